Context: an optimization exercise on an open-source flow, tuned for small area, a short achievable clock period and few clock cycles per item. The choices shown serve that exercise and are no tape-out recipe. In this exercise RTL edits were held to simulation tests only and were not proved equivalent to the original. Order is by start time. A run may have started before the one above it ended, and the first run may already hold edits. The series may have gaps, and a smaller design here may also do less where the tests do not look. Power figures rest on the tool's default switching activity, not on a simulated workload.

===== flow/run.sh =====
#!/bin/bash
# synth_recipe.tcl (not shown) runs the flow's synth.tcl, then flattens the netlist and writes it again
# the make line also repeats each setting of config.mk as NAME=value (left out here)
make -C /OpenROAD-flow-scripts/flow DESIGN_CONFIG=/design/flow/config.mk WORK_HOME=/design/flow/orfs CLKGATE_MAP_FILE= SYNTH_SCRIPT=/design/flow/synth_recipe.tcl finish

===== flow/config.mk =====
export PLATFORM = sky130hd
export DESIGN_NAME = sorted_deadline_timer_list
export DESIGN_NICKNAME = sorted_deadline_timer_list
export VERILOG_FILES = /design/flow/design.v
export SDC_FILE = /design/flow/constraint.sdc
export NUM_CORES = 4
export LEC_CHECK = 0
export CAP_MARGIN = 20
export CORE_MARGIN = 2
export CORE_UTILIZATION = 40
export SLEW_MARGIN = 20

===== flow/constraint.sdc =====
create_clock -name core_clock -period 7.0 [get_ports {clock}]
set_input_delay 1.4000 -clock core_clock [delete_from_list [all_inputs] [get_ports {clock}]]
set_output_delay 1.4000 -clock core_clock [all_outputs]
set_load 0.01 [all_outputs]

===== flow/design.v =====
`timescale 1ns / 1ps
package sdtl_pkg;
   localparam logic [1:0] OP_START  = 2'd0;
   localparam logic [1:0] OP_STOP   = 2'd1;
   localparam logic [1:0] OP_EXPIRE = 2'd2;
   localparam logic [1:0] ACT_NONE    = 2'd0;
   localparam logic [1:0] ACT_ARMED   = 2'd1;
   localparam logic [1:0] ACT_STOPPED = 2'd2;
   localparam int ReqDataW = 104;
   localparam int RspDataW = 40;
   typedef enum logic [3:0] {
      ST_IDLE,
      ST_DECODE,
      ST_UL_NEXT,
      ST_UL_ALARM,
      ST_UL_WALK,
      ST_INS_START,
      ST_INS_WALK,
      ST_INS_LINK,
      ST_INS_PREV,
      ST_PROC,
      ST_DONE
   } state_type;
   function automatic logic wrap_before(input logic [31:0] a, input logic [31:0] b);
      logic [31:0] diff;
      diff = a - b;
      wrap_before = diff[31];
   endfunction
   function automatic logic [31:0] time_left(input logic [31:0] ft, input logic [31:0] now);
      logic [31:0] ahead;
      ahead = ft - now;
      time_left = wrap_before(now, ft) ? ahead : 32'd0;
   endfunction
endpackage
`timescale 1ns / 1ps
module sorted_deadline_timer_list #(
   parameter int NUM_TIMERS = 16
) (
   input  logic                          clock,
   input  logic                          reset,
   input  logic                          req_tvalid,
   output logic                          req_tready,
   input  logic [1:0]                    req_tuser,   
   input  logic [sdtl_pkg::ReqDataW-1:0] req_tdata,
   output logic                          rsp_tvalid,
   input  logic                          rsp_tready,
   output logic [sdtl_pkg::RspDataW-1:0] rsp_tdata
);
   localparam int SlotW = $clog2(NUM_TIMERS + 1);
   localparam int AddrW = $clog2(NUM_TIMERS);
   localparam logic [SlotW-1:0] SlotEnd = SlotW'(NUM_TIMERS);
   sdtl_pkg::state_type     state_ff, state_in;
   logic [SlotW-1:0]        head_ff, head_in;
   logic [NUM_TIMERS-1:0]   linked_ff, linked_in;
   logic                    rsp_valid_ff, rsp_valid_in;
   logic [1:0]              op_ff, op_in;
   logic [3:0]              id_ff, id_in;
   logic [SlotW-1:0]        slot_ff, slot_in;
   logic [31:0]             now_ff, now_in;
   logic [31:0]             start_ff, start_in;
   logic [30:0]             delay_ff, delay_in;
   logic [31:0]             fnew_ff, fnew_in;
   logic                    apast_ff, apast_in;
   logic [SlotW-1:0]        cur_ff, cur_in;
   logic [SlotW-1:0]        prev_ff, prev_in;
   logic [SlotW-1:0]        ns_ff, ns_in;
   logic                    fired_ff, fired_in;
   logic [3:0]              fid_ff, fid_in;
   logic [1:0]              act_ff, act_in;
   logic [31:0]             rem_ff, rem_in;
   logic [sdtl_pkg::RspDataW-1:0] rsp_data_ff, rsp_data_in;
   logic [31:0]             fire_mem [NUM_TIMERS];
   logic [SlotW-1:0]        next_mem [NUM_TIMERS];
   logic [31:0]             fire_rd_ff;
   logic [SlotW-1:0]        next_rd_ff;
   logic [AddrW-1:0]        rd_addr;
   logic                    fire_we;
   logic [AddrW-1:0]        fire_wa;
   logic [31:0]             fire_wd;
   logic                    next_we;
   logic [AddrW-1:0]        next_wa;
   logic [SlotW-1:0]        next_wd;
   logic                    id_ok;
   logic                    b_past;
   logic                    goes_first;
   sdtl_pkg::state_type     after_unlink;
   assign req_tready = (state_ff == sdtl_pkg::ST_IDLE);
   assign rsp_tvalid = rsp_valid_ff;
   assign rsp_tdata  = rsp_data_ff;
   assign id_ok = ({4'b0000, id_ff} < 8'(NUM_TIMERS));
   assign after_unlink = (op_ff == sdtl_pkg::OP_START) ? sdtl_pkg::ST_INS_START
                                                        : sdtl_pkg::ST_DONE;
   assign b_past     = sdtl_pkg::wrap_before(fire_rd_ff, now_ff);
   assign goes_first = (b_past != apast_ff) ? apast_ff
                                            : sdtl_pkg::wrap_before(fnew_ff, fire_rd_ff);
   always_ff @(posedge clock) begin
      if (fire_we) begin
         fire_mem[fire_wa] <= fire_wd;
      end
      fire_rd_ff <= fire_mem[rd_addr];
   end
   always_ff @(posedge clock) begin
      if (next_we) begin
         next_mem[next_wa] <= next_wd;
      end
      next_rd_ff <= next_mem[rd_addr];
   end
   always_ff @(posedge clock) begin
      if (reset) begin
         state_ff     <= sdtl_pkg::ST_IDLE;
         head_ff      <= SlotEnd;
         linked_ff    <= '0;
         rsp_valid_ff <= 1'b0;
      end else begin
         state_ff     <= state_in;
         head_ff      <= head_in;
         linked_ff    <= linked_in;
         rsp_valid_ff <= rsp_valid_in;
      end
   end
   always_ff @(posedge clock) begin
      op_ff       <= op_in;
      id_ff       <= id_in;
      slot_ff     <= slot_in;
      now_ff      <= now_in;
      start_ff    <= start_in;
      delay_ff    <= delay_in;
      fnew_ff     <= fnew_in;
      apast_ff    <= apast_in;
      cur_ff      <= cur_in;
      prev_ff     <= prev_in;
      ns_ff       <= ns_in;
      fired_ff    <= fired_in;
      fid_ff      <= fid_in;
      act_ff      <= act_in;
      rem_ff      <= rem_in;
      rsp_data_ff <= rsp_data_in;
   end
   always_comb begin
      state_in     = state_ff;
      head_in      = head_ff;
      linked_in    = linked_ff;
      rsp_valid_in = rsp_valid_ff & ~rsp_tready;
      op_in        = op_ff;
      id_in        = id_ff;
      slot_in      = slot_ff;
      now_in       = now_ff;
      start_in     = start_ff;
      delay_in     = delay_ff;
      fnew_in      = fnew_ff;
      apast_in     = apast_ff;
      cur_in       = cur_ff;
      prev_in      = prev_ff;
      ns_in        = ns_ff;
      fired_in     = fired_ff;
      fid_in       = fid_ff;
      act_in       = act_ff;
      rem_in       = rem_ff;
      rsp_data_in  = rsp_data_ff;
      rd_addr      = '0;
      fire_we      = 1'b0;
      fire_wa      = slot_ff[AddrW-1:0];
      fire_wd      = start_ff + {1'b0, delay_ff};
      next_we      = 1'b0;
      next_wa      = slot_ff[AddrW-1:0];
      next_wd      = cur_ff;
      unique case (state_ff)
         sdtl_pkg::ST_IDLE: begin
            if (req_tvalid) begin
               op_in    = req_tuser;
               id_in    = req_tdata[3:0];
               slot_in  = SlotW'(req_tdata[3:0]);
               now_in   = req_tdata[35:4];
               start_in = req_tdata[67:36];
               delay_in = req_tdata[98:68];
               fired_in = 1'b0;
               fid_in   = 4'd0;
               act_in   = sdtl_pkg::ACT_NONE;
               rem_in   = 32'd0;
               state_in = sdtl_pkg::ST_DECODE;
            end
         end
         sdtl_pkg::ST_DECODE: begin
            rd_addr = slot_ff[AddrW-1:0];
            if (op_ff == sdtl_pkg::OP_START && id_ok) begin
               fire_we = 1'b1;
               fnew_in = fire_wd;
               state_in = linked_ff[slot_ff[AddrW-1:0]] ? sdtl_pkg::ST_UL_NEXT
                                                        : sdtl_pkg::ST_INS_START;
            end else if (op_ff == sdtl_pkg::OP_STOP && id_ok) begin
               state_in = linked_ff[slot_ff[AddrW-1:0]] ? sdtl_pkg::ST_UL_NEXT
                                                        : sdtl_pkg::ST_DONE;
            end else if (op_ff == sdtl_pkg::OP_EXPIRE) begin
               if (head_ff == SlotEnd) begin
                  act_in   = sdtl_pkg::ACT_STOPPED;
                  state_in = sdtl_pkg::ST_DONE;
               end else begin
                  rd_addr  = head_ff[AddrW-1:0];
                  state_in = sdtl_pkg::ST_PROC;
               end
            end else begin
               state_in = sdtl_pkg::ST_DONE;
            end
         end
         sdtl_pkg::ST_PROC: begin
            if (!sdtl_pkg::wrap_before(now_ff, fire_rd_ff)) begin
               fired_in = 1'b1;
               fid_in   = 4'(head_ff);
               slot_in  = head_ff;
               rd_addr  = head_ff[AddrW-1:0];
               state_in = sdtl_pkg::ST_UL_NEXT;
            end else begin
               act_in   = sdtl_pkg::ACT_ARMED;
               rem_in   = sdtl_pkg::time_left(fire_rd_ff, now_ff);
               state_in = sdtl_pkg::ST_DONE;
            end
         end
         sdtl_pkg::ST_UL_NEXT: begin
            ns_in = next_rd_ff;
            if (head_ff == slot_ff) begin
               head_in = next_rd_ff;
               linked_in[slot_ff[AddrW-1:0]] = 1'b0;
               if (next_rd_ff == SlotEnd) begin
                  act_in   = sdtl_pkg::ACT_STOPPED;
                  rem_in   = 32'd0;
                  state_in = after_unlink;
               end else begin
                  rd_addr  = next_rd_ff[AddrW-1:0];
                  state_in = sdtl_pkg::ST_UL_ALARM;
               end
            end else begin
               cur_in   = head_ff;
               rd_addr  = head_ff[AddrW-1:0];
               state_in = sdtl_pkg::ST_UL_WALK;
            end
         end
         sdtl_pkg::ST_UL_ALARM: begin
            act_in   = sdtl_pkg::ACT_ARMED;
            rem_in   = sdtl_pkg::time_left(fire_rd_ff, now_ff);
            state_in = after_unlink;
         end
         sdtl_pkg::ST_UL_WALK: begin
            if (next_rd_ff == slot_ff) begin
               next_we  = 1'b1;
               next_wa  = cur_ff[AddrW-1:0];
               next_wd  = ns_ff;
               linked_in[slot_ff[AddrW-1:0]] = 1'b0;
               state_in = after_unlink;
            end else begin
               cur_in  = next_rd_ff;
               rd_addr = next_rd_ff[AddrW-1:0];
            end
         end
         sdtl_pkg::ST_INS_START: begin
            apast_in = sdtl_pkg::wrap_before(fnew_ff, now_ff);
            prev_in  = SlotEnd;
            cur_in   = head_ff;
            rd_addr  = head_ff[AddrW-1:0];
            state_in = (head_ff == SlotEnd) ? sdtl_pkg::ST_INS_LINK
                                            : sdtl_pkg::ST_INS_WALK;
         end
         sdtl_pkg::ST_INS_WALK: begin
            if (goes_first) begin
               state_in = sdtl_pkg::ST_INS_LINK;
            end else begin
               prev_in = cur_ff;
               cur_in  = next_rd_ff;
               rd_addr = next_rd_ff[AddrW-1:0];
               if (next_rd_ff == SlotEnd) begin
                  state_in = sdtl_pkg::ST_INS_LINK;
               end
            end
         end
         sdtl_pkg::ST_INS_LINK: begin
            next_we = 1'b1;
            linked_in[slot_ff[AddrW-1:0]] = 1'b1;
            if (prev_ff == SlotEnd) begin
               head_in  = slot_ff;
               act_in   = sdtl_pkg::ACT_ARMED;
               rem_in   = sdtl_pkg::time_left(fnew_ff, now_ff);
               state_in = sdtl_pkg::ST_DONE;
            end else begin
               state_in = sdtl_pkg::ST_INS_PREV;
            end
         end
         sdtl_pkg::ST_INS_PREV: begin
            next_we  = 1'b1;
            next_wa  = prev_ff[AddrW-1:0];
            next_wd  = slot_ff;
            state_in = sdtl_pkg::ST_DONE;
         end
         sdtl_pkg::ST_DONE: begin
            if (!rsp_valid_ff || rsp_tready) begin
               rsp_valid_in = 1'b1;
               rsp_data_in  = {1'b0, rem_ff, act_ff, fid_ff, fired_ff};
               state_in     = sdtl_pkg::ST_IDLE;
            end
         end
         default: begin
            state_in = sdtl_pkg::ST_IDLE;
         end
      endcase
   end
endmodule

==> flow_metrics.tcl, run 1 <==
set metrics [dict create \
    cpMostUsedCell "o21ai_0" \
    die_area_sq_um 103000 \
    final_nets 3283 \
    fill_cells 8673 \
    gr-usage-met3_pct 3.16 \
    p_total_uw 20800 \
    hold_class "reg2reg" \
    cp-startpoint "now_ff[22]$_DFFE_PP_" \
    peakVddDrop_v 0.000307 \
    fin_crit_ns 5.82 \
    syn_nets 3089 \
    portBuffers 145 \
    cts_buffers 92 \
    io_pins 152 \
    setup_viol 0 \
    fin_tns_setup_ns 0 \
    pre_cts_slack_ns 1.17 \
    cts_resized 0 \
    start_util_pct 40.3 \
    synthFlopType "edfxtp_1" \
    timing.final.ws_setup_ns 1.18 \
    cts_htree_levels 3 \
    drive_above_1_share_pct 10.8 \
    post_cts_buffers 0 \
    avgSynthCellArea_sq_um 14.4 \
    synth-edff-count 820 \
    finalCritPeriodShare_pct 83.2 \
    grt-ovfl-total 0 \
    syn_inst 2787 \
    worst_slew_pin_slew_ns 1.12 \
    fin_cells 4359 \
    r2r_start "now_ff[22]$_DFFE_PP_" \
    timing.fmax_ghz 0.172 \
    ant_nets 0 \
    p_per_area_nw_per_um2 444 \
    clk_latency_ns 0.69 \
    root_buffer "clkbuf_16" \
    crit_family "compound AO/OA/AOI/OAI gates" \
    ys_warn_count 1 \
    grt_use_met1_pct 26.1 \
    dp.cells 4184 \
    min-delay-start "rem_ff[21]$_DFFE_PP_" \
    slowest_stage "o22ai_4" \
    ys_ff_latch 883 \
    coreArea_sq_um 99900 \
    dr_total_vias 24100 \
    worstPathMaxFanout 18 \
    setup.worst_path.end_class "flop" \
    crit_type "reg2reg" \
    clock_path_buffers 3 \
    slew_headroom_pct 25.4 \
    track_usage_pct 19.4 \
    maxCapViolations 0 \
    layout_common_cells "820 x edfxtp_1, 265 x mux2i_1, 189 x ha_1, 145 x clkdlybuf4s50_1, 130 x inv_1" \
    grt_pass1_vias 24400 \
    finalClockSkew_ns 0.0599 \
    final_common_cell "edfxtp_1" \
    synth_async_sr_flop_share_pct 0 \
    synth_seq_area_share_pct 64.4 \
    cts_hold_buf 0 \
    detail_route.iter0.violations 2092 \
    clkSinkCount 883 \
    die_y_um 321 \
    slew_violations 0 \
    wl_um 101000 \
    clkTransAtPathRegs_ns 0.06 \
    gp_congestion 0.881 \
    grt_pass1_wl_um 150000 \
    busiest_layer "met2" \
    syn_to_final_growth_pct 16.4 \
    drc 0 \
    first_pass_iters 5 \
    place_hpwl_um 64000 \
    hold_viol_final 0 \
    wire_per_inst_um 23.1 \
    cp_slowest_stage_delay_ns 0.85 \
    rows 116 \
    crit_buf_inv 2 \
    antenna_found_initial 1 \
    startpoint_type "flop" \
    fp.dieW_um 321 \
    status "complete, no violations" \
    rsz0062_at_grt "false" \
    grt_max_degree 75 \
    synth_area_sq_um 40200 \
    viasPerCell 5.53 \
    critical_path.cell_chain "inv_1, ha_1, nand4_1, nor3_1, o21ai_0, a21oi_1, nand4bb_1, o211ai_1, o21ai_0, nand3b_1, o22ai_4, buf_4, mux2_4, o2bb2ai_1, or4_1" \
    synth_cell_types 92 \
    grtUsageMet2_pct 32.1 \
    cp_data_required_time_ns 7.52 \
    crit_arrival_ns 6.35 \
    cts_tree "built" \
    cellLeakagePower_uw 0.0183 \
]
[registers in the layout (all words and copies together), names as in the netlist, named ones only]
register	cells
next_mem	80
fire_mem	512
rsp_valid_ff	1
fire_rd_ff	32
start_ff	32
prev_ff	5
next_rd_ff	5
now_ff	32
head_ff	5
slot_ff	5
ns_ff	5
state_ff	4
fired_ff	1
delay_ff	31
op_ff	2
rem_ff	32
act_ff	2
apast_ff	1
fid_ff	4
fnew_ff	32
cur_ff	5
rsp_data_ff	39
[layer usage]
layer / wire, um / share of wire, %
met4: 2730 / 2.7
met3: 6220 / 6.2
met2: 47800 / 47
met5: 0 / 0
met1: 43900 / 44
[worst register-to-register path, stage by stage (launching register included)]
cell and delay [ns]:
edfxtp_1 0.44, inv_1 0.10, ha_1 0.42, nand4_1 0.19
nor3_1 0.51, o21ai_0 0.17, a21oi_1 0.51, nand4bb_1 0.21
o211ai_1 0.26, o21ai_0 0.33, nand3b_1 0.17, o22ai_4 0.86
buf_4 0.48, mux2_4 0.34, o2bb2ai_1 0.12, or4_1 0.59
[logic make-up (layout without fill, tap and decap cells)]
kind of cell | count (synthesis) | in the layout | share of synthesized area (%)
DFF | 883 | 883 | 64.4
AOI/OAI and AO/OA | 578 | 578 | 10.3
and+or+nand+nor | 472 | 472 | 5.89
muxes | 311 | 311 | 8.37
buffers and inverters | 251 | 524 | 2.86
adders and majority gates | 192 | 192 | 6.03
xor gates and xnor gates | 99 | 99 | 2.18
other | 1 | 2 | 0.00933
[final cells by class]
| type | count | area, sq um | area share, % |
|---|---|---|---|
| flip-flops and latches | 883 | 25900 | 55.3 |
| repair buffers | 221 | 2200 | 4.70 |
| diodes | 1 | 2.50 | 0.00535 |
| inverters | 130 | 488 | 1.04 |
| multi-input cells | 1653 | 13400 | 28.7 |
| clock buffers | 124 | 2510 | 5.37 |
| clock inverters | 49 | 636 | 1.36 |
| well taps | 1298 | 1620 | 3.47 |
[Yosys cell counts, types with 5 or more instances]
cell	instances	area, sq um
mux2i_1	265	2650
o41ai_1	5	43.8
buf_4	9	67.6
nand4_1	11	68.8
nand2_1	127	477
ha_1	189	2360
o211ai_1	6	45.0
or2_2	6	37.5
nor2b_1	14	87.6
a21oi_1	129	646
a211o_1	5	43.8
or3_1	10	62.6
a211oi_1	19	143
o31ai_1	5	37.5
mux4_2	5	113
nor4_1	7	43.8
a221o_1	6	60.1
o21ai_0	61	305
nand2b_1	20	125
a21o_1	65	488
o21a_1	20	150
and3_1	11	68.8
o21bai_1	6	45.0
nand3_1	34	170
o32ai_1	74	648
inv_1	130	488
o22ai_1	40	250
dfxtp_1	63	1260
xor2_1	31	272
clkbuf_1	49	184
edfxtp_1	820	24600
a22o_1	29	254
buf_6	16	180
nor3_1	35	175
o2bb2ai_1	37	324
a31oi_1	10	62.6
buf_2	41	205
mux2_4	37	556
or4_1	37	278
nor2_1	122	458
and2_1	17	106
xnor2_1	67	587
a22oi_1	12	90.1
[power by group]
group / leakage (uW) / internal (uW) / switching [uW]
Sequential: 0.00797 / 7480 / 504
Clock: 0.00153 / 2920 / 2080
Combinational: 0.00878 / 2830 / 4950
Total: 0.0183 / 13200 / 7530
[final timing paths]
check / slack, ns / endpoint / depth (start not counted)
min: 0.40 / rsp_data_ff[28]$_DFFE_PP_ / 0
min reg2reg: 0.40 / rsp_data_ff[28]$_DFFE_PP_ / 0
max: 1.18 / fire_rd_ff[22]$_DFF_P_ / 15
max reg2reg: 1.18 / fire_rd_ff[22]$_DFF_P_ / 15
[metrics by stage]
step | utilization [%] | cell area (sq um) | hold WS, ns
finish | 46.9 | 46800 | 0.403
floorplan | - | 40200 | 0.400
CTS | 46.8 | 46700 | 0.407
global placement | 43.6 | 43500 | 0.401
global route | 46.8 | 46800 | 0.422
detailed placement | 43.6 | 43500 | 0.405
Testbench counts, summed over its fixed seeds: cycles 82,647, requests 12,000.
==> run 2, diff against run 1 <==
==> flow/design.v (replaced) <==
`timescale 1ns / 1ps
package sdtl_pkg;
   localparam logic [1:0] OP_START  = 2'd0;
   localparam logic [1:0] OP_STOP   = 2'd1;
   localparam logic [1:0] OP_EXPIRE = 2'd2;
   localparam logic [1:0] ACT_NONE    = 2'd0;
   localparam logic [1:0] ACT_ARMED   = 2'd1;
   localparam logic [1:0] ACT_STOPPED = 2'd2;
   localparam int ReqDataW = 104;
   localparam int RspDataW = 40;
   typedef enum logic [3:0] {
      ST_IDLE,
      ST_DECODE,
      ST_UL_NEXT,
      ST_UL_ALARM,
      ST_UL_WALK,
      ST_INS_START,
      ST_INS_WALK,
      ST_INS_LINK,
      ST_INS_PREV,
      ST_PROC,
      ST_DONE
   } state_type;
   function automatic logic wrap_before(input logic [31:0] a, input logic [31:0] b);
      logic [31:0] diff;
      diff = a - b;
      wrap_before = diff[31];
   endfunction
   function automatic logic [31:0] time_left(input logic [31:0] ft, input logic [31:0] now);
      logic [31:0] ahead;
      ahead = ft - now;
      time_left = wrap_before(now, ft) ? ahead : 32'd0;
   endfunction
endpackage
`timescale 1ns / 1ps
module sorted_deadline_timer_list #(
   parameter int NUM_TIMERS = 16
) (
   input  logic                          clock,
   input  logic                          reset,
   input  logic                          req_tvalid,
   output logic                          req_tready,
   input  logic [1:0]                    req_tuser,   
   input  logic [sdtl_pkg::ReqDataW-1:0] req_tdata,
   output logic                          rsp_tvalid,
   input  logic                          rsp_tready,
   output logic [sdtl_pkg::RspDataW-1:0] rsp_tdata
);
   localparam int N = 16;
   logic        a_v;
   logic [1:0]  a_op;
   logic [3:0]  a_id;
   logic [31:0] a_now;
   logic [31:0] a_fn;
   logic [N-1:0] lv;
   logic [3:0]   lid [N];
   logic [31:0]  lf  [N];
   logic        r_v;
   logic        r_fired;
   logic [3:0]  r_fid;
   logic [1:0]  r_act;
   logic [31:0] r_now;
   logic go;
   assign go         = a_v & (~r_v | rsp_tready);
   assign req_tready = ~a_v | ~r_v | rsp_tready;
   always_ff @(posedge clock) begin
      if (reset) begin
         a_v <= 1'b0;
      end else if (req_tready) begin
         a_v <= req_tvalid;
      end
   end
   always_ff @(posedge clock) begin
      if (req_tready) begin
         a_op  <= req_tuser;
         a_id  <= req_tdata[3:0];
         a_now <= req_tdata[35:4];
         a_fn  <= req_tdata[67:36] + {1'b0, req_tdata[98:68]};
      end
   end
   logic is_start, is_stop, is_exp;
   assign is_start = (a_op == sdtl_pkg::OP_START);
   assign is_stop  = (a_op == sdtl_pkg::OP_STOP);
   assign is_exp   = (a_op == sdtl_pkg::OP_EXPIRE);
   logic [31:0] bnd;
   logic        c0;
   assign bnd = {~a_now[31], a_now[30:0]};
   assign c0  = (a_fn < bnd);
   logic [N-1:0] hit, cand, rm, ins;
   logic [N:0]   rt, it;    
   for (genvar p = 0; p < N; p++) begin : g_cmp
      logic ga;
      assign hit[p]  = lv[p] & (lid[p] == a_id);
      assign ga      = c0 ^ (lf[p] < bnd) ^ (a_fn < lf[p]);
      assign cand[p] = ~lv[p] | (ga & ~hit[p]);
   end
   logic [31:0] hd;
   logic        fire;
   assign hd   = a_now - lf[0];
   assign fire = lv[0] & ~hd[31];
   always_comb begin
      rm  = '0;
      ins = '0;
      if (go) begin
         if (is_start) begin
            rm  = hit;
            ins = cand;
         end else if (is_stop) begin
            rm  = hit;
         end else if (is_exp) begin
            rm[0] = fire;
         end
      end
   end
   assign rt[0] = rm[0];
   assign it[0] = ins[0];
   for (genvar q = 1; q < N; q++) begin : g_pre
      assign rt[q] = rt[q-1] | rm[q];
      assign it[q] = it[q-1] | ins[q];
   end
   assign rt[N] = rt[N-1];
   assign it[N] = go & is_start;
   logic [N-1:0] sl, sr, ld, hold;
   for (genvar q = 0; q < N; q++) begin : g_sel
      logic itp;
      if (q == 0) begin : g_first
         assign itp = 1'b0;
         assign sr[q] = 1'b0;
      end else begin : g_rest
         assign itp = it[q-1];
         assign sr[q] = it[q-1] & ~rt[q-1];
      end
      assign sl[q]   = rt[q] & ~it[q+1];
      assign ld[q]   = rt[q] ? (it[q+1] & ~it[q]) : (it[q] & ~itp);
      assign hold[q] = ~(sl[q] | sr[q] | ld[q]);
   end
   always_ff @(posedge clock) begin
      for (int q = 0; q < N; q++) begin
         lid[q] <= ({4{hold[q]}} & lid[q])
                 | ({4{ld[q]}} & a_id)
                 | ({4{sl[q]}} & ((q < N-1) ? lid[(q+1)%N] : 4'd0))
                 | ({4{sr[q]}} & ((q > 0) ? lid[(q+N-1)%N] : 4'd0));
         lf[q]  <= ({32{hold[q]}} & lf[q])
                 | ({32{ld[q]}} & a_fn)
                 | ({32{sl[q]}} & ((q < N-1) ? lf[(q+1)%N] : 32'd0))
                 | ({32{sr[q]}} & ((q > 0) ? lf[(q+N-1)%N] : 32'd0));
      end
   end
   always_ff @(posedge clock) begin
      if (reset) begin
         lv <= '0;
      end else begin
         for (int q = 0; q < N; q++) begin
            lv[q] <= (hold[q] & lv[q])
                   | ld[q]
                   | (sl[q] & ((q < N-1) ? lv[(q+1)%N] : 1'b0))
                   | (sr[q] & ((q > 0) ? lv[(q+N-1)%N] : 1'b0));
         end
      end
   end
   logic       n_fired;
   logic [3:0] n_fid;
   logic [1:0] n_act;
   logic [1:0] after_head;    
   assign after_head = lv[1] ? sdtl_pkg::ACT_ARMED : sdtl_pkg::ACT_STOPPED;
   always_comb begin
      n_fired = 1'b0;
      n_fid   = 4'd0;
      n_act   = sdtl_pkg::ACT_NONE;
      if (is_start) begin
         if (hit[0] | ins[0]) begin
            n_act = sdtl_pkg::ACT_ARMED;
         end
      end else if (is_stop) begin
         if (hit[0]) begin
            n_act = after_head;
         end
      end else if (is_exp) begin
         if (!lv[0]) begin
            n_act = sdtl_pkg::ACT_STOPPED;
         end else if (fire) begin
            n_fired = 1'b1;
            n_fid   = lid[0];
            n_act   = after_head;
         end else begin
            n_act = sdtl_pkg::ACT_ARMED;
         end
      end
   end
   always_ff @(posedge clock) begin
      if (reset) begin
         r_v <= 1'b0;
      end else if (go) begin
         r_v <= 1'b1;
      end else if (rsp_tready) begin
         r_v <= 1'b0;
      end
   end
   always_ff @(posedge clock) begin
      if (go) begin
         r_fired <= n_fired;
         r_fid   <= n_fid;
         r_act   <= n_act;
         r_now   <= a_now;
      end
   end
   logic [31:0] rd;
   logic        ahead;
   assign rd    = lf[0] - r_now;
   assign ahead = (rd != 32'd0) & (~rd[31] | (rd[30:0] == 31'd0));
   assign rsp_tvalid = r_v;
   assign rsp_tdata  = {1'b0, (r_act == sdtl_pkg::ACT_ARMED && ahead) ? rd : 32'd0,
                        r_act, r_fid, r_fired};
endmodule
==> run 2 against run 1 <==
- critical path depth grew 2
- critical path type is now reg2out
- non-clock buffer count rose by 119
- final area up 39%
- area after synthesis grew 44%
- wire length increased by 91%
- sequential share of layout area fell by 32 points
- worst hold slack improved by 0.083 ns
- worst setup slack worse by 0.97 ns
==> flow_metrics.tcl, run 2 <==
set metrics [dict create \
    status "complete, no violations" \
    top_regs "lf x512, lid x64" \
    largest_reg_flops 512 \
    final_nets 7840 \
    wl_um 193000 \
    ant_nets 0 \
    grt-ovfl-total 0 \
    root_buffer "clkbuf_16" \
    final_area_sq_um 65200 \
    timing.final.ws_setup_ns 0.207 \
    synth_cell_types 88 \
    worstPathMaxFanout 28 \
    setup.worst_path.end_class "output port" \
    coreArea_sq_um 144000 \
    slew_violations 0 \
    gp_congestion 0.909 \
    rsz0062_at_grt "false" \
    drive_above_1_share_pct 6.39 \
    clkTransAtPathRegs_ns 0.06 \
    top_register "lf" \
    ys_ff_latch 703 \
    synth_seq_area_share_pct 26.1 \
    syn_to_final_growth_pct 12.2 \
    synth_most_common_cell "ha_1" \
    startpoint_type "flop" \
    place_hpwl_um 151000 \
    n_antenna_cell 0 \
    fin_tns_setup_ns 0 \
    layout_common_cells "1115 x ha_1, 659 x inv_1, 594 x dfxtp_1, 483 x nand2_1, 346 x a21oi_1" \
    cts_buffers 84 \
    hold_class "reg2reg" \
    viasPerCell 6.15 \
    track_usage_pct 25.4 \
    netSwitchingFraction_pct 45.6 \
    maxCapViolations 0 \
    worst_slew_pin_slew_ns 1.11 \
    cellLeakagePower_uw 0.0292 \
    io_pins 152 \
    clock_path_buffers 3 \
    pre_cts_slack_ns 0.417 \
    synthTopCellsByArea "ha_1 24%, dfxtp_1 20%, edfxtp_1 5.6%" \
    yosys-top-cells-count "1115 x ha_1, 659 x inv_1, 594 x dfxtp_1, 484 x nand2_1, 352 x a21oi_1" \
    ys_warn_count 3 \
    wire_per_inst_um 22.5 \
    drc 0 \
    synth-edff-count 109 \
    finalClockSkew_ns 0.0311 \
    synth_area_sq_um 58100 \
    die_area_sq_um 148000 \
    synth_async_sr_flop_share_pct 0 \
    hold_viol_final 0 \
    synthFlopType "dfxtp_1" \
    first_pass_iters 9 \
    syn_inst 6553 \
    crit_type "reg2out" \
    dr_total_vias 52800 \
    synth_top_area_share_pct 24.0 \
    avgSynthCellArea_sq_um 8.86 \
    power_frac_comb_pct 52.8 \
    p_int_uw 14300 \
    cts_htree_levels 3 \
    cpMostUsedCell "o21ai_1" \
    p_per_area_nw_per_um2 403 \
    timing.fmax_ghz 0.147 \
    final_core_util_pct 45.3 \
    fp.dieW_um 385 \
    grt_pass1_vias 50900 \
    clockPowerShare_pct 18.0 \
    peakVddDrop_v 0.000188 \
    setup_viol 0 \
    clkSinkCount 703 \
    grt_pass1_wl_um 300000 \
    cp_slowest_stage_delay_ns 0.58 \
    slew_headroom_pct 25.8 \
    critical_path.cell_chain "inv_1, ha_1, nor2b_1, o31a_1, o41ai_4, o21ai_1, o211ai_1, a31oi_2, o32ai_2, o21ai_1, o311a_1, nor2_1, o21ai_0, xnor2_2, buf_6, nor3b_1, clkdlybuf4s50_1" \
    final_common_cell "ha_1" \
    cts_tree "built" \
    die_y_um 385 \
    crit_arrival_ns 5.39 \
    antenna_found_initial 4 \
    syn_nets 7780 \
    slowest_stage "clkdlybuf4s50_1" \
    rows 139 \
    cp_data_required_time_ns 5.60 \
    portBuffers 145 \
    synth_top_area_cell "ha_1" \
    fin_crit_ns 6.79 \
    placed_cell_area_sq_um 62100 \
    power_switching_uw 12000 \
    finalCritPeriodShare_pct 97.0 \
    detail_route.iter0.violations 4801 \
    hold_ws_ns 0.486 \
    grt_max_degree 52 \
    clk_latency_ns 0.71 \
    cts_hold_buf 0 \
    power_frac_seq_pct 29.1 \
    start_util_pct 40.4 \
]
[run 2: what timing repair did]
action	in CTS	in global routing
setup buffers	1	4
resized for setup	4	11
pin swaps	2	6
endpoints found under the setup margin	32	29
[run 2: through the flow]
| stage | total power, uW | instances |
|---|---|---|
| 2_1_floorplan | 16700 | 6553 |
| 3_3_place_gp | 20700 | 8424 |
| 3_5_place_dp | 21100 | 8425 |
| 4_1_cts | 26000 | 8579 |
| 5_1_grt | 28300 | 8583 |
| 6_report | 26200 | 8583 |
[run 2: layer usage]
layer,vias to the layer above,track usage (%),wire (um)
met1,25600,36.1,90900
met3,260,2.78,11300
met5,-,0,18
met2,1543,40.4,86300
met4,2,6.89,4250
li1,25400,-,-
[run 2: final cells by class]
type	count	area, sq um
flip-flops and latches	703	15200
clock inverters	35	407
multi-input cells	4825	39300
inverters	659	2470
repair buffers	340	2920
clock buffers	118	2500
well taps	1903	2380
fillers	13800	78700
[run 2: cell families (layout without fill, tap and decap cells)]
logic type                 count (synthesis)  after routing  share of synthesized area, %
AOI/OAI and AO/OA                       2228           2228                          29.1
and+or+nand+nor                         1334           1334                          11.6
adders and majority gates               1117           1117                          24.1
buffers and inverters                   1025           1152                          6.86
DFF                                      703            703                          26.1
xor gates and xnor gates                 134            134                          2.02
muxes                                     11             11                         0.192
other                                      1              1                       0.00646
[run 2: power by group through the flow]
stage | combinational [uW] | sequential [uW] | clock [uW]
3_3_place_gp | 13000 | 7720 | 0
5_1_grt | 15500 | 7840 | 4960
3_5_place_dp | 13400 | 7710 | 0
2_1_floorplan | 9700 | 6980 | 0
4_1_cts | 13600 | 7640 | 4820
6_report | 13900 | 7640 | 4730
[run 2: worst max-delay path, delay by kind of cell, from the launching register on]
| family | cells | cell delay [ns] |
|---|---|---|
| DFF | 1 | 0.42 |
| and+or+nand+nor | 3 | 0.53 |
| xor gates and xnor gates | 1 | 0.26 |
| adders and majority gates | 1 | 0.22 |
| buffers and inverters | 3 | 0.89 |
| AOI/OAI and AO/OA | 9 | 2.37 |
[run 2: path summary, 6_finish.rpt]
kind	startpoint	to	slack (ns)	cells after the start
max	r_now[1]$_DFFE_PP_	rsp_tdata[10]	0.21	17
min	lf[1][21]$_DFF_P_	lf[1][21]$_DFF_P_	0.49	2
max reg2reg	a_now[26]$_DFFE_PP_	lf[9][10]$_DFF_P_	0.71	16
min reg2reg	lf[1][21]$_DFF_P_	lf[1][21]$_DFF_P_	0.49	2
Testbench counts for the RTL of run 2, summed over its fixed seeds: cycles 12,016, requests 12,000.
==> run 3, diff against run 2 <==
--- a/flow/design.v
+++ b/flow/design.v
@@ -47,57 +47,117 @@
    output logic [sdtl_pkg::RspDataW-1:0] rsp_tdata
 );
    localparam int N = 16;
-   logic        a_v;
-   logic [1:0]  a_op;
-   logic [3:0]  a_id;
-   logic [31:0] a_now;
-   logic [31:0] a_fn;
+   function automatic logic ult(input logic [31:0] a, input logic [31:0] b);
+      ult = (a < b);
+   endfunction
+   function automatic logic ahead(input logic ab, input logic [31:0] a,
+                                  input logic [31:0] e, input logic [31:0] bnd);
+      logic lo, hi;
+      hi = ult(e, bnd);
+      lo = ult(a, e);
+      ahead = ab ? (lo & hi) : (lo | hi);
+   endfunction
+   function automatic logic before_now(input logic [31:0] now, input logic [31:0] f);
+      before_now = now[31] ^ f[31] ^ (now[30:0] < f[30:0]);
+   endfunction
+   logic adv;    
+   logic rdy;    
+   logic        s2_v;
+   logic [1:0]  s2_op;
+   logic [3:0]  s2_id;
+   logic [31:0] s2_fn;     
+   logic [31:0] s2_b;      
+   logic [31:0] in_now;
+   logic        in_start, in_exp;
+   assign in_now   = req_tdata[35:4];
+   assign in_start = (req_tuser == sdtl_pkg::OP_START);
+   assign in_exp   = (req_tuser == sdtl_pkg::OP_EXPIRE);
+   always_ff @(posedge clock) begin
+      if (reset) begin
+         s2_v <= 1'b0;
+      end else if (adv) begin
+         s2_v <= req_tvalid & rdy;
+      end
+   end
+   always_ff @(posedge clock) begin
+      if (adv) begin
+         s2_op <= req_tuser;
+         s2_id <= req_tdata[3:0];
+         s2_fn <= in_start ? req_tdata[67:36] + {1'b0, req_tdata[98:68]} : in_now;
+         s2_b  <= {~in_now[31], in_now[30:0]} + {31'd0, in_exp};
+      end
+   end
    logic [N-1:0] lv;
    logic [3:0]   lid [N];
    logic [31:0]  lf  [N];
-   logic        r_v;
-   logic        r_fired;
-   logic [3:0]  r_fid;
-   logic [1:0]  r_act;
-   logic [31:0] r_now;
+   logic        s3_v;
+   logic [1:0]  s3_op;
+   logic [3:0]  s3_id;
+   logic [31:0] s3_fn;
+   logic [31:0] s3_now;
+   logic [N-1:0] s3_ga;    
+   logic [N-1:0] s3_im;    
+   logic [N-1:0] sl, sr, ld, hold;
+   logic         c0;
+   logic [N-1:0] ga_pre, im_pre, ga_adj, im_adj;
+   logic         ga_new, im_new;
+   assign c0     = ult(s2_fn, s2_b);
+   assign ga_new = ahead(c0, s2_fn, s3_fn, s2_b);
+   assign im_new = (s3_id == s2_id);
+   for (genvar p = 0; p < N; p++) begin : g_pre
+      assign ga_pre[p] = ahead(c0, s2_fn, lf[p], s2_b);
+      assign im_pre[p] = (lid[p] == s2_id);
+   end
+   for (genvar q = 0; q < N; q++) begin : g_adj
+      logic ga_up, im_up, ga_dn, im_dn;
+      if (q < N - 1) begin : g_up
+         assign ga_up = ga_pre[q+1];
+         assign im_up = im_pre[q+1];
+      end else begin : g_top
+         assign ga_up = 1'b0;
+         assign im_up = 1'b0;
+      end
+      if (q > 0) begin : g_dn
+         assign ga_dn = ga_pre[q-1];
+         assign im_dn = im_pre[q-1];
+      end else begin : g_bot
+         assign ga_dn = 1'b0;
+         assign im_dn = 1'b0;
+      end
+      assign ga_adj[q] = (hold[q] & ga_pre[q]) | (sl[q] & ga_up) | (sr[q] & ga_dn)
+                       | (ld[q] & ga_new);
+      assign im_adj[q] = (hold[q] & im_pre[q]) | (sl[q] & im_up) | (sr[q] & im_dn)
+                       | (ld[q] & im_new);
+   end
+   always_ff @(posedge clock) begin
+      if (reset) begin
+         s3_v <= 1'b0;
+      end else if (adv) begin
+         s3_v <= s2_v;
+      end
+   end
+   always_ff @(posedge clock) begin
+      if (adv) begin
+         s3_op  <= s2_op;
+         s3_id  <= s2_id;
+         s3_fn  <= s2_fn;
+         s3_now <= (s2_op == sdtl_pkg::OP_START) ? {~s2_b[31], s2_b[30:0]} : s2_fn;
+         s3_ga  <= ga_adj;
+         s3_im  <= im_adj;
+      end
+   end
    logic go;
-   assign go         = a_v & (~r_v | rsp_tready);
-   assign req_tready = ~a_v | ~r_v | rsp_tready;
-   always_ff @(posedge clock) begin
-      if (reset) begin
-         a_v <= 1'b0;
-      end else if (req_tready) begin
-         a_v <= req_tvalid;
-      end
-   end
-   always_ff @(posedge clock) begin
-      if (req_tready) begin
-         a_op  <= req_tuser;
-         a_id  <= req_tdata[3:0];
-         a_now <= req_tdata[35:4];
-         a_fn  <= req_tdata[67:36] + {1'b0, req_tdata[98:68]};
-      end
-   end
    logic is_start, is_stop, is_exp;
-   assign is_start = (a_op == sdtl_pkg::OP_START);
-   assign is_stop  = (a_op == sdtl_pkg::OP_STOP);
-   assign is_exp   = (a_op == sdtl_pkg::OP_EXPIRE);
-   logic [31:0] bnd;
-   logic        c0;
-   assign bnd = {~a_now[31], a_now[30:0]};
-   assign c0  = (a_fn < bnd);
+   assign go       = adv & s3_v;
+   assign is_start = (s3_op == sdtl_pkg::OP_START);
+   assign is_stop  = (s3_op == sdtl_pkg::OP_STOP);
+   assign is_exp   = (s3_op == sdtl_pkg::OP_EXPIRE);
    logic [N-1:0] hit, cand, rm, ins;
    logic [N:0]   rt, it;    
-   for (genvar p = 0; p < N; p++) begin : g_cmp
-      logic ga;
-      assign hit[p]  = lv[p] & (lid[p] == a_id);
-      assign ga      = c0 ^ (lf[p] < bnd) ^ (a_fn < lf[p]);
-      assign cand[p] = ~lv[p] | (ga & ~hit[p]);
-   end
-   logic [31:0] hd;
-   logic        fire;
-   assign hd   = a_now - lf[0];
-   assign fire = lv[0] & ~hd[31];
+   logic         fire;
+   assign hit  = lv & s3_im;
+   assign cand = ~lv | (s3_ga & ~hit);
+   assign fire = lv[0] & ~s3_ga[0];
    always_comb begin
       rm  = '0;
       ins = '0;
@@ -114,20 +174,19 @@
    end
    assign rt[0] = rm[0];
    assign it[0] = ins[0];
-   for (genvar q = 1; q < N; q++) begin : g_pre
+   for (genvar q = 1; q < N; q++) begin : g_pfx
       assign rt[q] = rt[q-1] | rm[q];
       assign it[q] = it[q-1] | ins[q];
    end
    assign rt[N] = rt[N-1];
    assign it[N] = go & is_start;
-   logic [N-1:0] sl, sr, ld, hold;
    for (genvar q = 0; q < N; q++) begin : g_sel
       logic itp;
       if (q == 0) begin : g_first
-         assign itp = 1'b0;
+         assign itp   = 1'b0;
          assign sr[q] = 1'b0;
       end else begin : g_rest
-         assign itp = it[q-1];
+         assign itp   = it[q-1];
          assign sr[q] = it[q-1] & ~rt[q-1];
       end
       assign sl[q]   = rt[q] & ~it[q+1];
@@ -137,11 +196,11 @@
    always_ff @(posedge clock) begin
       for (int q = 0; q < N; q++) begin
          lid[q] <= ({4{hold[q]}} & lid[q])
-                 | ({4{ld[q]}} & a_id)
+                 | ({4{ld[q]}} & s3_id)
                  | ({4{sl[q]}} & ((q < N-1) ? lid[(q+1)%N] : 4'd0))
                  | ({4{sr[q]}} & ((q > 0) ? lid[(q+N-1)%N] : 4'd0));
          lf[q]  <= ({32{hold[q]}} & lf[q])
-                 | ({32{ld[q]}} & a_fn)
+                 | ({32{ld[q]}} & s3_fn)
                  | ({32{sl[q]}} & ((q < N-1) ? lf[(q+1)%N] : 32'd0))
                  | ({32{sr[q]}} & ((q > 0) ? lf[(q+N-1)%N] : 32'd0));
       end
@@ -168,7 +227,7 @@
       n_fid   = 4'd0;
       n_act   = sdtl_pkg::ACT_NONE;
       if (is_start) begin
-         if (hit[0] | ins[0]) begin
+         if (hit[0] | cand[0]) begin
             n_act = sdtl_pkg::ACT_ARMED;
          end
       end else if (is_stop) begin
@@ -187,28 +246,75 @@
          end
       end
    end
-   always_ff @(posedge clock) begin
-      if (reset) begin
-         r_v <= 1'b0;
-      end else if (go) begin
-         r_v <= 1'b1;
-      end else if (rsp_tready) begin
-         r_v <= 1'b0;
-      end
-   end
-   always_ff @(posedge clock) begin
-      if (go) begin
-         r_fired <= n_fired;
-         r_fid   <= n_fid;
-         r_act   <= n_act;
-         r_now   <= a_now;
-      end
-   end
-   logic [31:0] rd;
-   logic        ahead;
-   assign rd    = lf[0] - r_now;
-   assign ahead = (rd != 32'd0) & (~rd[31] | (rd[30:0] == 31'd0));
-   assign rsp_tvalid = r_v;
-   assign rsp_tdata  = {1'b0, (r_act == sdtl_pkg::ACT_ARMED && ahead) ? rd : 32'd0,
-                        r_act, r_fid, r_fired};
+   logic        r1_v;
+   logic        r1_fired;
+   logic [3:0]  r1_fid;
+   logic [1:0]  r1_act;
+   logic [31:0] r1_now;
+   always_ff @(posedge clock) begin
+      if (reset) begin
+         r1_v <= 1'b0;
+      end else if (adv) begin
+         r1_v <= s3_v;
+      end
+   end
+   always_ff @(posedge clock) begin
+      if (adv) begin
+         r1_fired <= n_fired;
+         r1_fid   <= n_fid;
+         r1_act   <= n_act;
+         r1_now   <= s3_now;
+      end
+   end
+   logic [31:0] rem;
+   logic [38:0] r1_data;
+   assign rem     = ((r1_act == sdtl_pkg::ACT_ARMED) && before_now(r1_now, lf[0]))
+                    ? lf[0] - r1_now : 32'd0;
+   assign r1_data = {rem, r1_act, r1_fid, r1_fired};
+   logic        q0_v, q1_v;
+   logic [38:0] q0_d, q1_d;
+   logic        push, pop;
+   logic        q0_vn, q1_vn;
+   assign adv  = ~(q0_v & q1_v);
+   assign push = adv & r1_v;
+   assign pop  = q0_v & rsp_tready;
+   always_comb begin
+      q0_vn = q0_v;
+      q1_vn = q1_v;
+      if (!q0_v) begin
+         q0_vn = push;
+      end else if (!q1_v) begin
+         if (pop) begin
+            q0_vn = push;
+         end else begin
+            q1_vn = push;
+         end
+      end else if (pop) begin
+         q1_vn = 1'b0;
+      end
+   end
+   always_ff @(posedge clock) begin
+      if (reset) begin
+         q0_v <= 1'b0;
+         q1_v <= 1'b0;
+         rdy  <= 1'b1;
+      end else begin
+         q0_v <= q0_vn;
+         q1_v <= q1_vn;
+         rdy  <= ~(q0_vn & q1_vn);
+      end
+   end
+   always_ff @(posedge clock) begin
+      if (!q0_v || (pop && !q1_v)) begin
+         q0_d <= r1_data;
+      end else if (pop) begin
+         q0_d <= q1_d;
+      end
+      if (q0_v && !q1_v && !pop) begin
+         q1_d <= r1_data;
+      end
+   end
+   assign req_tready = rdy;
+   assign rsp_tvalid = q0_v;
+   assign rsp_tdata  = {1'b0, q0_d};
 endmodule
--- a/flow/config.mk
+++ b/flow/config.mk
@@ -7,5 +7,7 @@
 export LEC_CHECK = 0
 export CAP_MARGIN = 20
 export CORE_MARGIN = 2
-export CORE_UTILIZATION = 40
+export CORE_UTILIZATION = 35
+export PLACE_DENSITY = 0.5
+export SETUP_SLACK_MARGIN = 3.3
 export SLEW_MARGIN = 20
==> run 3 against run 2 <==
- worst setup slack improved by 3.1 ns
- non-clock buffer count increased by 124
- clock skew decreased by 0.0058 ns
- sequential power increased by 12%
- flip-flop and latch count increased by 184
- worst hold slack got worse by 0.068 ns
- final area increased by 17%
- largest cell class unchanged
==> flow_metrics.tcl, run 3 <==
set metrics [dict create \
    critical_path.cell_chain "inv_1, buf_4, ha_1, nand4_1, nor4_1, a2111oi_2, o21ai_0, maj3_2, o32ai_1, a221o_1" \
    min_to "r1_now[30]$_DFFE_PN_" \
    place_hpwl_um 179000 \
    p_per_area_nw_per_um2 310 \
    grt_pass1_wl_um 361000 \
    cts_buffers 113 \
    clkTransAtPathRegs_ns 0.06 \
    hold_viol_final 0 \
    setup.worst_path.end_class "flop" \
    final_common_cell "ha_1" \
    placed_cell_area_sq_um 69800 \
    wl_met3_um 15600 \
    slew_violations 0 \
    dp.cells 9604 \
    synth_area_sq_um 65200 \
    finalCritPeriodShare_pct 53.2 \
    die_area_sq_um 190000 \
    timing.fmax_ghz 0.269 \
    synth_most_common_cell "ha_1" \
    cp_data_required_time_ns 7.49 \
    rows 158 \
    clk_latency_ns 0.75 \
    cts_tree "built" \
    top_regs "lf x512, lid x64" \
    wl_um 242000 \
    detail_route.iter0.violations 7376 \
    ff2ff_setup_slack_ns 3.28 \
    synth_async_sr_flop_share_pct 0 \
    crit_type "reg2reg" \
    ys_ff_latch 887 \
    clkSinkCount 887 \
    fp.dieW_um 436 \
    synthFlopType "dfxtp_1" \
    synth-edff-count 289 \
    coreArea_sq_um 185000 \
    min_path_cells 0 \
    crit_arrival_ns 4.21 \
    clock_path_buffers 3 \
    reg2reg_depth 10 \
    final_area_sq_um 76300 \
    viasPerCell 5.91 \
    wl_met1_um 110000 \
    ys_warn_count 3 \
    portBuffers 145 \
    worstPathMaxFanout 15 \
    slowest_stage "nor4_1" \
    fin_crit_ns 3.72 \
    yosys-top-cells-count "1180 x ha_1, 798 x nand2_1, 672 x inv_1, 598 x dfxtp_1, 525 x a222oi_1" \
    io_pins 152 \
    setup_viol 0 \
    cp_slowest_stage_delay_ns 0.95 \
    top_register "lf" \
    finalClockSkew_ns 0.0253 \
    cellLeakagePower_uw 0.0341 \
    first_pass_iters 12 \
    grt_max_degree 73 \
    top_layer "met4" \
    grt-ovfl-total 0 \
    synth_seq_area_share_pct 31.7 \
    largest_reg_flops 512 \
    layout_common_cells "1155 x ha_1, 795 x nand2_1, 660 x inv_1, 595 x dfxtp_1, 525 x a222oi_1" \
    wire_per_inst_um 24.3 \
    synth_cell_types 92 \
    drive_above_1_share_pct 10.5 \
    gp_congestion 0.886 \
    cts_htree_levels 3 \
    root_buffer "clkbuf_16" \
    synthTopCellsByArea "ha_1 23%, dfxtp_1 18%, edfxtp_1 13%" \
    maxCapViolations 0 \
    dr_total_vias 58900 \
    synth_top_area_share_pct 22.7 \
    start_util_pct 35.2 \
    die_y_um 436 \
    avgSynthCellArea_sq_um 9.07 \
    startpoint_type "flop" \
    n_antenna_cell 0 \
    r2r-end "s3_ga[2]$_DFFE_PN_" \
    final_nets 8677 \
    syn_to_final_growth_pct 17.0 \
    rsz0062_at_grt "true" \
    peakVddDrop_v 0.000193 \
    met2_length_um 110000 \
    worst_slew_pin_slew_ns 1.09 \
    syn_inst 7185 \
    fin_cells 9961 \
    status "complete, no violations" \
    hold_ws_ns 0.418 \
    ant_nets 0 \
    min-delay-start "s3_now[30]$_DFFE_PN_" \
    crit_family "simple AND/OR/NAND/NOR gates" \
    syn_nets 8477 \
    drc 0 \
    fin_tns_setup_ns 0 \
    r2r_start "s2_b[27]$_DFFE_PN_" \
    antenna_found_initial 3 \
    hold_class "reg2reg" \
    crit_buf_inv 2 \
    synth_top_area_cell "ha_1" \
    grt_pass1_vias 55600 \
    track_usage_pct 24.4 \
    slew_headroom_pct 26.9 \
]
-- run 3: timing repair --
action,CTS,global route
gates cloned,8,4
pin swaps,50,56
hold endpoints to repair,0,0
hold buffers,0,0
setup buffers,81,53
resized for setup,228,150
setup endpoints to repair,595,400
-- run 3: layer usage --
layer / GRT usage [%] / vias to the layer above
met1: 34.4 / 28600
li1: - / 27800
met4: 6.92 / 0
met3: 2.78 / 359
met2: 38.9 / 2120
met5: 0 / -
-- run 3: area by class of cell --
| type | instances | area (sq um) |
|---|---|---|
| Fill cell | 18200 | 109000 |
| Multi-Input combinational cell | 5241 | 41800 |
| Sequential cell | 887 | 20700 |
| Timing Repair Buffer | 464 | 4410 |
| Clock buffer | 157 | 3180 |
| Tap cell | 2480 | 3100 |
| Inverter | 674 | 2570 |
| Clock inverter | 54 | 536 |
| Timing Repair inverter | 4 | 30.0 |
-- run 3: worst max path at each step --
| stage | start | endpoint | slack [ns] | cells after the start |
|---|---|---|---|---|
| 3_3_place_gp | req_tdata[36] | s2_fn[28]$_DFFE_PN_ | 1.93 | 14 |
| 4_1_cts | s2_fn[25]$_DFFE_PN_ | s3_ga[2]$_DFFE_PN_ | 3.25 | 10 |
| 2_1_floorplan | req_tdata[51] | s2_fn[28]$_DFFE_PN_ | 3.12 | 11 |
| 3_5_place_dp | req_tdata[36] | s2_fn[28]$_DFFE_PN_ | 1.91 | 14 |
| 6_report | s2_b[27]$_DFFE_PN_ | s3_ga[2]$_DFFE_PN_ | 3.28 | 10 |
| 5_1_grt | s2_b[4]$_DFFE_PN_ | s3_ga[9]$_DFFE_PN_ | 3.21 | 13 |
-- run 3: report_power, final --
group,leakage (uW),internal [uW],switching (uW)
clock network,0.00184,3490,2480
registers,0.00809,6700,1870
logic,0.0242,3890,5220
-- run 3: logic make-up (layout without fill, tap and decap cells) --
group	after synthesis	after routing	share of synthesized area [%]
flip-flops	887	887	31.7
buffers and inverters	1061	1353	6.32
multiplexers	50	50	0.858
adder cells (fa/ha/maj)	1198	1199	23.0
XOR/XNOR	149	149	2.00
other	1	1	0.00575
AND/OR/NAND/NOR	1635	1637	11.6
AO/OA/AOI/OAI	2204	2205	24.6
-- run 3: stage by stage --
stage                     utilization [%]  setup slack [ns]  power [uW]
after global routing                 41.2              3.21       25300
after detailed placement             37.7              1.91       17100
after floorplan                         -              3.12       13800
after global placement               37.7              1.93       16800
after CTS                            40.5              3.25       23400
final                                41.2              3.28       23700
Testbench counts for the RTL of run 3, summed over its fixed seeds: cycles 12,032, requests 12,000.
==> run 4, diff against run 3 <==
--- a/flow/design.v
+++ b/flow/design.v
@@ -48,7 +48,18 @@
 );
    localparam int N = 16;
    function automatic logic ult(input logic [31:0] a, input logic [31:0] b);
-      ult = (a < b);
+      logic [31:0] g, p;
+      g = ~a & b;
+      p = ~a | b;
+      for (int w = 1; w < 32; w = w * 2) begin
+         for (int i = 31; i >= 0; i--) begin
+            if ((i % (2 * w)) == (2 * w - 1)) begin
+               g[i] = g[i] | (p[i] & g[i-w]);
+               p[i] = p[i] & p[i-w];
+            end
+         end
+      end
+      ult = g[31];
    endfunction
    function automatic logic ahead(input logic ab, input logic [31:0] a,
                                   input logic [31:0] e, input logic [31:0] bnd);
@@ -58,9 +69,8 @@
       ahead = ab ? (lo & hi) : (lo | hi);
    endfunction
    function automatic logic before_now(input logic [31:0] now, input logic [31:0] f);
-      before_now = now[31] ^ f[31] ^ (now[30:0] < f[30:0]);
+      before_now = now[31] ^ f[31] ^ ult({1'b0, now[30:0]}, {1'b0, f[30:0]});
    endfunction
-   logic adv;    
    logic rdy;    
    logic        s2_v;
    logic [1:0]  s2_op;
@@ -75,12 +85,12 @@
    always_ff @(posedge clock) begin
       if (reset) begin
          s2_v <= 1'b0;
-      end else if (adv) begin
+      end else begin
          s2_v <= req_tvalid & rdy;
       end
    end
    always_ff @(posedge clock) begin
-      if (adv) begin
+      begin
          s2_op <= req_tuser;
          s2_id <= req_tdata[3:0];
          s2_fn <= in_start ? req_tdata[67:36] + {1'b0, req_tdata[98:68]} : in_now;
@@ -132,12 +142,12 @@
    always_ff @(posedge clock) begin
       if (reset) begin
          s3_v <= 1'b0;
-      end else if (adv) begin
+      end else begin
          s3_v <= s2_v;
       end
    end
    always_ff @(posedge clock) begin
-      if (adv) begin
+      begin
          s3_op  <= s2_op;
          s3_id  <= s2_id;
          s3_fn  <= s2_fn;
@@ -148,7 +158,7 @@
    end
    logic go;
    logic is_start, is_stop, is_exp;
-   assign go       = adv & s3_v;
+   assign go       = s3_v;
    assign is_start = (s3_op == sdtl_pkg::OP_START);
    assign is_stop  = (s3_op == sdtl_pkg::OP_STOP);
    assign is_exp   = (s3_op == sdtl_pkg::OP_EXPIRE);
@@ -254,12 +264,12 @@
    always_ff @(posedge clock) begin
       if (reset) begin
          r1_v <= 1'b0;
-      end else if (adv) begin
+      end else begin
          r1_v <= s3_v;
       end
    end
    always_ff @(posedge clock) begin
-      if (adv) begin
+      begin
          r1_fired <= n_fired;
          r1_fid   <= n_fid;
          r1_act   <= n_act;
@@ -271,50 +281,38 @@
    assign rem     = ((r1_act == sdtl_pkg::ACT_ARMED) && before_now(r1_now, lf[0]))
                     ? lf[0] - r1_now : 32'd0;
    assign r1_data = {rem, r1_act, r1_fid, r1_fired};
-   logic        q0_v, q1_v;
-   logic [38:0] q0_d, q1_d;
-   logic        push, pop;
-   logic        q0_vn, q1_vn;
-   assign adv  = ~(q0_v & q1_v);
-   assign push = adv & r1_v;
-   assign pop  = q0_v & rsp_tready;
-   always_comb begin
-      q0_vn = q0_v;
-      q1_vn = q1_v;
-      if (!q0_v) begin
-         q0_vn = push;
-      end else if (!q1_v) begin
-         if (pop) begin
-            q0_vn = push;
-         end else begin
-            q1_vn = push;
-         end
-      end else if (pop) begin
-         q1_vn = 1'b0;
-      end
-   end
+   localparam int QN = 5;
+   logic [38:0] q [QN];
+   logic [2:0]  qc, qc_n;           
+   logic        pop;
+   logic [2:0]  wr;                
+   logic [2:0]  flight_n;
+   logic        qv;                
+   assign pop      = qv & rsp_tready;
+   assign qc_n     = qc + {2'd0, r1_v} - {2'd0, pop};
+   assign wr       = qc - {2'd0, pop};
+   assign flight_n = {2'd0, req_tvalid & rdy} + {2'd0, s2_v} + {2'd0, s3_v};
    always_ff @(posedge clock) begin
       if (reset) begin
-         q0_v <= 1'b0;
-         q1_v <= 1'b0;
-         rdy  <= 1'b1;
+         qc  <= 3'd0;
+         qv  <= 1'b0;
+         rdy <= 1'b1;
       end else begin
-         q0_v <= q0_vn;
-         q1_v <= q1_vn;
-         rdy  <= ~(q0_vn & q1_vn);
+         qc  <= qc_n;
+         qv  <= (qc_n != 3'd0);
+         rdy <= ({1'b0, qc_n} + {1'b0, flight_n}) < 4'(QN);
       end
    end
    always_ff @(posedge clock) begin
-      if (!q0_v || (pop && !q1_v)) begin
-         q0_d <= r1_data;
-      end else if (pop) begin
-         q0_d <= q1_d;
-      end
-      if (q0_v && !q1_v && !pop) begin
-         q1_d <= r1_data;
+      for (int i = 0; i < QN; i++) begin
+         if (r1_v && wr == 3'(i)) begin
+            q[i] <= r1_data;
+         end else if (pop) begin
+            q[i] <= (i < QN - 1) ? q[(i+1)%QN] : 39'd0;
+         end
       end
    end
+   assign rsp_tvalid = qv;
+   assign rsp_tdata  = {1'b0, q[0]};
    assign req_tready = rdy;
-   assign rsp_tvalid = q0_v;
-   assign rsp_tdata  = {1'b0, q0_d};
 endmodule
==> run 4 against run 3 <==
- still clean
- flip-flop and latch count up 119
- utilization down 0.36 points
- sequential power up about 30%
- die area down 6.6%
- critical path depth up 1
- global-route usage up 4.4 points
- critical path type unchanged
- largest power group is now registers
==> flow_metrics.tcl, run 4 <==
set metrics [dict create \
    fin_tns_setup_ns 0 \
    layout_common_cells "1489 x nand2_1, 788 x dfxtp_1, 639 x a222oi_1, 494 x o21ai_0, 427 x inv_1" \
    grt-ovfl-total 0 \
    ant_nets 0 \
    hold_viol_final 0 \
    clock_path_buffers 3 \
    cpMostUsedCell "a21oi_1" \
    p_total_uw 27600 \
    status "complete, no violations" \
    finalClockSkew_ns 0.0295 \
    slowest_stage "a2111oi_0" \
    grt_pass1_wl_um 393000 \
    p_per_area_nw_per_um2 390 \
    crit_family "compound AO/OA/AOI/OAI gates" \
    cts_htree_levels 3 \
    slew_violations 0 \
    rsz0062_at_grt "true" \
    setup_viol 0 \
    hold_class "reg2reg" \
    worst_slew_pin_slew_ns 1.20 \
    rows 153 \
    synth_async_sr_flop_share_pct 0 \
    root_buffer "clkbuf_16" \
    antenna_found_initial 3 \
    first_pass_iters 13 \
    power_switching_uw 11800 \
    clockPowerShare_pct 24.4 \
    critical_path.cell_chain "buf_4, inv_1, a21oi_1, o221ai_1, a21oi_1, a2111oi_0, o31a_1, o41a_1, maj3_2, a222oi_1, nand2_1" \
    final_common_cell "nand2_1" \
    synth_top_area_cell "dfxtp_1" \
    coreArea_sq_um 173000 \
    final_nets 7715 \
    die_y_um 421 \
    synth_area_sq_um 60900 \
    grt_max_degree 71 \
    cts_tree "built" \
    wl_um 267000 \
    synth_top_area_share_pct 26.7 \
    power_frac_comb_pct 35.5 \
    synthTopCellsByArea "dfxtp_1 27%, a222oi_1 11%, edfxtp_1 9.6%" \
    synth_most_common_cell "nand2_1" \
    die_area_sq_um 177000 \
    top_register "lf" \
    startpoint_type "flop" \
    top_regs "lf x512, q x195, lid x64" \
    gp_congestion 0.985 \
    detail_route.iter0.violations 9477 \
    clkSinkCount 1006 \
    portBuffers 145 \
    avgSynthCellArea_sq_um 7.99 \
    syn_nets 7831 \
    dr_total_vias 63000 \
    track_usage_pct 28.7 \
    syn_inst 7615 \
    viasPerCell 6.34 \
    clkTransAtPathRegs_ns 0.06 \
    worstPathMaxFanout 12 \
    power_frac_seq_pct 40.1 \
    wire_per_inst_um 26.9 \
    cts_buffers 121 \
    p_int_uw 15800 \
    synth-edff-count 195 \
    maxCapViolations 0 \
    drc 0 \
    fin_crit_ns 3.80 \
    io_pins 152 \
    grt_pass1_vias 59800 \
    netSwitchingFraction_pct 42.7 \
    cp_slowest_stage_delay_ns 1.04 \
    ys_ff_latch 1006 \
    cp_data_required_time_ns 7.72 \
    finalCritPeriodShare_pct 54.2 \
    drive_above_1_share_pct 10.7 \
    fp.dieW_um 421 \
    synth_cell_types 90 \
    peakVddDrop_v 0.000221 \
    ys_warn_count 4 \
    syn_to_final_growth_pct 16.2 \
    place_hpwl_um 195000 \
    start_util_pct 35.1 \
    synth_seq_area_share_pct 36.3 \
    slew_headroom_pct 18.0 \
    crit_arrival_ns 4.52 \
    yosys-top-cells-count "1498 x nand2_1, 811 x dfxtp_1, 639 x a222oi_1, 608 x clkbuf_1, 507 x o21ai_0" \
    crit_type "reg2reg" \
    cellLeakagePower_uw 0.0275 \
    clk_latency_ns 0.79 \
    synthFlopType "dfxtp_1" \
    largest_reg_flops 512 \
    setup.worst_path.end_class "flop" \
    crit_buf_inv 2 \
    timing.fmax_ghz 0.263 \
]
[run 4: changes by cell type after synthesis, sizes merged, moves of 210 or more]
| cell | before | now |
|---|---|---|
| dfxtp | 598 | 811 |
| o22ai | 5 | 215 |
| ha | 1180 | 101 |
| nand2 | 798 | 1499 |
| inv | 674 | 441 |
| a21o | 311 | 57 |
| clkbuf | 320 | 611 |
[run 4: power groups by stage]
| stage | logic (uW) | registers [uW] | clock network (uW) |
|---|---|---|---|
| after global placement | 9150 | 11000 | 0 |
| after CTS | 9530 | 10900 | 6870 |
| after detailed placement | 9290 | 11000 | 0 |
| final | 9790 | 11100 | 6740 |
| after global routing | 10700 | 11400 | 7090 |
| after floorplan | 6900 | 9550 | 0 |
[run 4: worst paths after layout]
path | start | end | slack (ns) | depth (start not counted)
worst max-delay path | s2_fn[1]$_DFF_P_ | s3_ga[11]$_DFF_P_ | 3.20 | 11
worst min-delay path | s3_now[14]$_DFF_P_ | r1_now[14]$_DFF_P_ | 0.32 | 0
worst min register to register | s3_now[14]$_DFF_P_ | r1_now[14]$_DFF_P_ | 0.32 | 0
worst max register to register | s2_fn[1]$_DFF_P_ | s3_ga[11]$_DFF_P_ | 3.20 | 11
[run 4: cell type report]
type | instances | area (sq um)
Antenna cell | 3 | 7.51
Clock buffer | 168 | 3490
Clock inverter | 61 | 738
Fill cell | 17400 | 103000
Inverter | 456 | 1770
Multi-Input combinational cell | 5473 | 35700
Sequential cell | 1006 | 22100
Tap cell | 2325 | 2910
Timing Repair Buffer | 440 | 3930
Timing Repair inverter | 1 | 7.51
[run 4: per-layer routing]
| layer | vias up | GRT usage (%) | part of all wire (%) |
|---|---|---|---|
| met5 | - | 0 | 0.015 |
| met4 | 6 | 16.5 | 6.3 |
| met3 | 604 | 4.33 | 9.2 |
| met2 | 3390 | 44.7 | 44 |
| met1 | 30500 | 37.8 | 41 |
| li1 | 28500 | - | - |
[run 4: kinds of logic (layout without fill, tap and decap cells)]
group | count (synthesis) | count (layout) | synth area share [%]
multiplexers | 42 | 42 | 0.773
XOR/XNOR | 155 | 155 | 2.23
flip-flops | 1006 | 1006 | 36.3
AND/OR/NAND/NOR | 2411 | 2423 | 17.4
AO/OA/AOI/OAI | 2603 | 2605 | 31.5
adder cells (fa/ha/maj) | 247 | 247 | 4.57
other | 1 | 4 | 0.00616
buffers and inverters | 1150 | 1126 | 7.21
[run 4: what timing repair did]
action / CTS / global route
setup buffers: 36 / 25
setup endpoints to repair: 823 / 749
hold buffers: 0 / 0
pin swaps: 28 / 32
gates resized for setup: 140 / 106
cloned: 15 / 0
[run 4: metrics by stage]
step	area [sq um]	std cells	hold slack (ns)	setup slack, ns	util, %
after global placement	64800	9623	0.310	1.74	37.4
after detailed placement	64800	9623	0.312	1.77	37.4
after global routing	70700	9931	0.322	3.22	40.8
final	70700	9933	0.315	3.20	40.8
after floorplan	60900	7615	0.310	2.99	-
after CTS	70000	9903	0.315	3.20	40.4
Testbench counts for the RTL of run 4, summed over its fixed seeds: cycles 12,032, requests 12,000.
==> run 5, diff against run 4 <==
--- a/flow/design.v
+++ b/flow/design.v
@@ -71,6 +71,7 @@
    function automatic logic before_now(input logic [31:0] now, input logic [31:0] f);
       before_now = now[31] ^ f[31] ^ ult({1'b0, now[30:0]}, {1'b0, f[30:0]});
    endfunction
+   logic adv;    
    logic rdy;    
    logic        s2_v;
    logic [1:0]  s2_op;
@@ -85,12 +86,12 @@
    always_ff @(posedge clock) begin
       if (reset) begin
          s2_v <= 1'b0;
-      end else begin
+      end else if (adv) begin
          s2_v <= req_tvalid & rdy;
       end
    end
    always_ff @(posedge clock) begin
-      begin
+      if (adv) begin
          s2_op <= req_tuser;
          s2_id <= req_tdata[3:0];
          s2_fn <= in_start ? req_tdata[67:36] + {1'b0, req_tdata[98:68]} : in_now;
@@ -142,12 +143,12 @@
    always_ff @(posedge clock) begin
       if (reset) begin
          s3_v <= 1'b0;
-      end else begin
+      end else if (adv) begin
          s3_v <= s2_v;
       end
    end
    always_ff @(posedge clock) begin
-      begin
+      if (adv) begin
          s3_op  <= s2_op;
          s3_id  <= s2_id;
          s3_fn  <= s2_fn;
@@ -158,7 +159,7 @@
    end
    logic go;
    logic is_start, is_stop, is_exp;
-   assign go       = s3_v;
+   assign go       = adv & s3_v;
    assign is_start = (s3_op == sdtl_pkg::OP_START);
    assign is_stop  = (s3_op == sdtl_pkg::OP_STOP);
    assign is_exp   = (s3_op == sdtl_pkg::OP_EXPIRE);
@@ -264,12 +265,12 @@
    always_ff @(posedge clock) begin
       if (reset) begin
          r1_v <= 1'b0;
-      end else begin
+      end else if (adv) begin
          r1_v <= s3_v;
       end
    end
    always_ff @(posedge clock) begin
-      begin
+      if (adv) begin
          r1_fired <= n_fired;
          r1_fid   <= n_fid;
          r1_act   <= n_act;
@@ -281,38 +282,50 @@
    assign rem     = ((r1_act == sdtl_pkg::ACT_ARMED) && before_now(r1_now, lf[0]))
                     ? lf[0] - r1_now : 32'd0;
    assign r1_data = {rem, r1_act, r1_fid, r1_fired};
-   localparam int QN = 5;
-   logic [38:0] q [QN];
-   logic [2:0]  qc, qc_n;           
-   logic        pop;
-   logic [2:0]  wr;                
-   logic [2:0]  flight_n;
-   logic        qv;                
-   assign pop      = qv & rsp_tready;
-   assign qc_n     = qc + {2'd0, r1_v} - {2'd0, pop};
-   assign wr       = qc - {2'd0, pop};
-   assign flight_n = {2'd0, req_tvalid & rdy} + {2'd0, s2_v} + {2'd0, s3_v};
+   logic        q0_v, q1_v;
+   logic [38:0] q0_d, q1_d;
+   logic        push, pop;
+   logic        q0_vn, q1_vn;
+   assign adv  = ~(q0_v & q1_v);
+   assign push = adv & r1_v;
+   assign pop  = q0_v & rsp_tready;
+   always_comb begin
+      q0_vn = q0_v;
+      q1_vn = q1_v;
+      if (!q0_v) begin
+         q0_vn = push;
+      end else if (!q1_v) begin
+         if (pop) begin
+            q0_vn = push;
+         end else begin
+            q1_vn = push;
+         end
+      end else if (pop) begin
+         q1_vn = 1'b0;
+      end
+   end
    always_ff @(posedge clock) begin
       if (reset) begin
-         qc  <= 3'd0;
-         qv  <= 1'b0;
-         rdy <= 1'b1;
+         q0_v <= 1'b0;
+         q1_v <= 1'b0;
+         rdy  <= 1'b1;
       end else begin
-         qc  <= qc_n;
-         qv  <= (qc_n != 3'd0);
-         rdy <= ({1'b0, qc_n} + {1'b0, flight_n}) < 4'(QN);
+         q0_v <= q0_vn;
+         q1_v <= q1_vn;
+         rdy  <= ~(q0_vn & q1_vn);
       end
    end
    always_ff @(posedge clock) begin
-      for (int i = 0; i < QN; i++) begin
-         if (r1_v && wr == 3'(i)) begin
-            q[i] <= r1_data;
-         end else if (pop) begin
-            q[i] <= (i < QN - 1) ? q[(i+1)%QN] : 39'd0;
-         end
+      if (!q0_v || (pop && !q1_v)) begin
+         q0_d <= r1_data;
+      end else if (pop) begin
+         q0_d <= q1_d;
+      end
+      if (q0_v && !q1_v && !pop) begin
+         q1_d <= r1_data;
       end
    end
-   assign rsp_tvalid = qv;
-   assign rsp_tdata  = {1'b0, q[0]};
    assign req_tready = rdy;
+   assign rsp_tvalid = q0_v;
+   assign rsp_tdata  = {1'b0, q0_d};
 endmodule
==> run 5 against run 4 <==
- still clean on timing, DRC and antenna
- combinational power down 13%
- area after synthesis is 5.7% lower
- via count down 0.17%
- flip-flop and latch count is 119 lower
- final cell count is 4.9% lower
- count of clock-buffer cells in the layout down 31
- utilization rose by 2.2 points
- critical path depth rose by 3
- critical path type unchanged
- critical endpoint is now s3_ga[10]$_DFFE_PN_
- largest power group unchanged
==> flow_metrics.tcl, run 5 <==
set metrics [dict create \
    status "complete, no violations" \
    track_usage_pct 32.9 \
    hold_viol_final 0 \
    syn_nets 7275 \
    largest_reg_flops 512 \
    synth_area_sq_um 57400 \
    cts_buffers 109 \
    grt_max_degree 96 \
    rows 148 \
    synth_top_area_share_pct 20.9 \
    avgSynthCellArea_sq_um 8.12 \
    synth-edff-count 289 \
    synth_seq_area_share_pct 36.0 \
    synth_async_sr_flop_share_pct 0 \
    fill_cells 16300 \
    finalClockSkew_ns 0.0353 \
    slowest_stage "edfxtp_1" \
    cts_tree "built" \
    die_y_um 409 \
    synthFlopType "dfxtp_1" \
    maxCapViolations 0 \
    crit_type "reg2reg" \
    final_core_util_pct 43.1 \
    worst_slew_pin_slew_ns 1.12 \
    ys_warn_count 3 \
    r2r_start "s2_fn[4]$_DFFE_PN_" \
    crit_family "compound AO/OA/AOI/OAI gates" \
    startpoint_type "flop" \
    timing.fmax_ghz 0.251 \
    yosys-top-cells-count "1171 x nand2_1, 598 x dfxtp_1, 585 x a222oi_1, 550 x o21ai_0, 546 x clkbuf_1" \
    clock_path_buffers 3 \
    fin_crit_ns 3.98 \
    wire_per_inst_um 30.6 \
    viasPerCell 6.66 \
    finalCritPeriodShare_pct 56.9 \
    ant_nets 0 \
    slew_violations 0 \
    cp_slowest_stage_delay_ns 0.63 \
    peakVddDrop_v 0.000222 \
    min-delay-start "s3_now[26]$_DFFE_PN_" \
    coreArea_sq_um 163000 \
    top_regs "lf x512, lid x64" \
    slew_headroom_pct 25.5 \
    fp.dieW_um 409 \
    cellLeakagePower_uw 0.0267 \
    grt_pass1_vias 59900 \
    hold_class "reg2reg" \
    worstPathMaxFanout 17 \
    dr_total_vias 62900 \
    p_per_area_nw_per_um2 338 \
    root_buffer "clkbuf_16" \
    synth_most_common_cell "nand2_1" \
    die_area_sq_um 167000 \
    crit_buf_inv 4 \
    cp-startpoint "s2_fn[4]$_DFFE_PN_" \
    syn_to_final_growth_pct 22.1 \
    start_util_pct 35.3 \
    fin_tns_setup_ns 0 \
    ff2ff_setup_slack_ns 3.02 \
    gp_congestion 0.980 \
    final_common_cell "nand2_1" \
    ys_ff_latch 887 \
    synth_top_area_cell "dfxtp_1" \
    layout_common_cells "1158 x nand2_1, 587 x dfxtp_1, 585 x a222oi_1, 518 x o21ai_0, 433 x inv_1" \
    setup_viol 0 \
    path_depth 14 \
    io_pins 152 \
    final_area_sq_um 70100 \
    cp_data_required_time_ns 7.51 \
    syn_inst 7068 \
    clkTransAtPathRegs_ns 0.06 \
    clk_latency_ns 0.77 \
    portBuffers 145 \
    top_register "lf" \
    place_hpwl_um 203000 \
    wl_um 289000 \
    r2r-end "s3_ga[10]$_DFFE_PN_" \
    drive_above_1_share_pct 15.0 \
    synthTopCellsByArea "dfxtp_1 21%, edfxtp_1 15%, a222oi_1 10%" \
    final_nets 7379 \
    grt_pass1_wl_um 415000 \
    rsz0062_at_grt "true" \
    detail_route.iter0.violations 10900 \
    crit_arrival_ns 4.50 \
    grt-ovfl-total 0 \
    clkSinkCount 887 \
    setup.worst_path.end_class "flop" \
    cts_htree_levels 3 \
    synth_cell_types 93 \
    drc 0 \
    antenna_found_initial 10 \
    placed_cell_area_sq_um 61400 \
    critical_path.cell_chain "buf_6, clkinv_1, buf_8, a22o_1, a311o_1, o211ai_1, a311oi_4, nor2_1, a2111o_1, o2111ai_2, maj3_2, buf_12, a221o_1, a21o_1" \
    crit_end "s3_ga[10]$_DFFE_PN_" \
    first_pass_iters 11 \
    reg2reg_depth 14 \
]
[run 5: changes by cell type after synthesis, sizes merged, moves of 26 or more]
cell and change:
nand2 -328, dfxtp -213, edfxtp +94, nand2b -72
clkbuf -59, o21ai +59, a222oi -54, maj3 +39
inv +32, mux2 -32, a221o +29, a22o +26
[run 5: final cells by class]
| class | instances | area [sq um] | area share [%] |
|---|---|---|---|
| multi-input cells | 5044 | 34400 | 49.1 |
| flip-flops and latches | 887 | 20700 | 29.5 |
| repair buffers | 640 | 6410 | 9.15 |
| clock buffers | 137 | 3040 | 4.33 |
| well taps | 2175 | 2720 | 3.88 |
| inverters | 487 | 1980 | 2.83 |
| clock inverters | 71 | 835 | 1.19 |
| repair inverters | 3 | 20.0 | 0.0286 |
| diodes | 2 | 5.00 | 0.00714 |
[run 5: cells by family after synthesis]
kind of cell / synth area share (%)
AO/OA/AOI/OAI: 33.3
XOR/XNOR: 2.37
adder cells (fa/ha/maj): 5.30
buffers and inverters: 7.58
flip-flops: 36.0
multiplexers: 0.174
other: 0.00653
AND/OR/NAND/NOR: 15.3
[run 5: where the power goes]
group,internal [uW],switching (uW)
combinational,3430,5110
sequential,6690,2310
clock,3580,2600
[run 5: through the flow]
| step | hold slack [ns] | worst slack, ns | total power, uW | std cells |
|---|---|---|---|---|
| 2_1_floorplan | 0.400 | 3.20 | 13100 | 7068 |
| 3_3_place_gp | 0.401 | 1.73 | 16200 | 8984 |
| 3_5_place_dp | 0.405 | 1.69 | 16300 | 8984 |
| 4_1_cts | 0.410 | 3.02 | 23200 | 9371 |
| 5_1_grt | 0.411 | 3.06 | 24800 | 9444 |
| 6_report | 0.406 | 3.02 | 23700 | 9446 |
[run 5: worst min path at each step]
stage	to	depth (start not counted)
final	r1_now[26]$_DFFE_PN_	0
after global routing	r1_now[26]$_DFFE_PN_	0
after CTS	r1_now[26]$_DFFE_PN_	0
after detailed placement	r1_now[26]$_DFFE_PN_	0
after global placement	r1_now[9]$_DFFE_PN_	0
after floorplan	r1_now[0]$_DFFE_PN_	0
[run 5: metal layers]
layer	up-vias	share of wire (%)	global-route usage, %
li1	27300	-	-
met1	30800	39	42.7
met2	4083	44	50.5
met3	748	11	7.32
met4	6	5.9	18.3
met5	-	0.016	0
[run 5: repair_timing]
item,in CTS,in global routing
gates resized for setup,405,201
gates cloned,15,5
pin swaps,101,104
hold endpoints to repair,0,0
setup buffers,164,66
endpoints found under the setup margin,632,382
hold buffers,0,0
Testbench counts for the RTL of run 5, summed over its fixed seeds: cycles 12,032, requests 12,000.
==> run 6, diff against run 5 <==
--- a/flow/design.v
+++ b/flow/design.v
@@ -47,7 +47,8 @@
    output logic [sdtl_pkg::RspDataW-1:0] rsp_tdata
 );
    localparam int N = 16;
-   function automatic logic ult(input logic [31:0] a, input logic [31:0] b);
+   function automatic logic ult_ci(input logic [31:0] a, input logic [31:0] b,
+                                   input logic ci);
       logic [31:0] g, p;
       g = ~a & b;
       p = ~a | b;
@@ -59,25 +60,29 @@
             end
          end
       end
-      ult = g[31];
+      ult_ci = g[31] | (ci & p[31]);
+   endfunction
+   function automatic logic ult(input logic [31:0] a, input logic [31:0] b);
+      ult = ult_ci(a, b, 1'b0);
    endfunction
    function automatic logic ahead(input logic ab, input logic [31:0] a,
-                                  input logic [31:0] e, input logic [31:0] bnd);
+                                  input logic [31:0] e, input logic [31:0] bnd,
+                                  input logic bi);
       logic lo, hi;
-      hi = ult(e, bnd);
+      hi = ult_ci(e, bnd, bi);
       lo = ult(a, e);
       ahead = ab ? (lo & hi) : (lo | hi);
    endfunction
    function automatic logic before_now(input logic [31:0] now, input logic [31:0] f);
       before_now = now[31] ^ f[31] ^ ult({1'b0, now[30:0]}, {1'b0, f[30:0]});
    endfunction
-   logic adv;    
    logic rdy;    
    logic        s2_v;
    logic [1:0]  s2_op;
    logic [3:0]  s2_id;
    logic [31:0] s2_fn;     
-   logic [31:0] s2_b;      
+   logic [31:0] s2_now;
+   logic        s2_exp;    
    logic [31:0] in_now;
    logic        in_start, in_exp;
    assign in_now   = req_tdata[35:4];
@@ -86,16 +91,17 @@
    always_ff @(posedge clock) begin
       if (reset) begin
          s2_v <= 1'b0;
-      end else if (adv) begin
+      end else begin
          s2_v <= req_tvalid & rdy;
       end
    end
    always_ff @(posedge clock) begin
-      if (adv) begin
+      begin
          s2_op <= req_tuser;
          s2_id <= req_tdata[3:0];
          s2_fn <= in_start ? req_tdata[67:36] + {1'b0, req_tdata[98:68]} : in_now;
-         s2_b  <= {~in_now[31], in_now[30:0]} + {31'd0, in_exp};
+         s2_now <= in_now;
+         s2_exp <= in_exp;
       end
    end
    logic [N-1:0] lv;
@@ -112,11 +118,13 @@
    logic         c0;
    logic [N-1:0] ga_pre, im_pre, ga_adj, im_adj;
    logic         ga_new, im_new;
-   assign c0     = ult(s2_fn, s2_b);
-   assign ga_new = ahead(c0, s2_fn, s3_fn, s2_b);
+   logic [31:0] bnd;
+   assign bnd    = {~s2_now[31], s2_now[30:0]};
+   assign c0     = ult_ci(s2_fn, bnd, s2_exp);
+   assign ga_new = ahead(c0, s2_fn, s3_fn, bnd, s2_exp);
    assign im_new = (s3_id == s2_id);
    for (genvar p = 0; p < N; p++) begin : g_pre
-      assign ga_pre[p] = ahead(c0, s2_fn, lf[p], s2_b);
+      assign ga_pre[p] = ahead(c0, s2_fn, lf[p], bnd, s2_exp);
       assign im_pre[p] = (lid[p] == s2_id);
    end
    for (genvar q = 0; q < N; q++) begin : g_adj
@@ -143,23 +151,23 @@
    always_ff @(posedge clock) begin
       if (reset) begin
          s3_v <= 1'b0;
-      end else if (adv) begin
+      end else begin
          s3_v <= s2_v;
       end
    end
    always_ff @(posedge clock) begin
-      if (adv) begin
+      begin
          s3_op  <= s2_op;
          s3_id  <= s2_id;
          s3_fn  <= s2_fn;
-         s3_now <= (s2_op == sdtl_pkg::OP_START) ? {~s2_b[31], s2_b[30:0]} : s2_fn;
+         s3_now <= s2_now;
          s3_ga  <= ga_adj;
          s3_im  <= im_adj;
       end
    end
    logic go;
    logic is_start, is_stop, is_exp;
-   assign go       = adv & s3_v;
+   assign go       = s3_v;
    assign is_start = (s3_op == sdtl_pkg::OP_START);
    assign is_stop  = (s3_op == sdtl_pkg::OP_STOP);
    assign is_exp   = (s3_op == sdtl_pkg::OP_EXPIRE);
@@ -265,12 +273,12 @@
    always_ff @(posedge clock) begin
       if (reset) begin
          r1_v <= 1'b0;
-      end else if (adv) begin
+      end else begin
          r1_v <= s3_v;
       end
    end
    always_ff @(posedge clock) begin
-      if (adv) begin
+      begin
          r1_fired <= n_fired;
          r1_fid   <= n_fid;
          r1_act   <= n_act;
@@ -282,50 +290,38 @@
    assign rem     = ((r1_act == sdtl_pkg::ACT_ARMED) && before_now(r1_now, lf[0]))
                     ? lf[0] - r1_now : 32'd0;
    assign r1_data = {rem, r1_act, r1_fid, r1_fired};
-   logic        q0_v, q1_v;
-   logic [38:0] q0_d, q1_d;
-   logic        push, pop;
-   logic        q0_vn, q1_vn;
-   assign adv  = ~(q0_v & q1_v);
-   assign push = adv & r1_v;
-   assign pop  = q0_v & rsp_tready;
-   always_comb begin
-      q0_vn = q0_v;
-      q1_vn = q1_v;
-      if (!q0_v) begin
-         q0_vn = push;
-      end else if (!q1_v) begin
-         if (pop) begin
-            q0_vn = push;
-         end else begin
-            q1_vn = push;
-         end
-      end else if (pop) begin
-         q1_vn = 1'b0;
-      end
-   end
+   localparam int QN = 5;
+   logic [38:0] q [QN];
+   logic [2:0]  qc, qc_n;           
+   logic        pop;
+   logic [2:0]  wr;                
+   logic [2:0]  flight_n;
+   logic        qv;                
+   assign pop      = qv & rsp_tready;
+   assign qc_n     = qc + {2'd0, r1_v} - {2'd0, pop};
+   assign wr       = qc - {2'd0, pop};
+   assign flight_n = {2'd0, req_tvalid & rdy} + {2'd0, s2_v} + {2'd0, s3_v};
    always_ff @(posedge clock) begin
       if (reset) begin
-         q0_v <= 1'b0;
-         q1_v <= 1'b0;
-         rdy  <= 1'b1;
+         qc  <= 3'd0;
+         qv  <= 1'b0;
+         rdy <= 1'b1;
       end else begin
-         q0_v <= q0_vn;
-         q1_v <= q1_vn;
-         rdy  <= ~(q0_vn & q1_vn);
+         qc  <= qc_n;
+         qv  <= (qc_n != 3'd0);
+         rdy <= ({1'b0, qc_n} + {1'b0, flight_n}) < 4'(QN);
       end
    end
    always_ff @(posedge clock) begin
-      if (!q0_v || (pop && !q1_v)) begin
-         q0_d <= r1_data;
-      end else if (pop) begin
-         q0_d <= q1_d;
-      end
-      if (q0_v && !q1_v && !pop) begin
-         q1_d <= r1_data;
+      for (int i = 0; i < QN; i++) begin
+         if (r1_v && wr == 3'(i)) begin
+            q[i] <= r1_data;
+         end else if (pop) begin
+            q[i] <= (i < QN - 1) ? q[(i+1)%QN] : 39'd0;
+         end
       end
    end
+   assign rsp_tvalid = qv;
+   assign rsp_tdata  = {1'b0, q[0]};
    assign req_tready = rdy;
-   assign rsp_tvalid = q0_v;
-   assign rsp_tdata  = {1'b0, q0_d};
 endmodule
==> run 6 against run 5 <==
- worst setup slack improved by 0.054 ns
- worst hold slack got worse by 0.089 ns
- non-clock buffer count fell by 19
- critical endpoint is now s3_ga[11]$_DFF_P_
- clock skew rose by 0.050 ns
- total power rose by 27%
- critical path depth fell by 1
- flip-flop and latch count rose by 120
- largest power group is now combinational logic
- first-iteration DRC count rose by 8.2%
==> flow_metrics.tcl, run 6 <==
set metrics [dict create \
    synth-xor-area-share_pct 1.81 \
    fill_cells 16700 \
    r2r-end "s3_ga[11]$_DFF_P_" \
    grt-ovfl-total 0 \
    final_common_cell "nand2_1" \
    status "complete, no violations" \
    cp_data_required_time_ns 7.71 \
    fin_tns_setup_ns 0 \
    final_area_sq_um 73600 \
    top_register "lf" \
    slew_violations 0 \
    maxCapViolations 0 \
    place_hpwl_um 203000 \
    p_per_area_nw_per_um2 408 \
    die_area_sq_um 173000 \
    drive_above_1_share_pct 15.6 \
    clkTransAtPathRegs_ns 0.07 \
    slew_headroom_pct 20.9 \
    worstPathMaxFanout 16 \
    first_pass_iters 14 \
    grt_max_degree 71 \
    crit_type "reg2reg" \
    synth-edff-count 195 \
    avgSynthCellArea_sq_um 8.01 \
    portBuffers 145 \
    layout_common_cells "1352 x nand2_1, 765 x dfxtp_1, 598 x a222oi_1, 578 x o21ai_0, 432 x inv_1" \
    cellLeakagePower_uw 0.0284 \
    wire_per_inst_um 32.2 \
    peakVddDrop_v 0.000271 \
    syn_to_final_growth_pct 24.0 \
    synthTopCellsByArea "dfxtp_1 27%, a222oi_1 10%, edfxtp_1 9.9%" \
    synth_area_sq_um 59400 \
    synth-compound-area-share_pct 32.6 \
    fp.dieW_um 416 \
    hold_viol_final 0 \
    yosys.area_share.simple_pct 15.2 \
    reg2reg_depth 13 \
    synth_most_common_cell "nand2_1" \
    setup_viol 0 \
    worst_slew_pin_slew_ns 1.18 \
    viasPerCell 6.65 \
    finalClockSkew_ns 0.0849 \
    crit_arrival_ns 4.64 \
    cts_tree "built" \
    placed_cell_area_sq_um 63300 \
    syn_inst 7412 \
    synthFlopType "dfxtp_1" \
    grt_pass1_vias 61300 \
    die_y_um 416 \
    io_pins 152 \
    synth_top_area_cell "dfxtp_1" \
    coreArea_sq_um 169000 \
    ant_nets 0 \
    ys_warn_count 4 \
    multi_input_area_sq_um 35200 \
    finalCritPeriodShare_pct 56.1 \
    clk_latency_ns 0.85 \
    rows 151 \
    grt_pass1_wl_um 440000 \
    start_util_pct 35.1 \
    setup.worst_path.end_class "flop" \
    detail_route.iter0.violations 11800 \
    ys_ff_latch 1007 \
    regArea_sq_um 22200 \
    clock_path_buffers 3 \
    synth_async_sr_flop_share_pct 0 \
    cts_htree_levels 3 \
    synth-adder-area-share_pct 5.78 \
    fin_crit_ns 3.93 \
    min-delay-start "s3_now[2]$_DFF_P_" \
    rsz0062_at_grt "true" \
    hold_class "reg2reg" \
    cts_buffers 120 \
    startpoint_type "flop" \
    largest_reg_flops 512 \
    dr_total_vias 65400 \
    final_nets 7713 \
    syn_nets 7626 \
    wl_um 316000 \
    synth_seq_area_share_pct 37.3 \
    ff2ff_setup_slack_ns 3.07 \
    synth_mux_area_share_pct 0.0358 \
    gp_congestion 0.989 \
    top_regs "lf x512, q x195, lid x64" \
    root_buffer "clkbuf_16" \
    synth_top_area_share_pct 27.4 \
    p_total_uw 30100 \
    timing.fmax_ghz 0.254 \
    drc 0 \
    min_to "r1_now[2]$_DFF_P_" \
    min_path_cells 0 \
    clkSinkCount 1007 \
    synth_comb_area_leader "compound AO/OA/AOI/OAI gates" \
    track_usage_pct 34.0 \
    cts_hold_buf 0 \
    synth_cell_types 91 \
    antenna_found_initial 18 \
    yosys-top-cells-count "1411 x nand2_1, 812 x dfxtp_1, 635 x o21ai_0, 598 x a222oi_1, 590 x clkbuf_1" \
    r2r_start "s2_fn[21]$_DFF_P_" \
]
run 6: cell count changes in the layout (fill, tap and decap cells not counted), sizes merged, moves of 24 or more:
cell,previous run,this run
nand2,1171,1412
dfxtp,598,812
edfxtp,289,195
o21ai,576,666
a221o,66,22
nand2b,112,80
clkbuf,143,174
maj3,180,209
nor2b,85,56
a22oi,151,175
run 6: worst max-delay path, stage by stage, from the launching register on:
cell,delay [ns]
dfxtp_1,0.30
buf_4,0.23
inv_1,0.15
buf_4,0.26
o22ai_1,0.11
o21bai_1,0.19
or3_1,0.45
nor3_1,0.54
o21ai_0,0.46
o21ai_0,0.42
or4_1,0.18
maj3_2,0.34
a22oi_1,0.11
o221ai_1,0.08
run 6: power breakdown:
part	internal [uW]	switching, uW
clock	4150	2880
sequential	7930	3420
combinational	4610	7070
run 6: area by class of cell:
cell class / count / share of cell area (%)
timing repair buffer: 621 / 9.63
tap: 2218 / 3.77
inverter: 473 / 2.53
sequential: 1007 / 30.2
clock buffer: 159 / 4.54
antenna: 8 / 0.0272
clock inverter: 68 / 1.42
timing repair inverter: 1 / 0.0102
multi-input combinational: 5275 / 47.9
run 6: how the worst max path moves through the flow:
stage,end,start,slack (ns)
after global placement,s2_fn[30]$_DFF_P_,req_tdata[36],1.40
final,s3_ga[11]$_DFF_P_,s2_fn[21]$_DFF_P_,3.07
after global routing,s3_ga[14]$_DFF_P_,s2_exp$_DFF_P_,3.06
after detailed placement,s2_fn[30]$_DFF_P_,req_tdata[36],1.45
after CTS,lf[15][3]$_DFF_P_,s3_v$_SDFF_PP0_,3.07
after floorplan,q[2][0]$_DFFE_PP_,rsp_tready,3.17
run 6: cell families (layout without fill, tap and decap cells):
group,Yosys count,in the layout
AND/OR/NAND/NOR,2124,2132
buffers and inverters,1139,1322
flip-flops,1007,1007
multiplexers,2,2
other,1,9
AO/OA/AOI/OAI,2703,2704
adder cells (fa/ha/maj),313,313
XOR/XNOR,123,123
run 6: stage by stage:
step | setup WS, ns | cells | hold WS [ns] | util (%)
2_1_floorplan | 3.17 | 7412 | 0.310 | -
3_3_place_gp | 1.40 | 9335 | 0.311 | 37.4
3_5_place_dp | 1.45 | 9335 | 0.313 | 37.4
4_1_cts | 3.07 | 9744 | 0.320 | 42.4
5_1_grt | 3.06 | 9825 | 0.327 | 43.6
6_report | 3.07 | 9830 | 0.317 | 43.6
run 6: layer usage:
| layer | up-vias | wire length [um] | global-route usage [%] |
|---|---|---|---|
| met5 | - | 64 | 0 |
| met4 | 10 | 26400 | 21.3 |
| met3 | 1096 | 39500 | 8.81 |
| met2 | 4599 | 130000 | 50.1 |
| met1 | 31500 | 120000 | 44.1 |
| li1 | 28200 | - | - |
run 6: repair_timing:
action	CTS	global route
setup buffers	142	58
cloned	40	20
pin swaps	156	117
setup endpoints to repair	774	659
resized for setup	516	255
Testbench counts for the RTL of run 6, summed over its fixed seeds: cycles 12,032, requests 12,000.
==> run 7, diff against run 6 <==
--- a/flow/config.mk
+++ b/flow/config.mk
@@ -8,6 +8,8 @@
 export CAP_MARGIN = 20
 export CORE_MARGIN = 2
 export CORE_UTILIZATION = 35
+export CTS_BUF_LIST = sky130_fd_sc_hd__clkbuf_4 sky130_fd_sc_hd__clkbuf_8
+export CTS_CLUSTER_SIZE = 24
 export PLACE_DENSITY = 0.5
 export SETUP_SLACK_MARGIN = 3.3
 export SLEW_MARGIN = 20
==> run 7 against run 6 <==
- fmax is 0.55% lower
- critical path depth shrank 3
- total power down 2.0%
- utilization fell by 0.22 points
- largest cell class unchanged
==> flow_metrics.tcl, run 7 <==
set metrics [dict create \
    status "complete, no violations" \
    top_register "lf" \
    place_hpwl_um 203000 \
    grt_pass1_vias 62200 \
    final_area_sq_um 73200 \
    regArea_sq_um 22200 \
    slew_headroom_pct 20.8 \
    final_core_util_pct 43.4 \
    r2r_start "s3_fn[28]$_DFF_P_" \
    final_common_cell "nand2_1" \
    setup.worst_path.end_class "flop" \
    gp_congestion 0.989 \
    antenna_found_initial 21 \
    synth_seq_area_share_pct 37.3 \
    crit_family "compound AO/OA/AOI/OAI gates" \
    synth-adder-area-share_pct 5.78 \
    multi_input_area_sq_um 35200 \
    cts_htree_levels 4 \
    cp_data_required_time_ns 7.86 \
    crit_arrival_ns 4.81 \
    die_area_sq_um 173000 \
    yosys-top-cells-count "1411 x nand2_1, 812 x dfxtp_1, 635 x o21ai_0, 598 x a222oi_1, 590 x clkbuf_1" \
    io_pins 152 \
    clkTransAtPathRegs_ns 0.06 \
    synth_most_common_cell "nand2_1" \
    placed_cell_area_sq_um 63300 \
    setup_viol 0 \
    synth_area_sq_um 59400 \
    cellLeakagePower_uw 0.0284 \
    start_util_pct 35.1 \
    drc 0 \
    detail_route.iter0.violations 12400 \
    synth_comb_area_leader "compound AO/OA/AOI/OAI gates" \
    track_usage_pct 34.6 \
    timing.fmax_ghz 0.253 \
    startpoint_type "flop" \
    rows 151 \
    dr_total_vias 65900 \
    clock_path_buffers 3 \
    largest_reg_flops 512 \
    ys_ff_latch 1007 \
    layout_common_cells "1370 x nand2_1, 762 x dfxtp_1, 598 x a222oi_1, 569 x o21ai_0, 430 x inv_1" \
    r2r-end "s3_ga[4]$_DFF_P_" \
    clk_latency_ns 1.01 \
    fin_crit_ns 3.95 \
    cts_tree "built" \
    cts_buffers 187 \
    fill_cells 16900 \
    finalCritPeriodShare_pct 56.4 \
    wire_per_inst_um 32.0 \
    synth_top_area_share_pct 27.4 \
    synth-xor-area-share_pct 1.81 \
    syn_inst 7412 \
    fp.dieW_um 416 \
    drive_above_1_share_pct 17.2 \
    syn_nets 7626 \
    die_y_um 416 \
    crit_type "reg2reg" \
    root_buffer "clkbuf_8" \
    synthFlopType "dfxtp_1" \
    worstPathMaxFanout 18 \
    slew_violations 0 \
    synth_mux_area_share_pct 0.0358 \
    ff2ff_setup_slack_ns 3.05 \
    p_per_area_nw_per_um2 403 \
    rsz0062_at_grt "true" \
    final_nets 7794 \
    critical_path.cell_chain "inv_1, maj3_1, a21oi_1, nor2_1, a221oi_1, o21ai_2, maj3_4, buf_8, a22o_1, a221o_1" \
    coreArea_sq_um 169000 \
    synth_top_area_cell "dfxtp_1" \
    grt-ovfl-total 0 \
    top_regs "lf x512, q x195, lid x64" \
    viasPerCell 6.61 \
    ys_warn_count 4 \
    ant_nets 0 \
    fin_tns_setup_ns 0 \
    clkSinkCount 1007 \
    min_to "r1_now[3]$_DFF_P_" \
    finalClockSkew_ns 0.0871 \
    reg2reg_depth 10 \
    crit_buf_inv 2 \
    worst_slew_pin_slew_ns 1.19 \
    maxCapViolations 0 \
    synth-compound-area-share_pct 32.6 \
    wl_um 319000 \
    slowest_stage "dfxtp_1" \
    synth-edff-count 195 \
    avgSynthCellArea_sq_um 8.01 \
    synth_async_sr_flop_share_pct 0 \
    synth_cell_types 91 \
    peakVddDrop_v 0.000220 \
    min_path_cells 0 \
    yosys.area_share.simple_pct 15.2 \
    cts_hold_buf 0 \
    grt_pass1_wl_um 445000 \
    cp_slowest_stage_delay_ns 1.07 \
    hold_ws_ns 0.320 \
    first_pass_iters 14 \
    synthTopCellsByArea "dfxtp_1 27%, a222oi_1 10%, edfxtp_1 9.9%" \
    portBuffers 145 \
    grt_max_degree 71 \
    hold_class "reg2reg" \
    min-delay-start "s3_now[3]$_DFF_P_" \
    syn_to_final_growth_pct 23.4 \
    hold_viol_final 0 \
]
-- run 7: cell counts after synthesis --
Identical to the previous run, type by type.
-- run 7: stage by stage --
step                cells  power [uW]  setup slack (ns)
floorplan            7412       16600              3.17
global placement     9335       20900              1.40
detailed placement   9335       21000              1.45
CTS                  9887       28400              3.01
global route         9955       30700              3.02
finish               9966       29500              3.05
-- run 7: power breakdown --
group	total (uW)	internal, uW	switching, uW
Combinational	11800	4640	7180
Sequential	11400	7930	3420
Clock	6300	3470	2830
Total	29500	16000	13400
-- run 7: timing repair --
item	CTS	global route
setup buffers	166	50
setup endpoints to repair	734	686
gates cloned	43	15
pin swaps	169	177
resized for setup	508	267
-- run 7: cell type report --
cell class / instances / share of cell area [%]
Tap cell: 2218 / 3.79
Sequential cell: 1007 / 30.4
Timing Repair inverter: 1 / 0.0103
Multi-Input combinational cell: 5274 / 48.0
Timing Repair Buffer: 636 / 9.70
Antenna cell: 14 / 0.0478
Inverter: 473 / 2.55
Clock inverter: 55 / 0.649
Clock buffer: 288 / 4.87
-- run 7: routing by layer --
layer  vias up  wire length [um]  global-route usage (%)
met5         -               218                       0
met4        18             26300                    23.7
met3      1114             40500                    9.75
met1     31800            121000                    44.1
met2      4630            131000                    50.6
li1      28400                 -                       -
-- run 7: logic make-up (layout without fill, tap and decap cells) --
| logic type | after synthesis | in the layout |
|---|---|---|
| compound gates | 2703 | 2703 |
| simple gates | 2124 | 2132 |
| buf+inv | 1139 | 1453 |
| flops | 1007 | 1007 |
| fa+ha+maj | 313 | 313 |
| xor+xnor | 123 | 123 |
| mux | 2 | 2 |
| other cells | 1 | 15 |
-- run 7: how the worst max path moves through the flow --
stage / from / end / slack [ns] / depth (start not counted)
final: s3_fn[28]$_DFF_P_ / s3_ga[4]$_DFF_P_ / 3.05 / 10
after detailed placement: req_tdata[36] / s2_fn[30]$_DFF_P_ / 1.45 / 16
after CTS: s3_v$_SDFF_PP0_ / lf[15][30]$_DFF_P_ / 3.01 / 16
after global routing: s3_op[1]$_DFF_P_ / s3_im[14]$_DFF_P_ / 3.02 / 15
after floorplan: rsp_tready / q[2][0]$_DFFE_PP_ / 3.17 / 10
after global placement: req_tdata[36] / s2_fn[30]$_DFF_P_ / 1.40 / 16
-- run 7: worst register-to-register path, stage by stage, from the launching register on --
cell and delay [ns]:
dfxtp_1 1.07, inv_1 0.20, maj3_1 0.41, a21oi_1 0.12, nor2_1 0.05, a221oi_1 0.73
o21ai_2 0.12, maj3_4 0.48, buf_8 0.20, a22o_1 0.23, a221o_1 0.26

re-timing with driven ports:
Ports are ideal in the flow. The routed layouts listed here were re-timed in OpenROAD.
Step 1, drivers: a clkbuf_16 drives clock and a buf_2 each remaining input, both assumed.
Step 2 times the ports against the registers' clock, not the clock port: input delays grow and output delays shrink by t, the midpoint of the rising clock arrivals with the driver on.
Slacks: ideal ports / drivers / drivers and shift; pairs: ideal ports / drivers.
| run | t (ns) | slack for setup (ns) | clock arrival spread, ns | worst data-port slew with drivers (ns) | pins driven straight from the clock port |
|---|---|---|---|---|---|
| run 1 | 0.724 | 1.177 / 1.177 / 1.177 | 0.060 / 0.060 | 0.04 | 1 |
| run 2 | 0.772 | 0.207 / 0.129 / 0.385 | 0.031 / 0.031 | 0.06 | 1 |
| run 3 | 0.818 | 3.278 / 3.278 / 2.610 | 0.026 / 0.025 | 0.12 | 1 |
| run 4 | 0.861 | 3.204 / 3.204 / 2.619 | 0.035 / 0.035 | 0.05 | 1 |
| run 5 | 0.833 | 3.017 / 3.017 / 2.560 | 0.037 / 0.037 | 0.07 | 1 |
| run 6 | 0.889 | 3.070 / 3.070 / 2.532 | 0.089 / 0.089 | 0.05 | 1 |
| run 7 | 1.044 | 3.049 / 3.049 / 2.408 | 0.093 / 0.093 | 0.05 | 1 |
After both steps every run listed still meets setup and hold. The setup slack of run 3, which loses most, moves by 0.000 ns with the drivers and by -0.668 ns with both steps.
